Context: an optimization exercise on an open-source flow, tuned for small area, a short achievable clock period and few clock cycles per item. The choices shown serve that exercise and are no tape-out recipe. Only simulation tests tie the RTL to the original design; equivalence was not proved. Order is by start time. A run may have started before the one above it ended, and the first run may already hold edits. Not every run is shown, and edits may drop behaviour that the tests do not exercise. Power figures rest on the tool's default switching activity, not on a simulated workload.

--- run.sh ---
#!/bin/bash
# synth_recipe.tcl (not shown) runs the flow's synth.tcl, then flattens the netlist and writes it again
# the make line also repeats each setting of config.mk as NAME=value (left out here)
make -C /OpenROAD-flow-scripts/flow DESIGN_CONFIG=/design/flow/config.mk WORK_HOME=/design/flow/orfs CLKGATE_MAP_FILE= SYNTH_SCRIPT=/design/flow/synth_recipe.tcl finish
--- config.mk ---
export PLATFORM = sky130hd
export DESIGN_NAME = iir_rectify_derivative_core
export DESIGN_NICKNAME = iir_rectify_derivative_core
export VERILOG_FILES = /design/flow/design.v
export SDC_FILE = /design/flow/constraint.sdc
export NUM_CORES = 4
export LEC_CHECK = 0
export CAP_MARGIN = 20
export CORE_MARGIN = 2
export CORE_UTILIZATION = 40
export SLEW_MARGIN = 20
--- constraint.sdc ---
create_clock -name core_clock -period 10.0 [get_ports {clk}]
set_input_delay 2.0000 -clock core_clock [delete_from_list [all_inputs] [get_ports {clk}]]
set_output_delay 2.0000 -clock core_clock [all_outputs]
set_load 0.01 [all_outputs]
--- design.v ---
package ird_pkg;
  localparam int X_W       = 16;   
  localparam int COEF_W    = 18;   
  localparam int FRAC_W    = 14;
  localparam int ACC_W     = 40;   
  localparam int MUL_B_W   = 21;   
  localparam int HALF_W    = 20;   
  localparam int PROD_W    = COEF_W + MUL_B_W;
  localparam int SUM_W     = 61;   
  localparam int MAX_ORDER = 3;
  localparam int IDX_W     = 2;
  localparam int CFG_IDX_W = 3;
  localparam logic [CFG_IDX_W-1:0] REG_POLARITY = 3'd0;
  localparam logic [CFG_IDX_W-1:0] REG_B0       = 3'd1;
  localparam logic [CFG_IDX_W-1:0] REG_B1       = 3'd2;
  localparam logic [CFG_IDX_W-1:0] REG_B2       = 3'd3;
  localparam logic [CFG_IDX_W-1:0] REG_B3       = 3'd4;
  localparam logic [CFG_IDX_W-1:0] REG_A1       = 3'd5;
  localparam logic [CFG_IDX_W-1:0] REG_A2       = 3'd6;
  localparam logic [CFG_IDX_W-1:0] REG_A3       = 3'd7;
  localparam logic signed [COEF_W-1:0] B0_RESET = 18'sd16384;
  typedef enum logic [1:0] {
    ST_IDLE,
    ST_RUN,
    ST_DRAIN,
    ST_DONE
  } state_t;
  typedef enum logic [1:0] {
    OP_BX,    
    OP_AYH,   
    OP_AYL    
  } op_t;
  typedef struct packed {
    logic             load_x;
    logic             mul_go;
    op_t              op;
    logic [IDX_W-1:0] idx;
    logic             finish;
  } cmd_t;
endpackage
module ird_ctrl #(
  parameter int ORDER = 3
) (
  input  logic          clk,
  input  logic          rst_n,
  input  logic          in_valid,
  output logic          in_stall,
  output logic          out_valid,
  input  logic          out_stall,
  output ird_pkg::cmd_t cmd_o
);
  ird_pkg::state_t                state_r, state_nxt;
  ird_pkg::op_t                   op_r, op_nxt;
  logic [ird_pkg::IDX_W-1:0]      idx_r, idx_nxt;
  logic                           out_valid_r, out_valid_nxt;
  ird_pkg::cmd_t                  cmd_c;
  always_ff @(posedge clk) begin
    if (!rst_n) begin
      state_r     <= ird_pkg::ST_IDLE;
      op_r        <= ird_pkg::OP_BX;
      idx_r       <= '0;
      out_valid_r <= 1'b0;
    end else begin
      state_r     <= state_nxt;
      op_r        <= op_nxt;
      idx_r       <= idx_nxt;
      out_valid_r <= out_valid_nxt;
    end
  end
  always_comb begin
    state_nxt = state_r;
    op_nxt    = op_r;
    idx_nxt   = idx_r;
    cmd_c     = '0;
    cmd_c.op  = op_r;
    cmd_c.idx = idx_r;
    case (state_r)
      ird_pkg::ST_IDLE: begin
        if (in_valid) begin
          cmd_c.load_x = 1'b1;
          state_nxt    = ird_pkg::ST_RUN;
          op_nxt       = ird_pkg::OP_BX;
          idx_nxt      = '0;
        end
      end
      ird_pkg::ST_RUN: begin
        cmd_c.mul_go = 1'b1;
        case (op_r)
          ird_pkg::OP_BX: begin
            if (idx_r == '0) begin
              idx_nxt = idx_r + 1'b1;
            end else begin
              op_nxt = ird_pkg::OP_AYH;
            end
          end
          ird_pkg::OP_AYH: begin
            op_nxt = ird_pkg::OP_AYL;
          end
          ird_pkg::OP_AYL: begin
            if (idx_r == ird_pkg::IDX_W'(ORDER)) begin
              state_nxt = ird_pkg::ST_DRAIN;
            end else begin
              op_nxt  = ird_pkg::OP_BX;
              idx_nxt = idx_r + 1'b1;
            end
          end
          default: begin
            state_nxt = ird_pkg::ST_IDLE;
          end
        endcase
      end
      ird_pkg::ST_DRAIN: begin
        state_nxt = ird_pkg::ST_DONE;
      end
      ird_pkg::ST_DONE: begin
        if (!out_valid_r || !out_stall) begin
          cmd_c.finish = 1'b1;
          state_nxt    = ird_pkg::ST_IDLE;
        end
      end
      default: begin
        state_nxt = ird_pkg::ST_IDLE;
      end
    endcase
    out_valid_nxt = cmd_c.finish | (out_valid_r & out_stall);
  end
  assign cmd_o     = cmd_c;
  assign in_stall  = (state_r != ird_pkg::ST_IDLE);
  assign out_valid = out_valid_r;
endmodule
module ird_dp #(
  parameter int ORDER = 3
) (
  input  logic                                   clk,
  input  logic                                   rst_n,
  input  logic                                   cfg_wr_en,
  input  logic [ird_pkg::CFG_IDX_W-1:0]          cfg_index,
  input  logic [ird_pkg::COEF_W-1:0]             cfg_data,
  input  logic signed [ird_pkg::X_W-1:0]         in_sample_in,
  input  ird_pkg::cmd_t                          cmd_i,
  output logic signed [ird_pkg::X_W-1:0]         out_filtered_out,
  output logic signed [ird_pkg::X_W-1:0]         out_rectified_out,
  output logic signed [ird_pkg::X_W-1:0]         out_derivative_out,
  output logic                                   out_derivative_valid
);
  localparam int ACC_W  = ird_pkg::ACC_W;
  localparam int PROD_W = ird_pkg::PROD_W;
  localparam int SUM_W  = ird_pkg::SUM_W;
  localparam int FRAC_W = ird_pkg::FRAC_W;
  localparam int X_W    = ird_pkg::X_W;
  localparam int HALF_W = ird_pkg::HALF_W;
  logic                               pol_r;
  logic signed [ird_pkg::COEF_W-1:0]  b_r [ird_pkg::MAX_ORDER+1];
  logic signed [ird_pkg::COEF_W-1:0]  a_r [ird_pkg::MAX_ORDER];
  logic signed [ACC_W-1:0]            d_r [ird_pkg::MAX_ORDER];
  logic signed [X_W-1:0]              hist0_r, hist1_r;
  logic [1:0]                         cnt_r;
  logic signed [X_W-1:0]              x_r;
  logic signed [PROD_W-1:0]           prod_r;
  logic                               acc_vld_r;
  ird_pkg::op_t                       acc_op_r;
  logic [ird_pkg::IDX_W-1:0]          acc_idx_r;
  logic signed [ACC_W-1:0]            y_r;
  logic signed [ACC_W:0]              t_r;
  logic signed [SUM_W-1:0]            acc_r;
  logic signed [X_W-1:0]              filt_r;
  logic signed [ird_pkg::COEF_W-1:0]  mul_a;
  logic signed [ird_pkg::MUL_B_W-1:0] mul_b;
  logic signed [ACC_W:0]              prod_ext;
  logic signed [ACC_W:0]              y_sum;
  logic signed [ACC_W-1:0]            y_nxt;
  logic signed [ACC_W-1:0]            d_next_in;
  logic signed [ACC_W:0]              t_nxt;
  logic signed [SUM_W-1:0]            acc_nxt;
  logic signed [SUM_W-1:0]            fb_sum;
  logic signed [ACC_W-1:0]            d_new;
  logic signed [ACC_W:0]              y_round;
  logic signed [ACC_W-FRAC_W:0]       y_int;
  logic signed [X_W-1:0]              filt_nxt;
  logic signed [X_W-1:0]              rect;
  logic signed [X_W:0]                diff;
  logic signed [X_W:0]                half;
  logic                               dvalid;
  always_comb begin
    case (cmd_i.idx)
      2'd1:    mul_a = (cmd_i.op == ird_pkg::OP_BX) ? b_r[1] : a_r[0];
      2'd2:    mul_a = (cmd_i.op == ird_pkg::OP_BX) ? b_r[2] : a_r[1];
      2'd3:    mul_a = (cmd_i.op == ird_pkg::OP_BX) ? b_r[3] : a_r[2];
      default: mul_a = b_r[0];
    endcase
    case (cmd_i.op)
      ird_pkg::OP_AYH: mul_b = {y_r[ACC_W-1], y_r[ACC_W-1:HALF_W]};
      ird_pkg::OP_AYL: mul_b = {1'b0, y_r[HALF_W-1:0]};
      default:         mul_b = {{(ird_pkg::MUL_B_W-X_W){x_r[X_W-1]}}, x_r};
    endcase
  end
  assign prod_ext = {{(ACC_W+1-PROD_W){prod_r[PROD_W-1]}}, prod_r};
  assign y_sum = prod_ext + {d_r[0][ACC_W-1], d_r[0]};
  always_comb begin
    if (y_sum[ACC_W] != y_sum[ACC_W-1]) begin
      y_nxt = y_sum[ACC_W] ? {1'b1, {(ACC_W-1){1'b0}}} : {1'b0, {(ACC_W-1){1'b1}}};
    end else begin
      y_nxt = y_sum[ACC_W-1:0];
    end
  end
  always_comb begin
    case (acc_idx_r)
      2'd1:    d_next_in = d_r[1];
      2'd2:    d_next_in = d_r[2];
      default: d_next_in = '0;
    endcase
    if (acc_idx_r >= ird_pkg::IDX_W'(ORDER)) begin
      d_next_in = '0;
    end
  end
  assign t_nxt = prod_ext + {d_next_in[ACC_W-1], d_next_in};
  assign acc_nxt = $signed({{(SUM_W-ACC_W-1-FRAC_W){t_r[ACC_W]}}, t_r,
                            {1'b0, {(FRAC_W-1){1'b1}}}})
                 - $signed({{(SUM_W-PROD_W-HALF_W){prod_r[PROD_W-1]}}, prod_r,
                            {HALF_W{1'b0}}});
  assign fb_sum  = acc_r - $signed({{(SUM_W-PROD_W){prod_r[PROD_W-1]}}, prod_r});
  always_comb begin
    if (fb_sum[SUM_W-1:FRAC_W+ACC_W-1] != {(SUM_W-FRAC_W-ACC_W+1){fb_sum[SUM_W-1]}}) begin
      d_new = fb_sum[SUM_W-1] ? {1'b1, {(ACC_W-1){1'b0}}} : {1'b0, {(ACC_W-1){1'b1}}};
    end else begin
      d_new = fb_sum[FRAC_W+ACC_W-1:FRAC_W];
    end
  end
  assign y_round = {y_r[ACC_W-1], y_r} + $signed((ACC_W+1)'(1) <<< (FRAC_W-1));
  assign y_int   = y_round[ACC_W:FRAC_W];
  always_comb begin
    if (y_int[ACC_W-FRAC_W:X_W-1] != {(ACC_W-FRAC_W-X_W+2){y_int[ACC_W-FRAC_W]}}) begin
      filt_nxt = y_int[ACC_W-FRAC_W] ? {1'b1, {(X_W-1){1'b0}}} : {1'b0, {(X_W-1){1'b1}}};
    end else begin
      filt_nxt = y_int[X_W-1:0];
    end
  end
  always_comb begin
    if (pol_r) begin
      rect = (filt_r > 0) ? '0 : filt_r;
    end else begin
      rect = (filt_r < 0) ? '0 : filt_r;
    end
    diff   = {rect[X_W-1], rect} - {hist1_r[X_W-1], hist1_r};
    half   = (diff + $signed({{X_W{1'b0}}, diff[X_W]})) >>> 1;
    dvalid = (cnt_r >= 2'd2);
  end
  always_ff @(posedge clk) begin
    if (!rst_n) begin
      pol_r     <= 1'b0;
      b_r[0]    <= ird_pkg::B0_RESET;
      b_r[1]    <= '0;
      b_r[2]    <= '0;
      b_r[3]    <= '0;
      a_r[0]    <= '0;
      a_r[1]    <= '0;
      a_r[2]    <= '0;
      d_r[0]    <= '0;
      d_r[1]    <= '0;
      d_r[2]    <= '0;
      hist0_r   <= '0;
      hist1_r   <= '0;
      cnt_r     <= '0;
      acc_vld_r <= 1'b0;
    end else begin
      acc_vld_r <= cmd_i.mul_go;
      if (cfg_wr_en) begin
        case (cfg_index)
          ird_pkg::REG_POLARITY: pol_r  <= cfg_data[0];
          ird_pkg::REG_B0:       b_r[0] <= cfg_data;
          ird_pkg::REG_B1:       b_r[1] <= cfg_data;
          ird_pkg::REG_B2:       b_r[2] <= cfg_data;
          ird_pkg::REG_B3:       b_r[3] <= cfg_data;
          ird_pkg::REG_A1:       a_r[0] <= cfg_data;
          ird_pkg::REG_A2:       a_r[1] <= cfg_data;
          ird_pkg::REG_A3:       a_r[2] <= cfg_data;
          default: ;
        endcase
      end
      if (acc_vld_r && acc_op_r == ird_pkg::OP_AYL) begin
        case (acc_idx_r)
          2'd1:    d_r[0] <= d_new;
          2'd2:    d_r[1] <= d_new;
          2'd3:    d_r[2] <= d_new;
          default: ;
        endcase
      end
      if (cmd_i.finish) begin
        hist1_r <= hist0_r;
        hist0_r <= rect;
        if (cnt_r != 2'd3) begin
          cnt_r <= cnt_r + 1'b1;
        end
      end
    end
  end
  always_ff @(posedge clk) begin
    filt_r <= filt_nxt;
    if (cmd_i.load_x) begin
      x_r <= in_sample_in;
    end
    if (cmd_i.mul_go) begin
      prod_r    <= mul_a * mul_b;
      acc_op_r  <= cmd_i.op;
      acc_idx_r <= cmd_i.idx;
    end
    if (acc_vld_r) begin
      case (acc_op_r)
        ird_pkg::OP_BX: begin
          if (acc_idx_r == '0) begin
            y_r <= y_nxt;
          end else begin
            t_r <= t_nxt;
          end
        end
        ird_pkg::OP_AYH: acc_r <= acc_nxt;
        default: ;
      endcase
    end
    if (cmd_i.finish) begin
      out_filtered_out     <= filt_r;
      out_rectified_out    <= rect;
      out_derivative_out   <= dvalid ? half[X_W-1:0] : '0;
      out_derivative_valid <= dvalid;
    end
  end
endmodule
module iir_rectify_derivative_core #(
  parameter int ORDER = 3
) (
  input  logic                                   clk,
  input  logic                                   rst_n,
  input  logic                                   cfg_wr_en,
  input  logic [ird_pkg::CFG_IDX_W-1:0]          cfg_index,
  input  logic [ird_pkg::COEF_W-1:0]             cfg_data,
  input  logic                                   in_valid,
  output logic                                   in_stall,
  input  logic signed [ird_pkg::X_W-1:0]         in_sample_in,
  output logic                                   out_valid,
  input  logic                                   out_stall,
  output logic signed [ird_pkg::X_W-1:0]         out_filtered_out,
  output logic signed [ird_pkg::X_W-1:0]         out_rectified_out,
  output logic signed [ird_pkg::X_W-1:0]         out_derivative_out,
  output logic                                   out_derivative_valid
);
  ird_pkg::cmd_t cmd;
  ird_ctrl #(
    .ORDER (ORDER)
  ) u_ctrl (
    .clk       (clk),
    .rst_n     (rst_n),
    .in_valid  (in_valid),
    .in_stall  (in_stall),
    .out_valid (out_valid),
    .out_stall (out_stall),
    .cmd_o     (cmd)
  );
  ird_dp #(
    .ORDER (ORDER)
  ) u_dp (
    .clk                  (clk),
    .rst_n                (rst_n),
    .cfg_wr_en            (cfg_wr_en),
    .cfg_index            (cfg_index),
    .cfg_data             (cfg_data),
    .in_sample_in         (in_sample_in),
    .cmd_i                (cmd),
    .out_filtered_out     (out_filtered_out),
    .out_rectified_out    (out_rectified_out),
    .out_derivative_out   (out_derivative_out),
    .out_derivative_valid (out_derivative_valid)
  );
endmodule
==> flow_metrics.env, run 1 <==
export IMPL_status="complete, no violations"
export IMPL_clk_insertion_delay_late_ns=0.65
export IMPL_routed_wire_length_per_instance_um=20.5
export IMPL_placed_cells_incl_taps=6385
export IMPL_period_share=0.882
export IMPL_synth_xor_area_frac=0.0425
export IMPL_hold_path_class="reg2reg"
export IMPL_topRoutingLayerUsed="met4"
export IMPL_drc_errors=0
export IMPL_utilization=0.443
export IMPL_synthAdderAreaFrac=0.257
export IMPL_antennaDiodeCount=0
export IMPL_clkSlewWorstSetupHoldPaths_ns=0.06
export IMPL_cp_start_kind="flip-flop"
export IMPL_cap_viol_max_count=0
export IMPL_worst_hold_slack_after_final_layout_ns=0.421
export IMPL_floorplan_die_width_um=337
export IMPL_global_route_usage_total=0.234
export IMPL_cts_buffers=60
export IMPL_post_synth_mux_area_share=0.0125
export IMPL_routed_wl_met2_um=61500
export IMPL_synth_nets=5682
export IMPL_min_delay_path_depth=0
export IMPL_max_clock_path_buffers=3
export IMPL_gr_total_overflow=0
export IMPL_grt_pass1_vias=35700
export IMPL_drt_wl_total_um=133000
export IMPL_clock_tree_root_cell="clkbuf_16"
export IMPL_drive_gt1_frac=0.0555
export IMPL_static_leak_uw=0.0204
export IMPL_largest_net_degree_at_the_start_of_global_routing=100
export IMPL_area_growth_pct=10.1
export IMPL_cts_num_sinks=540
export IMPL_rows=122
export IMPL_vdd_drop_max_v=0.000229
export IMPL_worstPathMaxFanout=21
export IMPL_port_buffer_count=92
export IMPL_ys_flop_type="dfxtp_1"
export IMPL_initial_core_utilization=0.402
export IMPL_cts_tree="done"
export IMPL_ys_seq_elements=540
export IMPL_synthSimpleGateAreaFrac=0.146
export IMPL_setup_viol=0
export IMPL_synth_seq_area_share=0.297
export IMPL_synth_comb_area_leader="adder cells"
export IMPL_antenna_violations_before_repair=2
export IMPL_power_per_cell_area_nw_per_um2=234
export IMPL_synth_enable_flop_cells=235
export IMPL_wirelength_met1_um=57500
export IMPL_worst_setup_path_end_kind="flip-flop"
export IMPL_finalNetCount=5678
export IMPL_critical_path_class="reg2reg"
export IMPL_slew_headroom=0.239
export IMPL_setup_total_negative_slack_ns=0
export IMPL_grt_pass1_wl_um=206000
export IMPL_io_pins=93
export IMPL_first_pass_iteration_count_of_the_detailed_router=5
export IMPL_vias_per_cell=5.54
export IMPL_met3RoutedLength_um=9320
export IMPL_drt_antenna_violating_nets=0
export IMPL_synthesized_instance_count=4963
export IMPL_globalplace_congestion=0.943
export IMPL_fin_cells=6499
export IMPL_clock_tree_htree_level_count=2
export IMPL_die_area_um2=113000
export IMPL_dpl_hpwl_um=101000
export IMPL_synthesis_yosys_warnings=5
export IMPL_post_cts_resized_instances=0
export IMPL_hold_viol=0
export IMPL_report_final_slew_viol_count=0
export IMPL_syn_area_per_cell_um2=8.93
export IMPL_worstPathArrival_ns=9.19
export IMPL_vias=36000
export IMPL_design_core_area_um2=110000
export IMPL_reg2regPathDepth=27
export IMPL_netlist_cell_type_count=94
export IMPL_layout_min_cycle_time_ns=8.82
export IMPL_max_freq_ghz=0.113
export IMPL_syn_area_um2=44300
export IMPL_setup_repair_after_global_routing_missed_its_margin="false"
export IMPL_postCtsSetupBuffers=0
export IMPL_synth_compound_area_share=0.175
export IMPL_post_synth_arst_share=0
export IMPL_tightestPinTransition_ns=1.14
export IMPL_ctsHoldBuffers=0
export IMPL_drtIter0Drc=2911
export IMPL_crit_required_ns=10.37
export IMPL_timing_clock_skew_ns=0.0229
export IMPL_die_h_um=337
[worst max-delay path, stage by stage, from the launching register on]
cell and delay [ns]:
dfxtp_1 0.33, inv_1 0.09, ha_2 0.48, buf_4 0.35, mux2_2 0.37, a22o_1 0.19
mux2i_1 0.63, nor2_1 0.20, fa_1 0.56, fa_1 0.47, fa_1 0.54, fa_1 0.53
fa_1 0.54, inv_1 0.05, fa_1 0.53, inv_1 0.04, ha_1 0.38, a21o_1 0.19
a21o_1 0.16, a21o_1 0.18, a21o_1 0.17, a21o_1 0.16, a21o_1 0.17, a21o_1 0.18
a2111oi_0 0.61, o31ai_1 0.15, a21oi_1 0.20, xnor2_1 0.09
[final cells by class]
cell class / count / area (um^2)
fillers: 10900 / 61400
multi-input cells: 3619 / 28100
flip-flops and latches: 540 / 13200
inverters: 576 / 2170
well taps: 1488 / 1860
clock buffers: 85 / 1770
repair buffers: 162 / 1450
clock inverters: 29 / 229
[per-stage QoR]
stage	setup slack (ns)	total power, uW	area (um^2)
after floorplan	1.85	7170	44300
after global placement	1.47	9040	46800
after detailed placement	1.30	9100	46800
after CTS	1.23	11400	48800
after global routing	0.550	12200	48800
final	1.18	11400	48800
[routing by layer]
| layer | vias to the layer above | global-route usage |
|---|---|---|
| li1 | 16800 | - |
| met1 | 17900 | 0.314 |
| met2 | 1102 | 0.382 |
| met3 | 261 | 0.0375 |
| met4 | 0 | 0.0795 |
| met5 | - | 0 |
[worst paths after layout]
check,from,to,slack (ns)
max,u_ctrl.op_r[0],u_dp.prod_r[38],1.18
min,u_dp.t_r[1],u_dp.acc_r[15],0.42
max reg2reg,u_ctrl.op_r[0],u_dp.prod_r[38],1.18
min reg2reg,u_dp.t_r[1],u_dp.acc_r[15],0.42
[cell usage after synthesis, types with 83 or more instances]
cell / instances / area, um^2
o31ai_1: 98 / 736
dfxtp_1: 305 / 6110
nand2_1: 720 / 2700
nor2_1: 321 / 1200
inv_1: 576 / 2160
and2_1: 83 / 519
edfxtp_1: 235 / 7060
a21o_1: 115 / 863
ha_1: 295 / 3690
clkbuf_1: 188 / 706
xnor2_1: 140 / 1230
a21oi_1: 493 / 2470
o21ai_0: 126 / 631
fa_1: 382 / 7650
[sequential cells by signal (all words and copies together) (netlist names), 2 cells and up, named ones only]
signal,flops
u_dp.t_r,41
u_dp.cnt_r,2
u_ctrl.op_r,2
u_dp.acc_idx_r,2
u_ctrl.idx_r,2
u_dp.out_derivative_out,16
u_dp.hist0_r,16
u_dp.x_r,16
u_dp.y_r,40
u_dp.prod_r,39
u_dp.out_rectified_out,16
u_dp.acc_r,46
u_dp.filt_r,16
u_dp.hist1_r,16
u_dp.acc_op_r,2
u_dp.d_r,120
u_dp.b_r,72
u_dp.a_r,54
u_dp.out_filtered_out,16
[power by group]
group | switching [uW] | internal, uW | leakage (uW)
Clock | 973 | 1290 | 0.000991
Combinational | 3930 | 2280 | 0.0148
Sequential | 279 | 2660 | 0.00459
Total | 5190 | 6230 | 0.0204
[kinds of logic (layout without fill, tap and decap cells)]
| group | Yosys count | after routing |
|---|---|---|
| and+or+nand+nor | 1457 | 1457 |
| AOI/OAI and AO/OA | 1213 | 1213 |
| buffers and inverters | 804 | 852 |
| adders and majority gates | 682 | 682 |
| DFF | 540 | 540 |
| xor gates and xnor gates | 215 | 215 |
| muxes | 52 | 52 |
[cell usage in the layout (no fill, tap or decap), types with 92 or more instances in the layout]
master,count
o21ai_0,125
edfxtp_1,235
o31ai_1,98
ha_1,293
nor2_1,312
xnor2_1,140
a21o_1,115
clkdlybuf4s50_1,92
a21oi_1,489
dfxtp_1,305
nand2_1,719
inv_1,573
fa_1,382
Testbench counts, summed over its fixed seeds: cycles 33,296, items 2,560.
==> inputs of run 2 (changes only) <==
==> design.v (replaced) <==
package ird_pkg;
  localparam int X_W       = 16;   
  localparam int COEF_W    = 18;   
  localparam int FRAC_W    = 14;
  localparam int ACC_W     = 40;   
  localparam int CFG_IDX_W = 3;
  localparam int SW        = 58;   
  localparam int PW        = 36;   
  localparam logic signed [COEF_W-1:0] B0_RESET = 18'sd16384;
  localparam logic [ACC_W-1:0] ACC_MAX = {1'b0, {(ACC_W-1){1'b1}}};
  localparam logic [ACC_W-1:0] ACC_MIN = {1'b1, {(ACC_W-1){1'b0}}};
  localparam logic [63:0] CB_64  = 64'd0 - (64'd21845 << 19);
  localparam logic [63:0] CA_64  = 64'd0 - (64'd87381 << 41);
  localparam logic [SW-1:0] K1 = SW'(64'd8191 + (CB_64 << 15) - (64'd1 << 53) + CA_64);
  localparam logic [SW-1:0] K2 = SW'(64'd8191 + (CB_64 << 14) + CA_64);
  localparam logic [SW-1:0] NCB14 = SW'(64'd0 - (CB_64 << 14));
  localparam logic [SW-1:0] CB14  = SW'(CB_64 << 14);
  localparam logic [41:0] CB_MAX = 42'(CB_64 + 64'h0000_007f_ffff_ffff);
  localparam logic [41:0] CB_MIN = 42'(CB_64 - 64'h0000_0080_0000_0000);
  function automatic logic [26:0] benc18(input logic [17:0] c, input logic neg_all);
    logic [8:0] one, two, neg;
    logic       lo;
    for (int j = 0; j < 9; j++) begin
      lo     = (j == 0) ? 1'b0 : c[2*j-1];
      one[j] = c[2*j] ^ lo;
      two[j] = (c[2*j+1] & ~c[2*j] & ~lo) | (~c[2*j+1] & c[2*j] & lo);
      neg[j] = c[2*j+1] ^ neg_all;
    end
    benc18 = {neg, two, one};
  endfunction
  function automatic logic [ACC_W-1:0] sat_top(input logic [SW-1:0] z);
    if (z[SW-1:FRAC_W+ACC_W-1] == {(SW-FRAC_W-ACC_W+1){z[SW-1]}})
      sat_top = z[FRAC_W+ACC_W-1:FRAC_W];
    else
      sat_top = z[SW-1] ? ACC_MIN : ACC_MAX;
  endfunction
endpackage
module ird_csa #(
  parameter int W = 8
) (
  input  logic [W-1:0] a,
  input  logic [W-1:0] b,
  input  logic [W-1:0] c,
  output logic [W-1:0] s,
  output logic [W-1:0] k
);
  assign s = a ^ b ^ c;
  assign k = {((a[W-2:0] & b[W-2:0]) | (a[W-2:0] & c[W-2:0]) | (b[W-2:0] & c[W-2:0])), 1'b0};
endmodule
module ird_ay_tree (
  input  logic [26:0]                 enc,
  input  logic signed [39:0]          y,
  input  logic [ird_pkg::SW-1:0]      e0,
  input  logic [ird_pkg::SW-1:0]      e1,
  input  logic [ird_pkg::SW-1:0]      e2,
  input  logic [ird_pkg::SW-1:0]      e3,
  output logic [ird_pkg::SW-1:0]      s,
  output logic [ird_pkg::SW-1:0]      c
);
  localparam int W = ird_pkg::SW;
  logic [8:0]   one, two, neg;
  logic [W-1:0] r [13];
  assign {neg, two, one} = enc;
  always_comb begin
    logic [41:0] mag, row;
    for (int j = 0; j < 9; j++) begin
      mag  = one[j] ? {{2{y[39]}}, y} : two[j] ? {y[39], y, 1'b0} : 42'd0;
      row  = mag ^ {42{neg[j]}};
      r[j] = W'({~row[41], row[40:0]}) << (2*j);
      if (j > 0) r[j][2*j-2] = neg[j-1];
    end
    r[9]  = e0;
    r[9][16] = neg[8];
    r[10] = e1;
    r[11] = e2;
    r[12] = e3;
  end
  logic [W-1:0] a0s, a0c, a1s, a1c, a2s, a2c, a3s, a3c, a4s, a4c;
  logic [W-1:0] b0s, b0c, b1s, b1c, b2s, b2c, b3s, b3c, b4s, b4c;
  ird_csa #(W) u_e0 (r[9],  r[10], r[11], a0s, a0c);
  ird_csa #(W) u_e1 (a0s,   a0c,   r[12], a1s, a1c);
  ird_csa #(W) u_l0 (r[0],  r[1],  r[2],  a2s, a2c);
  ird_csa #(W) u_l1 (r[3],  r[4],  r[5],  a3s, a3c);
  ird_csa #(W) u_l2 (r[6],  r[7],  r[8],  a4s, a4c);
  ird_csa #(W) u_m0 (a2s, a2c, a3s, b0s, b0c);
  ird_csa #(W) u_m1 (a3c, a4s, a4c, b1s, b1c);
  ird_csa #(W) u_n0 (b0s, b0c, b1s, b2s, b2c);
  ird_csa #(W) u_n1 (b1c, a1s, a1c, b3s, b3c);
  ird_csa #(W) u_o0 (b2s, b2c, b3s, b4s, b4c);
  ird_csa #(W) u_p0 (b4s, b4c, b3c, s, c);
endmodule
module ird_bx_tree (
  input  logic signed [15:0]          x,
  input  logic signed [17:0]          b,
  output logic [ird_pkg::PW-1:0]      s,
  output logic [ird_pkg::PW-1:0]      c
);
  localparam int W = ird_pkg::PW;
  logic [W-1:0] r [9];
  always_comb begin
    logic [19:0] mag, row;
    logic        one, two, neg, lo;
    for (int k = 0; k < 8; k++) begin
      lo   = (k == 0) ? 1'b0 : x[2*k-1];
      one  = x[2*k] ^ lo;
      two  = (x[2*k+1] & ~x[2*k] & ~lo) | (~x[2*k+1] & x[2*k] & lo);
      neg  = x[2*k+1];
      mag  = one ? {{2{b[17]}}, b} : two ? {b[17], b, 1'b0} : 20'd0;
      row  = mag ^ {20{neg}};
      r[k] = W'({~row[19], row[18:0]}) << (2*k);
    end
    for (int k = 1; k < 8; k++) r[k][2*k-2] = x[2*k-1];
    r[8]     = '0;
    r[8][14] = x[15];
  end
  logic [W-1:0] a0s, a0c, a1s, a1c, a2s, a2c, b0s, b0c, b1s, b1c, c0s, c0c;
  ird_csa #(W) u_0 (r[0], r[1], r[2], a0s, a0c);
  ird_csa #(W) u_1 (r[3], r[4], r[5], a1s, a1c);
  ird_csa #(W) u_2 (r[6], r[7], r[8], a2s, a2c);
  ird_csa #(W) u_3 (a0s,  a0c,  a1s,  b0s, b0c);
  ird_csa #(W) u_4 (a1c,  a2s,  a2c,  b1s, b1c);
  ird_csa #(W) u_5 (b0s,  b0c,  b1s,  c0s, c0c);
  ird_csa #(W) u_6 (c0s,  c0c,  b1c,  s,   c);
endmodule
module ird_dp (
  input  logic                                   clk,
  input  logic                                   rst_n,
  input  logic                                   cfg_wr_en,
  input  logic [ird_pkg::CFG_IDX_W-1:0]          cfg_index,
  input  logic [ird_pkg::COEF_W-1:0]             cfg_data,
  input  logic                                   in_valid,
  output logic                                   in_stall,
  input  logic signed [ird_pkg::X_W-1:0]         in_sample_in,
  output logic                                   out_valid,
  input  logic                                   out_stall,
  output logic signed [ird_pkg::X_W-1:0]         out_filtered_out,
  output logic signed [ird_pkg::X_W-1:0]         out_rectified_out,
  output logic signed [ird_pkg::X_W-1:0]         out_derivative_out,
  output logic                                   out_derivative_valid
);
  localparam int SW    = ird_pkg::SW;
  localparam int PW    = ird_pkg::PW;
  localparam int ACC_W = ird_pkg::ACC_W;
  localparam int X_W   = ird_pkg::X_W;
  logic                               pol_r;
  logic signed [ird_pkg::COEF_W-1:0]  b0_r, b1_r, b2_r, b3_r, a1_r, a2_r, a3_r;
  always_ff @(posedge clk) begin
    if (!rst_n) begin
      pol_r <= 1'b0;
      b0_r  <= ird_pkg::B0_RESET;
      b1_r  <= '0;
      b2_r  <= '0;
      b3_r  <= '0;
      a1_r  <= '0;
      a2_r  <= '0;
      a3_r  <= '0;
    end else if (cfg_wr_en) begin
      case (cfg_index)
        3'd0: pol_r <= cfg_data[0];
        3'd1: b0_r  <= cfg_data;
        3'd2: b1_r  <= cfg_data;
        3'd3: b2_r  <= cfg_data;
        3'd4: b3_r  <= cfg_data;
        3'd5: a1_r  <= cfg_data;
        3'd6: a2_r  <= cfg_data;
        default: a3_r <= cfg_data;
      endcase
    end
  end
  logic xv_r;       
  logic pd_r;       
  logic sa_r;       
  logic sb_r;       
  logic yv_r;       
  logic fv_r;       
  logic ov_r;       
  logic sc_r;       
  logic ystep, pstep, ymove, omove;
  assign ystep    = xv_r & pd_r & ~sa_r & ~(yv_r & fv_r);
  assign pstep    = xv_r & ~pd_r;
  assign ymove    = yv_r & ~fv_r;
  assign omove    = fv_r & (~ov_r | ~out_stall);
  assign in_stall = xv_r & ~ystep;
  assign out_valid = ov_r;
  always_ff @(posedge clk) begin
    if (!rst_n) begin
      xv_r  <= 1'b0;
      pd_r  <= 1'b0;
      sa_r  <= 1'b0;
      sb_r  <= 1'b0;
      yv_r  <= 1'b0;
      fv_r  <= 1'b0;
      ov_r  <= 1'b0;
      sc_r  <= 1'b0;
    end else begin
      if (!in_stall) begin
        xv_r <= in_valid;
        pd_r <= 1'b0;
      end else if (pstep) begin
        pd_r <= 1'b1;
      end
      sa_r <= ystep;
      sb_r <= sa_r;
      if (ystep) yv_r <= 1'b1;
      else if (ymove) yv_r <= 1'b0;
      if (ymove) fv_r <= 1'b1;
      else if (omove) fv_r <= 1'b0;
      if (omove) ov_r <= 1'b1;
      else if (!out_stall) ov_r <= 1'b0;
      sc_r <= sb_r;
    end
  end
  logic signed [X_W-1:0] x_r;
  logic [PW-1:0] p0s_r, p0c_r, p1s_r, p1c_r, p2s_r, p2c_r, p3s_r, p3c_r;
  logic [PW-1:0] u0s, u0c, u1s, u1c;
  always_ff @(posedge clk) begin
    if (!in_stall) x_r <= in_sample_in;
  end
  ird_bx_tree u_bx0 (.x(x_r), .b(pd_r ? b2_r : b0_r), .s(u0s), .c(u0c));
  ird_bx_tree u_bx1 (.x(x_r), .b(pd_r ? b3_r : b1_r), .s(u1s), .c(u1c));
  always_ff @(posedge clk) begin
    if (pstep) begin
      p0s_r <= u0s;
      p0c_r <= u0c;
      p1s_r <= u1s;
      p1c_r <= u1c;
    end
    if (ystep) begin
      p2s_r <= u0s;
      p2c_r <= u0c;
      p3s_r <= u1s;
      p3c_r <= u1c;
    end
  end
  logic [26:0]             enc1_r, enc2_r;
  logic signed [ACC_W-1:0] y_r, d1_r, d2_r;
  logic [SW-1:0]           s0s_r, s0c_r, ts_r, tc_r;
  logic [SW-1:0]           g1s, g1c, g2s, g2c;
  logic [ACC_W-1:0]        d1u, pw;
  always_ff @(posedge clk) begin
    enc1_r <= ird_pkg::benc18(a1_r, 1'b1);
    enc2_r <= ird_pkg::benc18(ystep ? a2_r : a3_r, 1'b1);
  end
  assign d1u = {~d1_r[ACC_W-1], d1_r[ACC_W-2:0]};
  assign pw  = sb_r ? {p3s_r[PW-1], p3s_r[PW-2:0]} : '0;
  ird_ay_tree u_t1 (
    .enc (enc1_r), .y (y_r),
    .e0  (ird_pkg::K1),
    .e1  (SW'(p1s_r) << 14),
    .e2  (SW'(p1c_r) << 14),
    .e3  (SW'(d1u) << 14),
    .s   (g1s), .c (g1c)
  );
  ird_ay_tree u_t2 (
    .enc (enc2_r), .y (y_r),
    .e0  (ird_pkg::K2),
    .e1  (SW'(sb_r ? p3s_r : p2s_r) << 14),
    .e2  (SW'(sb_r ? p3c_r : p2c_r) << 14),
    .e3  ('0),
    .s   (g2s), .c (g2c)
  );
  logic [SW-1:0]    u_sum, v_sum;
  logic [41:0]      vp, vn;
  logic             ovf0;
  logic [ACC_W-1:0] y_new, y_v, y_p, y_n;
  logic [SW-1:0] ua, ub, va0, vb0, va, vb;
  logic [41:0]   ppa, ppb, pna, pnb;
  ird_csa #(SW) u_cu  (s0s_r, s0c_r, ird_pkg::NCB14, ua, ub);
  ird_csa #(SW) u_cv0 (s0s_r, s0c_r, SW'(p0s_r) << 14, va0, vb0);
  ird_csa #(SW) u_cv1 (va0, vb0, SW'(p0c_r) << 14, va, vb);
  ird_csa #(42) u_cp  (42'(p0s_r), 42'(p0c_r), ird_pkg::CB_MAX, ppa, ppb);
  ird_csa #(42) u_cn  (42'(p0s_r), 42'(p0c_r), ird_pkg::CB_MIN, pna, pnb);
  assign u_sum = ua + ub;
  assign v_sum = va + vb;
  assign vp    = ppa + ppb;
  assign vn    = pna + pnb;
  assign ovf0  = u_sum[SW-1:ACC_W+13] != {(SW-ACC_W-13){u_sum[SW-1]}};
  assign y_v   = (v_sum[54] != v_sum[53]) ? (v_sum[54] ? ird_pkg::ACC_MIN : ird_pkg::ACC_MAX)
                                          : v_sum[53:14];
  assign y_p   = (vp[41:39] == 3'b000) ? vp[39:0] : ird_pkg::ACC_MAX;
  assign y_n   = (vn[41:39] == 3'b111) ? vn[39:0] : ird_pkg::ACC_MIN;
  assign y_new = !ovf0 ? y_v : u_sum[SW-1] ? y_n : y_p;
  logic [SW-1:0] z, za, zb;
  ird_csa #(SW) u_cz (ts_r, tc_r, sb_r ? (SW'(d2_r) << 14) : '0, za, zb);
  assign z = za + zb;
  always_ff @(posedge clk) begin
    if (!rst_n) begin
      s0s_r <= ird_pkg::CB14;
      s0c_r <= '0;
      d1_r  <= '0;
      d2_r  <= '0;
    end else begin
      if (sa_r) begin
        s0s_r <= g1s;
        s0c_r <= g1c;
      end
      if (sb_r) d1_r <= ird_pkg::sat_top(z);
      if (sc_r) d2_r <= ird_pkg::sat_top(z);
    end
  end
  always_ff @(posedge clk) begin
    if (ystep) y_r <= y_new;
    ts_r <= g2s;
    tc_r <= g2c;
  end
  logic signed [X_W-1:0] filt_r, rect_r, hist0_r, hist1_r, filt, rect;
  logic [1:0]            cnt_r;
  logic signed [26:0]    y_int;
  logic signed [X_W:0]   diff, half;
  logic                  dvalid;
  assign y_int = 27'($signed(y_r[39:14])) + 27'({1'b0, y_r[13]});
  always_comb begin
    if (y_int[26:15] == {12{y_int[26]}}) filt = y_int[15:0];
    else filt = y_int[26] ? 16'sh8000 : 16'sh7fff;
    if (pol_r) rect = (filt > 0) ? '0 : filt;
    else       rect = (filt < 0) ? '0 : filt;
  end
  always_ff @(posedge clk) begin
    if (ymove) begin
      filt_r <= filt;
      rect_r <= rect;
    end
  end
  always_comb begin
    diff   = {rect_r[X_W-1], rect_r} - {hist1_r[X_W-1], hist1_r};
    half   = (diff + $signed({{X_W{1'b0}}, diff[X_W]})) >>> 1;
    dvalid = (cnt_r >= 2'd2);
  end
  always_ff @(posedge clk) begin
    if (!rst_n) begin
      hist0_r <= '0;
      hist1_r <= '0;
      cnt_r   <= '0;
    end else if (omove) begin
      hist1_r <= hist0_r;
      hist0_r <= rect_r;
      if (cnt_r != 2'd3) cnt_r <= cnt_r + 1'b1;
    end
  end
  always_ff @(posedge clk) begin
    if (omove) begin
      out_filtered_out     <= filt_r;
      out_rectified_out    <= rect_r;
      out_derivative_out   <= dvalid ? half[X_W-1:0] : '0;
      out_derivative_valid <= dvalid;
    end
  end
endmodule
module iir_rectify_derivative_core #(
  parameter int ORDER = 3
) (
  input  logic                                   clk,
  input  logic                                   rst_n,
  input  logic                                   cfg_wr_en,
  input  logic [ird_pkg::CFG_IDX_W-1:0]          cfg_index,
  input  logic [ird_pkg::COEF_W-1:0]             cfg_data,
  input  logic                                   in_valid,
  output logic                                   in_stall,
  input  logic signed [ird_pkg::X_W-1:0]         in_sample_in,
  output logic                                   out_valid,
  input  logic                                   out_stall,
  output logic signed [ird_pkg::X_W-1:0]         out_filtered_out,
  output logic signed [ird_pkg::X_W-1:0]         out_rectified_out,
  output logic signed [ird_pkg::X_W-1:0]         out_derivative_out,
  output logic                                   out_derivative_valid
);
  ird_dp u_dp (
    .clk                  (clk),
    .rst_n                (rst_n),
    .cfg_wr_en            (cfg_wr_en),
    .cfg_index            (cfg_index),
    .cfg_data             (cfg_data),
    .in_valid             (in_valid),
    .in_stall             (in_stall),
    .in_sample_in         (in_sample_in),
    .out_valid            (out_valid),
    .out_stall            (out_stall),
    .out_filtered_out     (out_filtered_out),
    .out_rectified_out    (out_rectified_out),
    .out_derivative_out   (out_derivative_out),
    .out_derivative_valid (out_derivative_valid)
  );
endmodule
--- a/config.mk
+++ b/config.mk
@@ -8,4 +8,5 @@
 export CAP_MARGIN = 20
 export CORE_MARGIN = 2
 export CORE_UTILIZATION = 40
+export SETUP_SLACK_MARGIN = 5
 export SLEW_MARGIN = 20
==> run 2 against run 1 <==
Compared with the run above: sequential power up 84%; worst setup slack better by 3.8 ns; core utilization down 0.99 points; clock-buffer cell count up 46; largest cell class unchanged; synthesized cell count up 140%; non-clock buffer count up 148; global-route usage up 5.6 points; maximum frequency up 77%; cell count up 120%; critical path type unchanged.
==> flow_metrics.env, run 2 <==
export IMPL_status="complete, no violations"
export IMPL_ys_flop_type="dfxtp_1"
export IMPL_routed_wl_met2_um=164000
export IMPL_drive_gt1_frac=0.0581
export IMPL_drt_wl_total_um=382000
export IMPL_design_core_area_um2=251000
export IMPL_grt_pass1_vias=85000
export IMPL_synthesis_yosys_warnings=6
export IMPL_met3RoutedLength_um=43200
export IMPL_yosys_cell_count_top_type="inv_1"
export IMPL_yosysTopAreaCell="fa_1"
export IMPL_ys_seq_elements=920
export IMPL_initial_core_utilization=0.402
export IMPL_syn_area_per_cell_um2=8.64
export IMPL_crit_required_ns=10.55
export IMPL_ctsHoldBuffers=0
export IMPL_vias_per_cell=5.92
export IMPL_placed_cells_incl_taps=14400
export IMPL_clk_insertion_delay_late_ns=0.81
export IMPL_fin_cells=14600
export IMPL_number_of_filler_instances_in_the_final_layout=24600
export IMPL_portion_of_synthesized_cell_area_occupied_by_the_leading_cell_type=0.207
export IMPL_drtIter0Drc=10000
export IMPL_topRoutingLayerUsed="met5"
export IMPL_static_leak_uw=0.0438
export IMPL_synthesized_instance_count=11700
export IMPL_timing_clock_skew_ns=0.0301
export IMPL_ys_top_cells_by_count="inv_1, nand2_1, fa_1"
export IMPL_post_route_worst_setup_slack_ns=5.00
export IMPL_setup_repair_after_global_routing_missed_its_margin="true"
export IMPL_synth_seq_area_share=0.221
export IMPL_cpPeakStageDelay_ns=0.98
export IMPL_setup_total_negative_slack_ns=0
export IMPL_die_h_um=507
export IMPL_floorplan_die_width_um=507
export IMPL_hold_path_class="reg2reg"
export IMPL_post_synth_arst_share=0
export IMPL_timing_critical_path_mode_cell="fa_1"
export IMPL_setup_viol=0
export IMPL_gr_total_overflow=0
export IMPL_port_buffer_count=92
export IMPL_max_freq_ghz=0.200
export IMPL_finalNetCount=12900
export IMPL_layout_cell_area_non_filler_um2=109000
export IMPL_cp_start_kind="flip-flop"
export IMPL_tightestPinTransition_ns=1.21
export IMPL_period_share=0.500
export IMPL_placed_area_um2=104000
export IMPL_worstPathArrival_ns=5.54
export IMPL_worst_hold_slack_after_final_layout_ns=0.423
export IMPL_routed_wire_length_per_instance_um=26.1
export IMPL_max_clock_path_buffers=3
export IMPL_drc_errors=0
export IMPL_ys_top_cells_by_area="fa_1, edfxtp_1, dfxtp_1, ha_1, inv_1"
export IMPL_drt_antenna_violating_nets=0
export IMPL_netlist_cell_type_count=100
export IMPL_layout_cells_most_common="inv_1"
export IMPL_report_final_slew_viol_count=0
export IMPL_worst_setup_path_end_kind="flip-flop"
export IMPL_clkSlewWorstSetupHoldPaths_ns=0.06
export IMPL_slew_headroom=0.167
export IMPL_series_of_cell_instances_along_the_critical_path="buf_12 > buf_4 > buf_12 > mux2i_1 > a221oi_1 > nor2_1 > a221oi_1 > fa_1 > inv_1 > fa_1 > inv_1 > fa_1 > fa_1"
export IMPL_rows=184
export IMPL_layout_min_cycle_time_ns=5.00
export IMPL_hold_viol=0
export IMPL_largest_net_degree_at_the_start_of_global_routing=214
export IMPL_grt_pass1_wl_um=562000
export IMPL_critical_path_class="reg2reg"
export IMPL_area_growth_pct=7.53
export IMPL_synth_nets=13500
export IMPL_globalplace_congestion=0.995
export IMPL_worstPathMaxFanout=7
export IMPL_cts_buffers=110
export IMPL_cell_with_the_largest_stage_delay_on_the_worst_path="mux2i_1"
export IMPL_seqCellArea_um2=22400
export IMPL_wirelength_met1_um=152000
export IMPL_cap_viol_max_count=0
export IMPL_vdd_drop_max_v=0.000253
export IMPL_syn_area_um2=101000
export IMPL_placement_setup_worst_slack_ns=4.00
export IMPL_top_library_cells_by_usage_in_the_layout_fill_and_taps_aside="inv_1, nand2_1, fa_1"
export IMPL_io_pins=93
export IMPL_antenna_violations_before_repair=17
export IMPL_vias=86500
export IMPL_first_pass_iteration_count_of_the_detailed_router=6
export IMPL_clock_tree_htree_level_count=3
export IMPL_synth_enable_flop_cells=393
export IMPL_die_area_um2=257000
export IMPL_clock_tree_root_cell="clkbuf_16"
export IMPL_global_route_usage_total=0.290
export IMPL_power_per_cell_area_nw_per_um2=281
export IMPL_cts_tree="done"
export IMPL_multi_input_comb_area_um2=69500
export IMPL_dpl_hpwl_um=274000
export IMPL_cts_num_sinks=920
run 2: worst max-delay path, delay by kind of cell (launching register included):
family	cells	cell delay, ns
adders and majority gates	4	2.35
muxes	1	0.98
buffers and inverters	5	0.55
DFF	1	0.40
AOI/OAI and AO/OA	2	0.29
and+or+nand+nor	1	0.16
run 2: cell families (layout without fill, tap and decap cells):
logic type / count (synthesis) / in the layout / synth area share
AO/OA/AOI/OAI: 2839 / 2839 / 0.176
XOR/XNOR: 925 / 925 / 0.0801
adder cells (fa/ha/maj): 1819 / 1819 / 0.300
buffers and inverters: 2564 / 2098 / 0.0962
flip-flops: 920 / 920 / 0.221
multiplexers: 267 / 267 / 0.0275
other: 0 / 12 / 0
AND/OR/NAND/NOR: 2378 / 2380 / 0.0991
run 2: worst paths after layout:
check             slack, ns             from                        end  depth (start not counted)
hold / removal         0.42  u_dp.filt_r[11]  u_dp.out_filtered_out[11]                          0
setup / recovery       5.00        u_dp.pd_r             u_dp.p0s_r[13]                         13
setup reg to reg       5.00        u_dp.pd_r             u_dp.p0s_r[13]                         13
hold reg to reg        0.42  u_dp.filt_r[11]  u_dp.out_filtered_out[11]                          0
run 2: per-layer routing:
layer | global-route usage | vias to the layer above
li1 | - | 37800
met1 | 0.379 | 42500
met2 | 0.433 | 5070
met3 | 0.0818 | 1085
met4 | 0.151 | 16
met5 | 0 | -
run 2: metrics by stage:
stage / total power [uW] / util
global route: 32500 / 0.433
finish: 30600 / 0.433
detailed placement: 25600 / 0.414
CTS: 30100 / 0.431
global placement: 25600 / 0.414
floorplan: 17800 / -
run 2: what timing repair did:
| action | in CTS | in global routing |
|---|---|---|
| endpoints found under the hold margin | 0 | 0 |
| setup buffers | 12 | 24 |
| setup endpoints to repair | 305 | 238 |
| pin swaps | 3 | 3 |
| resized for setup | 42 | 43 |
| gates cloned | 0 | 2 |
run 2: layout make-up:
type,instances,area share
clock buffer,131,0.0272
inverter,1583,0.0547
tap,3348,0.0385
antenna,12,0.000276
multi-input combinational,8230,0.639
clock inverter,74,0.00774
timing repair buffer,310,0.0268
sequential,920,0.206
run 2: report_power, final:
| group | switching [uW] | internal [uW] | total, uW |
|---|---|---|---|
| clock network | 1860 | 2400 | 4250 |
| registers | 319 | 5080 | 5400 |
| logic | 13500 | 7440 | 21000 |
Testbench counts for the RTL of run 2, summed over its fixed seeds: cycles 5,184, items 2,560.
==> inputs of run 3 (changes only) <==
--- a/design.v
+++ b/design.v
@@ -216,8 +216,13 @@
   always_ff @(posedge clk) begin
     if (!in_stall) x_r <= in_sample_in;
   end
-  ird_bx_tree u_bx0 (.x(x_r), .b(pd_r ? b2_r : b0_r), .s(u0s), .c(u0c));
-  ird_bx_tree u_bx1 (.x(x_r), .b(pd_r ? b3_r : b1_r), .s(u1s), .c(u1c));
+  logic signed [ird_pkg::COEF_W-1:0] bs0_r, bs1_r;
+  always_ff @(posedge clk) begin
+    bs0_r <= in_stall ? b2_r : b0_r;
+    bs1_r <= in_stall ? b3_r : b1_r;
+  end
+  ird_bx_tree u_bx0 (.x(x_r), .b(bs0_r), .s(u0s), .c(u0c));
+  ird_bx_tree u_bx1 (.x(x_r), .b(bs1_r), .s(u1s), .c(u1c));
   always_ff @(posedge clk) begin
     if (pstep) begin
       p0s_r <= u0s;
==> flow/run.sh (new file) <==
#!/bin/bash
set -euo pipefail
cd "$(dirname "$0")/.."

# standard synthesis, unchanged
bash standard.sh synth > synth.log 2>&1

# the rest of the standard flow with a larger repair_timing setup margin
sed 's/"\${@:-finish}"/SETUP_SLACK_MARGIN=5.5 "${@:-finish}"/' standard.sh > standard_margin.sh
grep -q 'SETUP_SLACK_MARGIN=5.5' standard_margin.sh
bash standard_margin.sh finish > layout.log 2>&1
test -s out/final.def
==> standard.sh (new file) <==
#!/bin/bash
# synth_recipe.tcl (not shown) runs the flow's synth.tcl, then flattens the netlist and writes it again
# the make line also repeats each setting of config.mk as NAME=value (left out here)
make -C /OpenROAD-flow-scripts/flow DESIGN_CONFIG=/design/flow/config.mk WORK_HOME=/design/flow/orfs CLKGATE_MAP_FILE= SYNTH_SCRIPT=/design/flow/synth_recipe.tcl "${@:-finish}"
--- a/config.mk
+++ b/config.mk
@@ -8,5 +8,4 @@
 export CAP_MARGIN = 20
 export CORE_MARGIN = 2
 export CORE_UTILIZATION = 40
-export SETUP_SLACK_MARGIN = 5
 export SLEW_MARGIN = 20
removed: run.sh
==> run 3 against run 2 <==
Compared with the run above: total power rose by 8.1%; non-clock buffer count rose by 156; still clean; largest power group unchanged; clock power barely moved; maximum frequency rose by 9.8%; synthesized cell count is 1.1% lower; critical path type unchanged; combinational power rose by about 10%.
==> flow_metrics.env, run 3 <==
export IMPL_drtIter0Drc=10300
export IMPL_cts_buffers=106
export IMPL_vdd_drop_max_v=0.000316
export IMPL_syn_area_per_cell_um2=8.71
export IMPL_cp_start_kind="flip-flop"
export IMPL_synthesized_instance_count=11600
export IMPL_rows=184
export IMPL_first_pass_iteration_count_of_the_detailed_router=10
export IMPL_worstReg2RegStart="u_dp.y_r[32]"
export IMPL_crit_required_ns=10.65
export IMPL_finalNetCount=13000
export IMPL_gr_total_overflow=0
export IMPL_period_share=0.455
export IMPL_worst_setup_path_end_kind="flip-flop"
export IMPL_ys_seq_elements=956
export IMPL_yosys_cell_count_top_type="inv_1"
export IMPL_ys_flop_type="dfxtp_1"
export IMPL_status="complete, no violations"
export IMPL_clkSlewWorstSetupHoldPaths_ns=0.07
export IMPL_hold_viol=0
export IMPL_worstPathMaxFanout=44
export IMPL_ctsHoldBuffers=0
export IMPL_timing_clock_skew_ns=0.0628
export IMPL_floorplan_die_width_um=506
export IMPL_drt_antenna_violating_nets=0
export IMPL_syn_area_um2=101000
export IMPL_globalplace_congestion=0.980
export IMPL_clock_tree_root_cell="clkbuf_16"
export IMPL_clock_tree_htree_level_count=3
export IMPL_max_freq_ghz=0.220
export IMPL_setup_viol=0
export IMPL_synth_nets=13400
export IMPL_timing_rr_end="u_dp.s0s_r[39]"
export IMPL_post_synth_arst_share=0
export IMPL_timing_hold_worst_start="u_dp.hist0_r[10]"
export IMPL_layout_cells_most_common="inv_1"
export IMPL_worstPathArrival_ns=5.20
export IMPL_antenna_violations_before_repair=22
export IMPL_grt_pass1_wl_um=568000
export IMPL_max_clock_path_buffers=3
export IMPL_number_of_filler_instances_in_the_final_layout=24000
export IMPL_synthesis_yosys_warnings=6
export IMPL_dpl_hpwl_um=279000
export IMPL_critical_path_class="reg2reg"
export IMPL_design_core_area_um2=251000
export IMPL_cap_viol_max_count=0
export IMPL_cts_tree="done"
export IMPL_hold_end="u_dp.hist1_r[10]"
export IMPL_portion_of_synthesized_cell_area_occupied_by_the_leading_cell_type=0.208
export IMPL_top_library_cells_by_usage_in_the_layout_fill_and_taps_aside="inv_1, nand2_1, fa_1"
export IMPL_min_delay_path_depth=2
export IMPL_largest_net_degree_at_the_start_of_global_routing=175
export IMPL_setup_total_negative_slack_ns=0
export IMPL_hold_path_class="reg2reg"
export IMPL_area_growth_pct=11.8
export IMPL_routed_wire_length_per_instance_um=27.1
export IMPL_layout_cell_area_non_filler_um2=113000
export IMPL_synth_enable_flop_cells=393
export IMPL_tightestPinTransition_ns=1.19
export IMPL_drc_errors=0
export IMPL_report_final_slew_viol_count=0
export IMPL_initial_core_utilization=0.402
export IMPL_ff2ff_setup_slack_ns=5.45
export IMPL_clk_insertion_delay_late_ns=0.79
export IMPL_power_per_cell_area_nw_per_um2=293
export IMPL_drt_wl_total_um=398000
export IMPL_reg2regPathDepth=13
export IMPL_ys_top_cells_by_count="inv_1, nand2_1, fa_1"
export IMPL_netlist_cell_type_count=95
export IMPL_post_route_worst_setup_slack_ns=5.45
export IMPL_synth_seq_area_share=0.229
export IMPL_io_pins=93
export IMPL_yosysTopAreaCell="fa_1"
export IMPL_worst_hold_slack_after_final_layout_ns=0.412
export IMPL_placement_setup_worst_slack_ns=3.67
export IMPL_grt_pass1_vias=85100
export IMPL_cts_num_sinks=956
export IMPL_static_leak_uw=0.0447
export IMPL_die_area_um2=256000
export IMPL_vias_per_cell=5.90
export IMPL_layout_min_cycle_time_ns=4.55
export IMPL_die_h_um=506
export IMPL_port_buffer_count=92
export IMPL_drive_gt1_frac=0.0935
export IMPL_setup_repair_after_global_routing_missed_its_margin="true"
export IMPL_vias=86600
export IMPL_global_route_usage_total=0.296
export IMPL_ys_top_cells_by_area="fa_1, edfxtp_1, dfxtp_1, ha_1, inv_1"
export IMPL_slew_headroom=0.192
export IMPL_placed_area_um2=104000
-- run 3: cell count changes after synthesis, moves of 36 or more --
cell / before / now
o21ai_0: 813 / 704
a21oi_1: 653 / 732
o22ai_1: 197 / 149
nand3_1: 69 / 116
a211oi_1: 35 / 78
xor2_1: 429 / 471
dfxtp_1: 527 / 563
-- run 3: cell families (layout without fill, tap and decap cells) --
logic type                 after synthesis  count (layout)  share of synthesized area
AOI/OAI and AO/OA                     2692            2692                      0.166
buffers and inverters                 2543            2255                     0.0950
and+or+nand+nor                       2363            2373                     0.0995
adders and majority gates             1805            1805                      0.300
xor gates and xnor gates               982             982                     0.0853
DFF                                    956             956                      0.229
muxes                                  248             249                     0.0259
other                                    0               9                          0
-- run 3: repair_timing --
item                       in CTS  in global routing
gates cloned                   13                 29
resized for setup             233                416
pin swaps                      25                 52
setup buffers                  65                 63
setup endpoints to repair     437                337
-- run 3: worst max path at each step --
stage / endpoint / cells after the start / slack (ns) / start
floorplan: u_dp.d2_r[10] / 21 / 5.51 / u_dp.sb_r
global placement: u_dp.y_r[34] / 16 / 3.73 / u_dp.s0c_r[7]
detailed placement: u_dp.y_r[34] / 16 / 3.67 / u_dp.s0c_r[7]
CTS: in_stall / 6 / 5.42 / u_dp.xv_r
global route: u_dp.s0s_r[39] / 13 / 5.34 / u_dp.y_r[32]
finish: u_dp.s0s_r[39] / 13 / 5.45 / u_dp.y_r[32]
-- run 3: power by group --
group / leakage [uW] / switching (uW) / internal, uW
clock: 0.00182 / 1810 / 2440
combinational: 0.0347 / 14600 / 8640
sequential: 0.00823 / 376 / 5230
total: 0.0447 / 16800 / 16300
-- run 3: metrics by stage --
stage / utilization / total power (uW) / instances
final: 0.449 / 33100 / 14700
after global routing: 0.449 / 34900 / 14700
after CTS: 0.437 / 31300 / 14600
after detailed placement: 0.415 / 26100 / 14300
after global placement: 0.415 / 26000 / 14300
after floorplan: - / 18100 / 11600
-- run 3: area by class of cell --
cell class	count	area, um^2	area share
diodes	9	22.5	0.000200
clock buffers	143	3010	0.0267
clock inverters	56	714	0.00634
inverters	1590	6000	0.0532
multi-input cells	8101	70200	0.622
flip-flops and latches	956	23200	0.206
well taps	3348	4190	0.0371
repair buffers	466	5470	0.0485
-- run 3: routing by layer --
metal	vias up	GRT usage	part of all wire
met5	-	0.0104	0.0012
met4	16	0.159	0.068
met3	1158	0.0827	0.12
met2	5123	0.446	0.42
met1	42600	0.383	0.39
li1	37600	-	-
-- run 3: worst max-delay path, cell delays in order (launching register included) --
cell	delay, ns
edfxtp_1	0.45
buf_8	0.37
nand2_1	0.13
o21ai_0	0.28
xor2_1	0.13
fa_1	0.53
inv_1	0.07
fa_2	0.69
fa_1	0.49
fa_1	0.51
inv_1	0.05
fa_1	0.48
mux2i_1	0.16
nor2_1	0.05
Testbench counts for the RTL of run 3, summed over its fixed seeds: cycles 5,184, items 2,560.
==> inputs of run 4 (changes only) <==
--- a/design.v
+++ b/design.v
@@ -231,12 +231,14 @@
       p1c_r <= u1c;
     end
     if (ystep) begin
-      p2s_r <= u0s;
-      p2c_r <= u0c;
       p3s_r <= u1s;
       p3c_r <= u1c;
     end
   end
+  always_ff @(posedge clk) begin
+    p2s_r <= u0s;
+    p2c_r <= u0c;
+  end
   logic [26:0]             enc1_r, enc2_r;
   logic signed [ACC_W-1:0] y_r, d1_r, d2_r;
   logic [SW-1:0]           s0s_r, s0c_r, ts_r, tc_r;
--- a/config.mk
+++ b/config.mk
@@ -7,5 +7,5 @@
 export LEC_CHECK = 0
 export CAP_MARGIN = 20
 export CORE_MARGIN = 2
-export CORE_UTILIZATION = 40
+export CORE_UTILIZATION = 50
 export SLEW_MARGIN = 20
==> run 4 against run 3 <==
Compared with the run above: largest power group unchanged; via count is essentially flat; total power grew 11%; critical path depth is the same; highest routed layer unchanged; clock power grew 4%; worst setup slack gained 0.019 ns; critical endpoint is now u_dp.p0s_r[13]; hold slack lost 0.0043 ns; critical path type unchanged; global-route usage grew 8.4 points; synthesized cell count is the same.
==> flow_metrics.env, run 4 <==
export IMPL_status="complete, no violations"
export IMPL_drtIter0Drc=10700
export IMPL_cts_tree="done"
export IMPL_initial_core_utilization=0.503
export IMPL_static_leak_uw=0.0453
export IMPL_ys_seq_elements=956
export IMPL_tightestPinTransition_ns=1.18
export IMPL_synth_comb_area_leader="adder cells"
export IMPL_power_per_cell_area_nw_per_um2=325
export IMPL_layout_cell_area_non_filler_um2=113000
export IMPL_clock_tree_htree_level_count=3
export IMPL_die_h_um=452
export IMPL_hold_viol=0
export IMPL_synthAdderAreaFrac=0.302
export IMPL_report_final_slew_viol_count=0
export IMPL_cp_start_kind="flip-flop"
export IMPL_fin_cells=14000
export IMPL_hold_path_class="reg2reg"
export IMPL_routed_wire_length_per_instance_um=29.2
export IMPL_global_route_usage_total=0.380
export IMPL_cts_buffers=112
export IMPL_worstPathArrival_ns=5.12
export IMPL_ys_flop_type="dfxtp_1"
export IMPL_synthesized_instance_count=11600
export IMPL_worstReg2RegStart="u_dp.x_r[9]"
export IMPL_synth_compound_area_share=0.167
export IMPL_worstPathMaxFanout=44
export IMPL_switching_power_uw=19000
export IMPL_setup_viol=0
export IMPL_ys_top_cells_by_area="fa_1, dfxtp_1, edfxtp_1, ha_1, inv_1"
export IMPL_floorplan_die_width_um=452
export IMPL_placement_setup_worst_slack_ns=3.77
export IMPL_layout_min_cycle_time_ns=4.53
export IMPL_io_pins=93
export IMPL_vias=86600
export IMPL_setup_total_negative_slack_ns=0
export IMPL_clkSlewWorstSetupHoldPaths_ns=0.06
export IMPL_rows=164
export IMPL_ff2ff_setup_slack_ns=5.47
export IMPL_critical_path_class="reg2reg"
export IMPL_largest_net_degree_at_the_start_of_global_routing=175
export IMPL_power_share_combinational=0.725
export IMPL_area_growth_pct=12.4
export IMPL_power_internal_uw=17700
export IMPL_first_pass_iteration_count_of_the_detailed_router=8
export IMPL_syn_area_per_cell_um2=8.65
export IMPL_clock_share_of_power=0.120
export IMPL_clk_insertion_delay_late_ns=0.81
export IMPL_synthSimpleGateAreaFrac=0.100
export IMPL_grt_pass1_vias=83200
export IMPL_placed_area_um2=103000
export IMPL_synth_xor_area_frac=0.0859
export IMPL_yosys_cell_count_top_type="inv_1"
export IMPL_vdd_drop_max_v=0.000250
export IMPL_gr_total_overflow=0
export IMPL_cts_num_sinks=956
export IMPL_design_core_area_um2=199000
export IMPL_drc_errors=0
export IMPL_vias_per_cell=6.17
export IMPL_cap_viol_max_count=0
export IMPL_netlist_cell_type_count=95
export IMPL_post_route_worst_setup_slack_ns=5.47
export IMPL_portion_of_synthesized_cell_area_occupied_by_the_leading_cell_type=0.209
export IMPL_grt_pass1_wl_um=573000
export IMPL_reg2regPathDepth=13
export IMPL_ctsHoldBuffers=0
export IMPL_drt_wl_total_um=409000
export IMPL_timing_rr_end="u_dp.p0s_r[13]"
export IMPL_setup_repair_after_global_routing_missed_its_margin="true"
export IMPL_switching_share=0.518
export IMPL_power_share_sequential=0.155
export IMPL_timing_clock_skew_ns=0.0733
export IMPL_placed_cells_incl_taps=13600
export IMPL_port_buffer_count=92
export IMPL_synth_nets=13400
export IMPL_layout_cells_most_common="inv_1"
export IMPL_top_library_cells_by_usage_in_the_layout_fill_and_taps_aside="inv_1, nand2_1, fa_1"
export IMPL_drive_gt1_frac=0.102
export IMPL_worst_setup_path_end_kind="flip-flop"
export IMPL_post_synth_arst_share=0
export IMPL_crit_end="u_dp.p0s_r[13]"
export IMPL_antenna_violations_before_repair=14
export IMPL_synthesis_yosys_warnings=6
export IMPL_drt_antenna_violating_nets=0
export IMPL_die_area_um2=204000
export IMPL_crit_start="u_dp.x_r[9]"
export IMPL_post_synth_mux_area_share=0.0261
export IMPL_synth_enable_flop_cells=329
export IMPL_yosysTopAreaCell="fa_1"
export IMPL_slew_headroom=0.209
export IMPL_period_share=0.453
export IMPL_ys_top_cells_by_count="inv_1, nand2_1, fa_1"
export IMPL_synth_seq_area_share=0.224
export IMPL_syn_area_um2=100000
export IMPL_crit_required_ns=10.59
export IMPL_dpl_hpwl_um=281000
export IMPL_finalNetCount=13000
export IMPL_max_clock_path_buffers=3
export IMPL_globalplace_congestion=0.974
export IMPL_max_freq_ghz=0.221
export IMPL_clock_tree_root_cell="clkbuf_16"
==> run 4: per-layer routing <==
metal | vias up | global-route usage | share of wire
li1 | 37600 | - | -
met1 | 42600 | 0.505 | 0.39
met2 | 5282 | 0.564 | 0.42
met3 | 1076 | 0.0996 | 0.12
met4 | 10 | 0.207 | 0.068
met5 | - | 0 | 0.00040
==> run 4: metrics by stage <==
stage	power [uW]	utilization	hold WS, ns
2_1_floorplan	19100	-	0.351
3_3_place_gp	28600	0.515	0.401
3_5_place_dp	28700	0.515	0.405
4_1_cts	34400	0.548	0.391
5_1_grt	38600	0.565	0.409
6_report	36700	0.565	0.407
==> run 4: power by group through the flow <==
stage,Sequential (uW),Clock [uW],Combinational (uW)
final,5670,4410,26600
after global routing,5700,4620,28300
after CTS,5650,4470,24200
after detailed placement,5730,0,23000
after global placement,5720,0,22900
after floorplan,5500,0,13600
==> run 4: worst max-delay path, stage by stage (launching register included) <==
cell and delay (ns):
edfxtp_1 0.32, buf_4 0.32, buf_12 0.30, and2_4 0.33, nor2_1 0.06, a211oi_1 0.24, nor2_1 0.08, a221oi_1 0.43
fa_1 0.49, inv_1 0.10, fa_1 0.39, inv_1 0.08, fa_1 0.43, fa_2 0.70
==> run 4: final cells by class <==
type                       count  area [um^2]
fill                       18000        86800
multi-input combinational   8101        70600
sequential                   956        22500
timing repair buffer         505         6180
inverter                    1590         5990
tap                         2656         3320
clock buffer                 152         3220
clock inverter                62          773
antenna                       11         27.5
==> run 4: how the worst min path moves through the flow <==
| stage | start | to | cells after the start |
|---|---|---|---|
| after CTS | u_dp.hist0_r[15] | u_dp.hist1_r[15] | 2 |
| after detailed placement | u_dp.filt_r[5] | u_dp.out_filtered_out[5] | 0 |
| after global routing | u_dp.filt_r[5] | u_dp.out_filtered_out[5] | 0 |
| after global placement | u_dp.filt_r[9] | u_dp.out_filtered_out[9] | 0 |
| final | u_dp.filt_r[5] | u_dp.out_filtered_out[5] | 0 |
| after floorplan | u_dp.a1_r[0] | u_dp.enc1_r[0] | 0 |
==> run 4: cell families after synthesis <==
| family | count (synthesis) |
|---|---|
| AOI/OAI and AO/OA | 2692 |
| buffers and inverters | 2543 |
| and+or+nand+nor | 2363 |
| adders and majority gates | 1805 |
| xor gates and xnor gates | 982 |
| DFF | 956 |
| muxes | 248 |
==> run 4: repair_timing <==
item	in CTS	in global routing
pin swaps	25	93
endpoints found under the hold margin	0	0
resized for setup	331	455
cloned	20	37
endpoints found under the setup margin	469	313
setup buffers	64	89
Testbench counts for the RTL of run 4, summed over its fixed seeds: cycles 5,184, items 2,560.
==> inputs of run 5 (changes only) <==
--- a/config.mk
+++ b/config.mk
@@ -7,5 +7,5 @@
 export LEC_CHECK = 0
 export CAP_MARGIN = 20
 export CORE_MARGIN = 2
-export CORE_UTILIZATION = 50
+export CORE_UTILIZATION = 40
 export SLEW_MARGIN = 20
==> run 5 against run 4 <==
Compared with the run above: clock skew up 0.032 ns; largest power group unchanged; maximum frequency down 1.1%; sequential power down 1%.
==> flow_metrics.env, run 5 <==
export IMPL_status="complete, no violations"
export IMPL_vias=85900
export IMPL_portion_of_synthesized_cell_area_occupied_by_the_leading_cell_type=0.209
export IMPL_die_area_um2=255000
export IMPL_area_growth_pct=11.8
export IMPL_min_delay_path_depth=0
export IMPL_ys_top_cells_by_count="inv_1, nand2_1, fa_1"
export IMPL_worstPathMaxFanout=8
export IMPL_synth_enable_flop_cells=329
export IMPL_series_of_cell_instances_along_the_critical_path="ha_4 > ha_4 > inv_2 > fa_2 > nor3b_4 > a32oi_2 > a21oi_4 > buf_12 > a2111oi_4 > a311oi_2 > buf_4 > a21oi_4 > xnor2_4 > buf_12 > or4_4 > mux2i_4 > buf_12 > buf_12 > o21a_4 > a22oi_2"
export IMPL_synth_comb_area_leader="adder cells"
export IMPL_clock_tree_htree_level_count=3
export IMPL_rows=183
export IMPL_worstReg2RegStart="u_dp.s0s_r[5]"
export IMPL_period_share=0.458
export IMPL_grt_pass1_vias=84800
export IMPL_port_buffer_count=92
export IMPL_slew_headroom=0.317
export IMPL_finalNetCount=13000
export IMPL_ys_seq_elements=956
export IMPL_cts_num_sinks=956
export IMPL_hold_end="u_dp.enc1_r[0]"
export IMPL_layout_cells_most_common="inv_1"
export IMPL_post_synth_mux_area_share=0.0261
export IMPL_reg2regPathDepth=20
export IMPL_post_route_worst_setup_slack_ns=5.42
export IMPL_global_route_usage_total=0.285
export IMPL_power_per_cell_area_nw_per_um2=309
export IMPL_antenna_violations_before_repair=15
export IMPL_timing_clock_skew_ns=0.105
export IMPL_largest_net_degree_at_the_start_of_global_routing=129
export IMPL_drtIter0Drc=9436
export IMPL_io_pins=93
export IMPL_critical_path_class="reg2reg"
export IMPL_hold_viol=0
export IMPL_timing_critical_path_mode_cell="buf_12"
export IMPL_cpPeakStageDelay_ns=0.48
export IMPL_static_leak_uw=0.0449
export IMPL_routed_wire_length_per_instance_um=25.9
export IMPL_initial_core_utilization=0.403
export IMPL_top_library_cells_by_usage_in_the_layout_fill_and_taps_aside="inv_1, nand2_1, fa_1"
export IMPL_vias_per_cell=5.85
export IMPL_vdd_drop_max_v=0.000254
export IMPL_globalplace_congestion=0.945
export IMPL_clock_tree_root_cell="clkbuf_16"
export IMPL_syn_area_per_cell_um2=8.65
export IMPL_crit_required_ns=10.55
export IMPL_tightestPinTransition_ns=1.02
export IMPL_ys_flop_type="dfxtp_1"
export IMPL_max_freq_ghz=0.218
export IMPL_synthesis_yosys_warnings=6
export IMPL_cell_with_the_largest_stage_delay_on_the_worst_path="or4_4"
export IMPL_synth_nets=13400
export IMPL_design_core_area_um2=249000
export IMPL_synthAdderAreaFrac=0.302
export IMPL_drt_antenna_violating_nets=0
export IMPL_drc_errors=0
export IMPL_ff2ff_setup_slack_ns=5.42
export IMPL_drt_wl_total_um=380000
export IMPL_layout_min_cycle_time_ns=4.58
export IMPL_syn_area_um2=100000
export IMPL_yosys_cell_count_top_type="inv_1"
export IMPL_worst_setup_path_end_kind="flip-flop"
export IMPL_netlist_cell_type_count=95
export IMPL_floorplan_die_width_um=505
export IMPL_worstPathArrival_ns=5.14
export IMPL_setup_total_negative_slack_ns=0
export IMPL_dpl_hpwl_um=270000
export IMPL_hold_path_class="reg2reg"
export IMPL_synth_seq_area_share=0.224
export IMPL_max_clock_path_buffers=3
export IMPL_gr_total_overflow=0
export IMPL_ys_top_cells_by_area="fa_1, dfxtp_1, edfxtp_1, ha_1, inv_1"
export IMPL_clkSlewWorstSetupHoldPaths_ns=0.07
export IMPL_drive_gt1_frac=0.0935
export IMPL_grt_pass1_wl_um=551000
export IMPL_cts_buffers=111
export IMPL_timing_rr_end="u_dp.y_r[30]"
export IMPL_clk_insertion_delay_late_ns=0.86
export IMPL_cap_viol_max_count=0
export IMPL_setup_viol=0
export IMPL_die_h_um=505
export IMPL_first_pass_iteration_count_of_the_detailed_router=7
export IMPL_cts_tree="done"
export IMPL_post_synth_arst_share=0
export IMPL_setup_repair_after_global_routing_missed_its_margin="true"
export IMPL_report_final_slew_viol_count=0
export IMPL_synth_xor_area_frac=0.0859
export IMPL_timing_hold_worst_start="u_dp.a1_r[0]"
export IMPL_synthSimpleGateAreaFrac=0.100
export IMPL_synth_compound_area_share=0.167
export IMPL_yosysTopAreaCell="fa_1"
export IMPL_placement_setup_worst_slack_ns=3.62
export IMPL_cp_start_kind="flip-flop"
export IMPL_synthesized_instance_count=11600
-- run 5: cell counts after synthesis --
No cell type changed its count.
-- run 5: final cells by class --
class,instances,area (um^2)
fillers,24000,137000
clock inverters,61,808
well taps,3330,4170
multi-input cells,8101,70000
diodes,11,27.5
inverters,1590,5990
clock buffers,148,3090
flip-flops and latches,956,22500
repair buffers,488,5470
-- run 5: where the power goes --
part           internal (uW)  switching [uW]
Clock                   2430            1960
Sequential              5260             327
Combinational           9400           15200
Total                  17100           17500
-- run 5: logic make-up after synthesis --
kind of cell | Yosys count
AOI/OAI and AO/OA | 2692
buffers and inverters | 2543
and+or+nand+nor | 2363
DFF | 956
muxes | 248
xor gates and xnor gates | 982
adders and majority gates | 1805
-- run 5: metal layers --
| layer | up-vias | GRT usage | share of wire |
|---|---|---|---|
| li1 | 37600 | - | - |
| met1 | 42300 | 0.372 | 0.40 |
| met2 | 4801 | 0.439 | 0.44 |
| met3 | 1180 | 0.0719 | 0.11 |
| met4 | 2 | 0.137 | 0.060 |
| met5 | - | 0 | 0.00012 |
-- run 5: what timing repair did --
item / CTS / global route
pin swaps: 36 / 85
hold buffers: 0 / 0
setup buffers: 81 / 67
gates resized for setup: 238 / 388
cloned: 14 / 23
setup endpoints to repair: 456 / 334
-- run 5: critical path: cells and delay by family (launching register included) --
family,cells,cell delay [ns]
AO/OA/AOI/OAI,7,1.46
buffers and inverters,6,0.76
XOR/XNOR,1,0.11
AND/OR/NAND/NOR,2,0.64
multiplexers,1,0.21
adder cells (fa/ha/maj),3,0.75
flip-flops,1,0.33
-- run 5: worst max-delay path by stage --
stage / start / slack (ns) / end
floorplan: u_dp.sb_r / 5.51 / u_dp.d2_r[10]
global route: u_dp.p0s_r[18] / 5.33 / u_dp.y_r[4]
CTS: u_dp.x_r[11] / 5.45 / u_dp.p0s_r[16]
finish: u_dp.s0s_r[5] / 5.42 / u_dp.y_r[30]
global placement: u_dp.s0c_r[7] / 3.72 / u_dp.y_r[0]
detailed placement: u_dp.s0c_r[7] / 3.62 / u_dp.y_r[30]
-- run 5: per-stage QoR --
stage / power (uW) / hold WS (ns) / util / instances / instance area (um^2)
4_1_cts: 32900 / 0.400 / 0.440 / 14600 / 110000
2_1_floorplan: 19100 / 0.351 / - / 11600 / 100000
6_report: 34600 / 0.391 / 0.451 / 14700 / 112000
3_3_place_gp: 27100 / 0.384 / 0.416 / 14300 / 104000
3_5_place_dp: 27200 / 0.382 / 0.416 / 14300 / 104000
5_1_grt: 36800 / 0.415 / 0.450 / 14700 / 112000
==> inputs of run 6 (changes only) <==
==> flow/run.sh (replaced) <==
#!/bin/bash
set -euo pipefail
cd "$(dirname "$0")/.."

# standard synthesis, unchanged
bash standard.sh synth > synth.log 2>&1

# the rest of the standard flow with a larger repair_timing setup margin
sed 's/"\${@:-finish}"/SETUP_SLACK_MARGIN=5.6 "${@:-finish}"/' standard.sh > standard_margin.sh
grep -q 'SETUP_SLACK_MARGIN=5.6' standard_margin.sh
bash standard_margin.sh finish > layout.log 2>&1
test -s out/final.def
==> run 6 against run 5 <==
Compared with the run above: die area unchanged; global-route usage is 1.0 points higher; hold slack improved by 0.018 ns; critical path depth fell by 4; clock-buffer cell count fell by 10; via count rose by 2.6%; worst setup slack better by 0.11 ns; critical path type unchanged; largest cell class unchanged.
==> flow_metrics.env, run 6 <==
export IMPL_synth_nets=13400
export IMPL_hold_viol=0
export IMPL_synth_enable_flop_cells=329
export IMPL_syn_area_per_cell_um2=8.65
export IMPL_initial_core_utilization=0.403
export IMPL_layout_cells_most_common="inv_1"
export IMPL_routed_wire_length_per_instance_um=28.1
export IMPL_top_library_cells_by_usage_in_the_layout_fill_and_taps_aside="inv_1, nand2_1, fa_1"
export IMPL_ys_top_cells_by_count="inv_1, nand2_1, fa_1"
export IMPL_gr_total_overflow=0
export IMPL_drtIter0Drc=11500
export IMPL_clock_tree_root_cell="clkbuf_16"
export IMPL_finalNetCount=13100
export IMPL_report_final_slew_viol_count=0
export IMPL_max_clock_path_buffers=3
export IMPL_cts_num_sinks=956
export IMPL_rows=183
export IMPL_first_pass_iteration_count_of_the_detailed_router=9
export IMPL_crit_required_ns=10.63
export IMPL_synth_seq_area_share=0.224
export IMPL_hold_path_class="reg2reg"
export IMPL_placed_cells_incl_taps=14300
export IMPL_synthesis_yosys_warnings=6
export IMPL_die_area_um2=255000
export IMPL_largest_net_degree_at_the_start_of_global_routing=175
export IMPL_vias_per_cell=5.95
export IMPL_port_buffer_count=92
export IMPL_global_route_usage_total=0.295
export IMPL_status="complete, no violations"
export IMPL_antenna_violations_before_repair=31
export IMPL_area_growth_pct=14.6
export IMPL_critical_path_class="reg2reg"
export IMPL_fin_cells=14800
export IMPL_dpl_hpwl_um=271000
export IMPL_worst_setup_path_end_kind="flip-flop"
export IMPL_timing_clock_skew_ns=0.0439
export IMPL_cts_tree="done"
export IMPL_placed_area_um2=104000
export IMPL_netlist_cell_type_count=95
export IMPL_grt_pass1_wl_um=567000
export IMPL_drive_gt1_frac=0.117
export IMPL_yosys_cell_count_top_type="inv_1"
export IMPL_synthesized_instance_count=11600
export IMPL_worstPathMaxFanout=6
export IMPL_floorplan_die_width_um=505
export IMPL_power_per_cell_area_nw_per_um2=315
export IMPL_design_core_area_um2=249000
export IMPL_globalplace_congestion=0.980
export IMPL_slew_headroom=0.261
export IMPL_setup_repair_after_global_routing_missed_its_margin="true"
export IMPL_drt_wl_total_um=416000
export IMPL_clk_insertion_delay_late_ns=0.81
export IMPL_portion_of_synthesized_cell_area_occupied_by_the_leading_cell_type=0.209
export IMPL_grt_pass1_vias=85200
export IMPL_layout_cell_area_non_filler_um2=115000
export IMPL_ys_top_cells_by_area="fa_1, dfxtp_1, edfxtp_1, ha_1, inv_1"
export IMPL_ys_flop_type="dfxtp_1"
export IMPL_cp_start_kind="flip-flop"
export IMPL_io_pins=93
export IMPL_clkSlewWorstSetupHoldPaths_ns=0.06
export IMPL_cts_buffers=114
export IMPL_setup_viol=0
export IMPL_cap_viol_max_count=0
export IMPL_clock_tree_htree_level_count=3
export IMPL_utilization=0.462
export IMPL_vias=88100
export IMPL_setup_total_negative_slack_ns=0
export IMPL_ctsHoldBuffers=0
export IMPL_vdd_drop_max_v=0.000309
export IMPL_static_leak_uw=0.0459
export IMPL_drc_errors=0
export IMPL_worstPathArrival_ns=5.10
export IMPL_max_freq_ghz=0.224
export IMPL_post_synth_arst_share=0
export IMPL_period_share=0.447
export IMPL_yosysTopAreaCell="fa_1"
export IMPL_layout_min_cycle_time_ns=4.47
export IMPL_syn_area_um2=100000
export IMPL_die_h_um=505
export IMPL_tightestPinTransition_ns=1.11
export IMPL_ys_seq_elements=956
export IMPL_totalPowerFinal_uw=36200
export IMPL_drt_antenna_violating_nets=0
## run 6: path summary, 6_finish.rpt
check                             endpoint  cells past startpoint  slack [ns]           start
setup / recovery              u_dp.y_r[31]                     16        5.53  u_dp.s0c_r[42]
hold / removal    u_dp.out_filtered_out[5]                      0        0.41  u_dp.filt_r[5]
setup reg to reg              u_dp.y_r[31]                     16        5.53  u_dp.s0c_r[42]
hold reg to reg   u_dp.out_filtered_out[5]                      0        0.41  u_dp.filt_r[5]
## run 6: area by class of cell
class | instances | area (um^2)
Antenna cell | 15 | 37.5
Clock buffer | 138 | 3000
Clock inverter | 79 | 801
Fill cell | 23600 | 134000
Inverter | 1590 | 6000
Multi-Input combinational cell | 8099 | 70700
Sequential cell | 956 | 22600
Tap cell | 3330 | 4170
Timing Repair Buffer | 596 | 7560
## run 6: metrics by stage
step,worst slack (ns),hold slack (ns)
floorplan,5.61,0.351
global placement,4.21,0.407
detailed placement,4.00,0.405
CTS,5.48,0.410
global route,5.50,0.425
finish,5.53,0.410
## run 6: timing repair
item | 4_1_cts | 5_1_grt
setup buffers | 70 | 159
endpoints found under the setup margin | 477 | 321
gates cloned | 18 | 63
pin swaps | 36 | 188
endpoints found under the hold margin | 0 | 0
gates resized for setup | 377 | 618
## run 6: routing by layer
metal	share of wire	global-route usage	routed length, um
met5	0.0012	0.00206	490
met4	0.085	0.173	35400
met3	0.13	0.0824	52700
met2	0.42	0.442	174000
met1	0.37	0.379	153000
## run 6: kinds of logic (layout without fill, tap and decap cells)
family | count (synthesis) | after routing | synth area share
other | 0 | 15 | 0
multiplexers | 248 | 248 | 0.0261
buffers and inverters | 2543 | 2403 | 0.0956
XOR/XNOR | 982 | 982 | 0.0859
flip-flops | 956 | 956 | 0.224
adder cells (fa/ha/maj) | 1805 | 1805 | 0.302
AO/OA/AOI/OAI | 2692 | 2693 | 0.167
AND/OR/NAND/NOR | 2363 | 2371 | 0.100
## run 6: report_power, final
part,internal (uW),switching (uW)
sequential,5270,429
clock,2330,1940
combinational,9850,16400
## run 6: worst max-delay path, cell delays in order (launching register included)
cell       delay (ns)
dfxtp_2          0.37
inv_1            0.10
fa_1             0.53
fa_1             0.51
inv_1            0.05
ha_1             0.26
a21oi_2          0.17
nand2_2          0.08
a21oi_1          0.29
a221oi_4         0.06
a221o_1          0.37
a31oi_4          0.33
mux2i_4          0.35
nand2_4          0.11
o21a_4           0.33
clkbuf_16        0.20
a32oi_2          0.18

[afterwards: timing with drivers on the ports]
How much do the figures lean on ideal ports? The routed layouts below were timed once more, with nothing changed but the port constraints.
Step 1 assumes that a clkbuf_16 drives the clock port and a buf_2 every other input.
Step 2, shift: input delay + t, output delay - t, t = (earliest + latest rising clock arrival at the registers) / 2. This alone moves slack from input paths to output paths.
a / b / c = ideal / step 1 / step 2; a / b = the first two.
| run | t, ns | setup WS [ns] | worst setup path at the end | latest minus earliest clock arrival (ns) | pins driven straight from the clock port |
|---|---|---|---|---|---|
| run 1 | 0.712 | 1.177 / 1.177 / 1.177 | register to register | 0.023 / 0.023 | 1 |
| run 2 | 0.886 | 5.004 / 4.936 / 4.991 | input to register | 0.046 / 0.046 | 1 |
| run 3 | 0.861 | 5.449 / 5.449 / 5.016 | input to register | 0.065 / 0.065 | 1 |
| run 4 | 0.866 | 5.467 / 5.467 / 5.111 | input to register | 0.074 / 0.074 | 1 |
| run 5 | 0.904 | 5.416 / 5.416 / 5.394 | input to register | 0.109 / 0.108 | 1 |
| run 6 | 0.884 | 5.526 / 5.526 / 5.033 | input to register | 0.050 / 0.050 | 1 |
After both steps every run listed still meets setup and hold. The setup slack of run 6, which loses most, moves by 0.000 ns with the drivers and by -0.493 ns with both steps.
